Context: an optimization exercise on an open-source flow, tuned for a short achievable clock period and few clock cycles. The choices shown serve that exercise and are no tape-out recipe. In this exercise RTL edits were held to simulation tests only and were not proved equivalent to the original. The runs stand in the order in which they began. Some may have run side by side, so a run need not build on the results above it, and the first need not be the original design. Some runs may be left out. An edit can pass the tests and still lose a function that they never use. Power figures rest on the tool's default switching activity, not on a simulated workload.

## flow/run.sh

```bash
#!/bin/bash
# synth_recipe.tcl (not shown) runs the flow's synth.tcl, then flattens the netlist and writes it again
# the make line also repeats each setting of config.mk as NAME=value (left out here)
make -C /OpenROAD-flow-scripts/flow DESIGN_CONFIG=/design/flow/config.mk WORK_HOME=/design/flow/orfs CLKGATE_MAP_FILE= SYNTH_SCRIPT=/design/flow/synth_recipe.tcl finish
```

## flow/config.mk

```make
export PLATFORM = sky130hd
export DESIGN_NAME = arm_cpu
export DESIGN_NICKNAME = arm_cpu
export VERILOG_FILES = /design/flow/design.v
export SDC_FILE = /design/flow/constraint.sdc
export NUM_CORES = 4
export LEC_CHECK = 0
export CAP_MARGIN = 20
export CELL_PAD_IN_SITES_DETAIL_PLACEMENT = 1
export CELL_PAD_IN_SITES_GLOBAL_PLACEMENT = 2
export CORE_MARGIN = 2
export CORE_UTILIZATION = 30
export PLACE_DENSITY = 0.35
export SLEW_MARGIN = 20
```

## flow/constraint.sdc

```tcl
create_clock -name core_clock -period 11.0 [get_ports {CLOCK}]
set_input_delay 2.2000 -clock core_clock [delete_from_list [all_inputs] [get_ports {CLOCK}]]
set_output_delay 2.2000 -clock core_clock [all_outputs]
set_load 0.01 [all_outputs]
```

## flow/design.v

```verilog
`timescale 1ns/1ps
package cpu_pkg;
  localparam int XLEN    = 64;
  localparam int INSTR_W = 32;
  localparam int REG_AW  = 5;
  localparam logic [REG_AW-1:0] ZERO_REG = 5'd31;   
  typedef enum logic [10:0] {
    OP_LDUR = 11'b11111000010,
    OP_STUR = 11'b11111000000,
    OP_ADD  = 11'b10001011000,
    OP_SUB  = 11'b11001011000,
    OP_AND  = 11'b10001010000,
    OP_ORR  = 11'b10101010000
  } opcode_e;
  localparam logic [5:0] B_PREFIX   = 6'b000101;
  localparam logic [7:0] CBZ_PREFIX = 8'b10110100;
  typedef enum logic [1:0] {
    ALUOP_ADDR  = 2'b00,   
    ALUOP_PASS  = 2'b01,   
    ALUOP_RTYPE = 2'b10
  } alu_op_e;
  typedef enum logic [3:0] {
    ALU_AND    = 4'b0000,
    ALU_ORR    = 4'b0001,
    ALU_ADD    = 4'b0010,
    ALU_SUB    = 4'b0110,
    ALU_PASS_B = 4'b0111
  } alu_ctrl_e;
  typedef enum logic [1:0] {
    FWD_NONE = 2'b00,
    FWD_WB   = 2'b01,
    FWD_MEM  = 2'b10
  } fwd_sel_e;
endpackage
`timescale 1ns/1ps
module alu (
  input  logic [cpu_pkg::XLEN-1:0] a,
  input  logic [cpu_pkg::XLEN-1:0] b,
  input  logic                     op_sub,
  input  logic                     op_and,
  input  logic                     op_orr,
  output logic [cpu_pkg::XLEN-1:0] result,
  output logic                     zero
);
  logic [cpu_pkg::XLEN-1:0] bx;
  logic [cpu_pkg::XLEN-1:0] sum;
  logic [cpu_pkg::XLEN-1:0] x;
  logic [cpu_pkg::XLEN-1:0] o;
  logic                     z_add;
  logic                     z_sub;
  assign bx  = op_sub ? ~b : b;
  assign sum = a + bx + {63'd0, op_sub};
  always_comb begin
    if (op_and)      result = a & b;
    else if (op_orr) result = a | b;
    else             result = sum;
  end
  assign x     = a ^ b;
  assign o     = a | b;
  assign z_add = (x == {o[cpu_pkg::XLEN-2:0], 1'b0});
  assign z_sub = (x == '0);
  always_comb begin
    if (op_and)      zero = ((a & b) == '0);
    else if (op_orr) zero = (o == '0);
    else if (op_sub) zero = z_sub;
    else             zero = z_add;
  end
endmodule
`timescale 1ns/1ps
module register_file (
  input  logic                      CLOCK,
  input  logic                      rst_n,
  input  logic [cpu_pkg::REG_AW-1:0] rd_addr1,
  input  logic [cpu_pkg::REG_AW-1:0] rd_addr2,
  input  logic                      wb_en,
  input  logic [cpu_pkg::REG_AW-1:0] wb_reg,
  input  logic [cpu_pkg::XLEN-1:0]   wb_data,
  input  logic                      wb_zero,
  output logic [cpu_pkg::XLEN-1:0]   rd_data1,
  output logic [cpu_pkg::XLEN-1:0]   rd_data2,
  output logic                      rd_zero2
);
  logic [cpu_pkg::XLEN-1:0] regs [31];
  logic [30:0]              zflag;
  always_ff @(posedge CLOCK or negedge rst_n) begin
    if (!rst_n) begin
      for (int i = 0; i < 31; i++) begin
        regs[i] <= cpu_pkg::XLEN'(i);   
      end
      zflag <= 31'd1;   
    end else if (wb_en && wb_reg != cpu_pkg::ZERO_REG) begin
      regs[wb_reg]  <= wb_data;
      zflag[wb_reg] <= wb_zero;
    end
  end
  assign rd_data1 = (rd_addr1 == cpu_pkg::ZERO_REG) ? '0 :
                    (wb_en && wb_reg == rd_addr1) ? wb_data : regs[rd_addr1];
  assign rd_data2 = (rd_addr2 == cpu_pkg::ZERO_REG) ? '0 :
                    (wb_en && wb_reg == rd_addr2) ? wb_data : regs[rd_addr2];
  assign rd_zero2 = (rd_addr2 == cpu_pkg::ZERO_REG) ? 1'b1 :
                    (wb_en && wb_reg == rd_addr2) ? wb_zero : zflag[rd_addr2];
endmodule
`timescale 1ns/1ps
module arm_cpu #(
  parameter logic [cpu_pkg::XLEN-1:0] RESET_PC = '0
) (
  input  logic                       CLOCK,
  input  logic                       rst_n,
  input  logic [cpu_pkg::INSTR_W-1:0] instr,
  input  logic [cpu_pkg::XLEN-1:0]    mem_rdata,
  output logic [cpu_pkg::XLEN-1:0]    pc,
  output logic [cpu_pkg::XLEN-1:0]    mem_addr,
  output logic [cpu_pkg::XLEN-1:0]    mem_wdata,
  output logic                       mem_read,
  output logic                       mem_write
);
  localparam int XLEN = cpu_pkg::XLEN;
  localparam int SRC_RF = 0;   
  localparam int SRC_M  = 1;   
  localparam int SRC_W  = 2;   
  localparam int SRC_LD = 3;   
  logic             d_valid;
  logic [31:0]      d_instr;
  logic [XLEN-1:0]  d_pc;
  logic             e_valid;
  logic             e_ld;
  logic             e_st;
  logic             e_wen;
  logic [4:0]       e_rd;
  logic             e_sub;
  logic             e_and;
  logic             e_orr;
  logic             e_use_imm;
  logic [XLEN-1:0]  e_imm;
  logic [XLEN-1:0]  e_a;
  logic [XLEN-1:0]  e_b;
  logic [2:0]       e_sel_a;
  logic [3:0]       e_sel_b;
  logic             m_ld;
  logic             m_wen;
  logic [4:0]       m_rd;
  logic             m_zero;
  logic             w_en;
  logic [4:0]       w_rd;
  logic [XLEN-1:0]  w_data;
  logic             w_zero;
  logic [10:0]      op;
  logic [4:0]       rn, rm, rt, rb;
  logic             is_b, is_cbz, is_ld, is_st, is_alu;
  logic             i_sub, i_and, i_orr;
  logic             wen;
  logic             use_a, use_b_alu;
  logic [XLEN-1:0]  rf_a, rf_b;
  logic             rf_zb;
  logic [XLEN-1:0]  imm_d, br_off, target;
  logic             stall, taken, cbz_zero;
  logic             e_fast_zero;
  logic [2:0]       sel_a;
  logic [3:0]       sel_b;
  assign op  = d_instr[31:21];
  assign rt  = d_instr[4:0];
  assign rn  = d_instr[9:5];
  assign rm  = d_instr[20:16];
  assign rb  = d_instr[28] ? rt : rm;   
  assign is_b   = d_valid && d_instr[31:26] == cpu_pkg::B_PREFIX;
  assign is_cbz = d_valid && d_instr[31:24] == cpu_pkg::CBZ_PREFIX;
  assign is_ld  = d_valid && op == cpu_pkg::OP_LDUR;
  assign is_st  = d_valid && op == cpu_pkg::OP_STUR;
  assign i_sub  = op == cpu_pkg::OP_SUB;
  assign i_and  = op == cpu_pkg::OP_AND;
  assign i_orr  = op == cpu_pkg::OP_ORR;
  assign is_alu = d_valid && (op == cpu_pkg::OP_ADD || i_sub || i_and || i_orr);
  assign wen    = (is_ld || is_alu) && rt != cpu_pkg::ZERO_REG;
  assign use_a     = is_ld || is_st || is_alu;
  assign use_b_alu = is_alu;
  register_file i_rf (
    .CLOCK, .rst_n,
    .rd_addr1(rn), .rd_addr2(rb),
    .wb_en(w_en), .wb_reg(w_rd), .wb_data(w_data), .wb_zero(w_zero),
    .rd_data1(rf_a), .rd_data2(rf_b), .rd_zero2(rf_zb)
  );
  assign stall = (e_valid && e_ld && e_wen &&
                  ((use_a && rn == e_rd) || (use_b_alu && rm == e_rd) || (is_cbz && rt == e_rd))) ||
                 (m_ld && m_wen && is_cbz && rt == m_rd);
  always_comb begin
    if (rt == cpu_pkg::ZERO_REG)          cbz_zero = 1'b1;
    else if (e_valid && e_wen && e_rd == rt) cbz_zero = e_fast_zero;
    else if (m_wen && m_rd == rt)         cbz_zero = m_zero;
    else                                  cbz_zero = rf_zb;   
  end
  assign taken = !stall && (is_b || (is_cbz && cbz_zero));
  assign br_off = is_b ? {{(XLEN-26){d_instr[25]}}, d_instr[25:0]}
                       : {{(XLEN-19){d_instr[23]}}, d_instr[23:5]};
  assign target = d_pc + {br_off[XLEN-3:0], 2'b00};
  assign imm_d = {{(XLEN-9){d_instr[20]}}, d_instr[20:12]};   
  always_comb begin
    sel_a = '0;
    if (e_valid && e_wen && e_rd == rn)  sel_a[SRC_M]  = 1'b1;
    else if (m_wen && m_rd == rn)        sel_a[SRC_W]  = 1'b1;
    else                                 sel_a[SRC_RF] = 1'b1;
    sel_b = '0;
    if (e_valid && e_wen && e_rd == rb) begin
      if (e_ld) sel_b[SRC_LD] = 1'b1;   
      else      sel_b[SRC_M]  = 1'b1;
    end else if (m_wen && m_rd == rb)    sel_b[SRC_W]  = 1'b1;
    else                                 sel_b[SRC_RF] = 1'b1;
  end
  always_ff @(posedge CLOCK or negedge rst_n) begin
    if (!rst_n) begin
      pc      <= RESET_PC;
      d_valid <= 1'b0;
    end else if (taken) begin
      pc      <= target;
      d_valid <= 1'b0;   
    end else if (!stall) begin
      pc      <= pc + XLEN'(4);
      d_valid <= 1'b1;
    end
  end
  always_ff @(posedge CLOCK) begin
    if (!stall) begin
      d_instr <= instr;
      d_pc    <= pc;
    end
  end
  always_ff @(posedge CLOCK or negedge rst_n) begin
    if (!rst_n) begin
      e_valid <= 1'b0;
      e_ld    <= 1'b0;
      e_st    <= 1'b0;
      e_wen   <= 1'b0;
    end else begin
      e_valid <= use_a && !stall;
      e_ld    <= is_ld && !stall;
      e_st    <= is_st && !stall;
      e_wen   <= wen && !stall;
    end
  end
  always_ff @(posedge CLOCK) begin
    e_rd      <= rt;
    e_sub     <= i_sub && is_alu;
    e_and     <= i_and && is_alu;
    e_orr     <= i_orr && is_alu;
    e_use_imm <= !is_alu;
    e_imm     <= imm_d;
    e_a       <= rf_a;
    e_b       <= rf_b;
    e_sel_a   <= sel_a;
    e_sel_b   <= sel_b;
  end
  logic [XLEN-1:0] op_a, fwd_b, op_b, alu_res, st_data;
  logic            alu_zero;
  assign op_a  = ({XLEN{e_sel_a[SRC_RF]}} & e_a) |
                 ({XLEN{e_sel_a[SRC_M]}}  & mem_addr) |
                 ({XLEN{e_sel_a[SRC_W]}}  & w_data);
  assign fwd_b = ({XLEN{e_sel_b[SRC_RF]}} & e_b) |
                 ({XLEN{e_sel_b[SRC_M]}}  & mem_addr) |
                 ({XLEN{e_sel_b[SRC_W]}}  & w_data);
  assign op_b    = e_use_imm ? e_imm : fwd_b;
  assign st_data = e_sel_b[SRC_LD] ? mem_rdata : fwd_b;
  alu i_alu (
    .a(op_a), .b(op_b),
    .op_sub(e_sub), .op_and(e_and), .op_orr(e_orr),
    .result(alu_res), .zero(alu_zero)
  );
  assign e_fast_zero = alu_zero;
  always_ff @(posedge CLOCK or negedge rst_n) begin
    if (!rst_n) begin
      m_ld      <= 1'b0;
      m_wen     <= 1'b0;
      mem_read  <= 1'b0;
      mem_write <= 1'b0;
    end else begin
      m_ld      <= e_ld;
      m_wen     <= e_wen;
      mem_read  <= e_ld;
      mem_write <= e_st;
    end
  end
  always_ff @(posedge CLOCK) begin
    m_rd      <= e_rd;
    m_zero    <= alu_zero;
    mem_addr  <= alu_res;   
    mem_wdata <= st_data;
  end
  always_ff @(posedge CLOCK or negedge rst_n) begin
    if (!rst_n) begin
      w_en <= 1'b0;
    end else begin
      w_en <= m_wen;
    end
  end
  always_ff @(posedge CLOCK) begin
    w_rd   <= m_rd;
    w_data <= m_ld ? mem_rdata : mem_addr;
    w_zero <= m_ld ? (mem_rdata == '0) : m_zero;
  end
endmodule
```

==> results.sh, run 1 <==
export IMPL_status="complete, no violations"
export IMPL_switching_share_pct=29.4
export IMPL_cts_root_buf="clkbuf_16"
export IMPL_yosysSeqAreaShare_pct=47.7
export IMPL_vdd_ir_drop_max_uv=130
export IMPL_rrSetupSlack_ns=3.38
export IMPL_hp_class="flop to flop"
export IMPL_cap_violations=0
export IMPL_drt_wl_total_mm=854
export IMPL_final_area_um2=153000
export IMPL_yosysWarnings=4
export IMPL_timing_final_crit_share_pct=69.3
export IMPL_fp_row_count=242
export IMPL_overflow=0
export IMPL_hpwl_mm=516
export IMPL_grt_pass1_vias=118000
export IMPL_fin_nets=12000
export IMPL_setup_viol=0
export IMPL_r2r_start="e_imm[8]$_DFF_P_"
export IMPL_die_height_um=665
export IMPL_drv_slew=0
export IMPL_power_leakage_nw=67.3
export IMPL_grt_usage_pct=37.5
export IMPL_post_synth_top_area_cell="dfrtp_1"
export IMPL_maxSlewHeadroom_pct=16.7
export IMPL_crit_end="pc[52]$_DFFE_PN0P_"
export IMPL_synthDistinctLibCells=107
export IMPL_drtIter0Drc=15100
export IMPL_routed_via_count=118000
export IMPL_seqPwrFrac_pct=41.5
export IMPL_cts_resized_gates=0
export IMPL_cp_top_family="compound AO/OA/AOI/OAI gates"
export IMPL_crit_cells=24
export IMPL_port_buffers=291
export IMPL_clock_sinks=2541
export IMPL_cp_slowest_cell="o21ai_4"
export IMPL_skew_ns=0.0480
export IMPL_die_area_um2=442000
export IMPL_synthCells=11800
export IMPL_gp_congestion=0.902
export IMPL_fin_hold_ws_ns=0.369
export IMPL_postCtsSetupBuffers=0
export IMPL_power_total_mw=24.4
export IMPL_ff2ff_path_depth=24
export IMPL_worst_endpoint_required_ns=11.88
export IMPL_syn_to_final_growth_pct=17.2
export IMPL_wl_per_cell_um=48.0
export IMPL_crit_path_end_kind="flop"
export IMPL_cts_tree="built"
export IMPL_synthesis_area_um2=131000
export IMPL_drive_above_1_share_pct=28.4
export IMPL_grt_start_max_net_pins=147
export IMPL_combPwrFrac_pct=12.4
export IMPL_path_common_cell="buf_4"
export IMPL_synthArstFlopShare_pct=82.2
export IMPL_cp_startpoint="e_imm[8]$_DFF_P_"
export IMPL_antenna_found_initial=87
export IMPL_cts_made_buffers=326
export IMPL_drt_first_pass_iters=7
export IMPL_synthTopCellsByArea="dfrtp_1 38%, mux2_2 18%, a22oi_1 5.9%"
export IMPL_worstSetupStartpointType="flop"
export IMPL_final_setup_worst_slack_ns=3.38
export IMPL_intPower_mw=17.2
export IMPL_path_max_fanout=36
export IMPL_coreArea_um2=435000
export IMPL_ios=292
export IMPL_grt_pass1_wl_mm=1140
export IMPL_synth_ff_type="dfrtp_1"
export IMPL_hold_viol=0
export IMPL_fillers=46300
export IMPL_r2r_end="pc[52]$_DFFE_PN0P_"
export IMPL_drcViolationCount=0
export IMPL_finalCriticalPeriod_ns=7.62
export IMPL_fmax_mhz=131
export IMPL_synth_most_common_cell="mux2_2"
export IMPL_synth_top_area_share_pct=38.5
export IMPL_vias_per_cell=6.61
export IMPL_worstSkewPairLatency_ns=0.99
export IMPL_synth_nets=12000
export IMPL_path_clk_slew_ns=0.06
export IMPL_crit_arrival_ns=8.50
export IMPL_cp_cell_sequence="buf_4 > inv_1 > nand2_2 > buf_4 > o21ai_0 > inv_1 > ha_1 > xnor2_1 > nor4_1 > nand4_1 > nor2_1 > o2111ai_1 > or4_1 > a2111oi_0 > nand3_1 > nor4_1 > o22ai_1 > a21oi_1 > a211oi_1 > o21ai_4 > buf_16 > buf_4 > mux2_2 > a21oi_1"
export IMPL_ys_seq_elements=2541
export IMPL_crit_type="flop to flop"
export IMPL_max_clock_path_buffers=4
export IMPL_place_area_um2=142000
export IMPL_postRouteAntennaNets=0
export IMPL_initial_core_util_pct=30.1
export IMPL_slowest_delay_ns=0.60
export IMPL_powerDensity_nw_per_um2=159
export IMPL_ctsHoldBuffers=0
export IMPL_p_clk_share_pct=46.1
export IMPL_h_tree_depth=5
export IMPL_rsz0062_at_grt="false"
export IMPL_dieWidth_um=665
export IMPL_pre_cts_ws_ns=3.34
export IMPL_yosys_top_cells_count="2,139 x mux2_2, 2,012 x dfrtp_1, 1,024 x a22oi_1, 939 x clkbuf_1, 535 x nand2_1"
export IMPL_p_switching_mw=7.17
export IMPL_synth_edff_count=96
export IMPL_crit_buf_inv=6
export IMPL_setup_tns_ns=0
export IMPL_max_slew_worst_pin_slew_ns=1.24
export IMPL_syn_area_per_cell_um2=11.1
-- worst min path at each step --
| stage | from | depth (start not counted) | endpoint | slack (ns) |
|---|---|---|---|---|
| 4_1_cts | e_st$_DFF_PN0_ | 0 | mem_write$_DFF_PN0_ | 0.38 |
| 3_3_place_gp | e_st$_DFF_PN0_ | 0 | mem_write$_DFF_PN0_ | 0.35 |
| 2_1_floorplan | e_rd[2]$_DFF_P_ | 0 | m_rd[2]$_DFF_P_ | 0.33 |
| 5_1_grt | e_st$_DFF_PN0_ | 0 | mem_write$_DFF_PN0_ | 0.37 |
| 3_5_place_dp | e_st$_DFF_PN0_ | 0 | mem_write$_DFF_PN0_ | 0.36 |
| 6_report | e_st$_DFF_PN0_ | 0 | mem_write$_DFF_PN0_ | 0.37 |
-- per-layer routing --
| layer | share of wire, % | track usage, % |
|---|---|---|
| met1 | 43 | 50.7 |
| met2 | 43 | 56.6 |
| met3 | 7.5 | 6.82 |
| met4 | 6.6 | 20.5 |
| met5 | 0.054 | 0.109 |
-- power groups by stage --
stage	sequential, mW	combinational, mW	clock [mW]
after global routing	10.2	3.20	11.8
after global placement	10.3	2.99	0
final	10.1	3.03	11.3
after detailed placement	10.3	2.98	0
after CTS	10.1	3.00	11.4
after floorplan	10.1	1.41	0
-- logic make-up after synthesis --
family          share of synthesized area (%)
compound gates                           18.6
flops                                    47.7
mux                                      18.7
simple gates                             7.73
buf+inv                                  3.50
xor+xnor                                 1.96
fa+ha+maj                                1.86
-- sequential cells by signal (all words and copies together), names as in the netlist, 3 cells and up --
signal,flops
d_instr,32
e_b,64
e_imm,9
e_sel_a,3
i_rf.zflag,31
mem_addr,64
e_sel_b,4
m_rd,5
pc,64
w_data,64
mem_wdata,64
w_rd,5
d_pc,64
i_rf.regs,1984
e_a,64
e_rd,5
-- metrics by stage --
stage / instances / utilization, %
after CTS: 17800 / 35.3
after floorplan: 11800 / -
final: 17800 / 35.3
after detailed placement: 17200 / 32.7
after global routing: 17800 / 35.3
after global placement: 17200 / 32.7
-- cell usage in the layout (no fill, tap or decap), types with 33 or more instances in the layout --
master and n:
a211oi_1 83, a21o_1 86, a21oi_1 412, a221oi_1 418
a222oi_1 187, a22o_1 401, a22oi_1 1024, a31oi_1 34
and2_1 50, buf_12 63, buf_4 381, clkbuf_1 87
clkbuf_16 342, clkbuf_8 65, clkdlybuf4s50_1 290, clkinv_2 56
dfrtp_1 2011, dfstp_2 76, dfxtp_1 335, diode_2 42
edfxtp_1 96, ha_1 175, inv_1 146, mux2_2 2139
nand2_1 532, nand2b_1 39, nand3_1 198, nand4_1 358
nor2_1 432, nor2_4 84, nor2b_1 33, nor3_1 112
nor4_1 97, o21ai_0 284, o32ai_1 44, xnor2_1 219
xor2_1 69
-- cell type report --
type	count	area [um2]	share of cell area [%]
well taps	5734	7170	4.68
clock buffers	494	9780	6.38
repair buffers	742	7170	4.68
clock inverters	100	1120	0.728
inverters	154	583	0.380
flip-flops and latches	2541	62400	40.7
diodes	42	105	0.0685
multi-input cells	8002	65000	42.4
Testbench counts, summed over its fixed seeds: cycles 61,445.
==> run 2, diff against run 1 <==
==> flow/design.v (replaced) <==
`timescale 1ns/1ps
package cpu_pkg;
  localparam int XLEN    = 64;
  localparam int INSTR_W = 32;
  localparam int REG_AW  = 5;
  localparam logic [REG_AW-1:0] ZERO_REG = 5'd31;   
  typedef enum logic [10:0] {
    OP_LDUR = 11'b11111000010,
    OP_STUR = 11'b11111000000,
    OP_ADD  = 11'b10001011000,
    OP_SUB  = 11'b11001011000,
    OP_AND  = 11'b10001010000,
    OP_ORR  = 11'b10101010000
  } opcode_e;
  localparam logic [5:0] B_PREFIX   = 6'b000101;
  localparam logic [7:0] CBZ_PREFIX = 8'b10110100;
  typedef enum logic [1:0] {
    ALUOP_ADDR  = 2'b00,   
    ALUOP_PASS  = 2'b01,   
    ALUOP_RTYPE = 2'b10
  } alu_op_e;
  typedef enum logic [3:0] {
    ALU_AND    = 4'b0000,
    ALU_ORR    = 4'b0001,
    ALU_ADD    = 4'b0010,
    ALU_SUB    = 4'b0110,
    ALU_PASS_B = 4'b0111
  } alu_ctrl_e;
  typedef enum logic [1:0] {
    FWD_NONE = 2'b00,
    FWD_WB   = 2'b01,
    FWD_MEM  = 2'b10
  } fwd_sel_e;
endpackage
`timescale 1ns/1ps
module alu (
  input  logic [cpu_pkg::XLEN-1:0] a,
  input  logic [cpu_pkg::XLEN-1:0] b,       
  input  logic                     arith,   
  input  logic                     cin,     
  input  logic                     op_and,
  input  logic                     op_orr,
  output logic [cpu_pkg::XLEN-1:0] result,
  output logic                     zero
);
  localparam int N = cpu_pkg::XLEN;
  localparam int L = 6;   
  logic [N-1:0] h, g, t, c, k;
  logic [N-1:0] gg [L+1];
  logic [N-1:0] pp [L+1];
  always_comb begin
    for (int i = 0; i < N; i++) begin
      g[i] = arith & a[i] & b[i];
      t[i] = arith & (a[i] | b[i]);
      if (op_and)      h[i] = a[i] & b[i];
      else if (op_orr) h[i] = a[i] | b[i];
      else             h[i] = a[i] ^ b[i];
    end
  end
  always_comb begin
    gg[0] = g;
    pp[0] = t;
    gg[0][0] = g[0] | (t[0] & cin);
    for (int l = 0; l < L; l++) begin
      for (int i = 0; i < N; i++) begin
        if (i >= (1 << l)) begin
          gg[l+1][i] = gg[l][i] | (pp[l][i] & gg[l][i - (1 << l)]);
          pp[l+1][i] = pp[l][i] & pp[l][i - (1 << l)];
        end else begin
          gg[l+1][i] = gg[l][i];
          pp[l+1][i] = pp[l][i];
        end
      end
    end
    c = {gg[L][N-2:0], cin};
    k = {t[N-2:0], cin};
  end
  assign result = h ^ c;
  assign zero   = (h == k);
endmodule
`timescale 1ns/1ps
module register_file (
  input  logic                      CLOCK,
  input  logic                      rst_n,
  input  logic [cpu_pkg::REG_AW-1:0] rd_addr1,
  input  logic [cpu_pkg::REG_AW-1:0] rd_addr2,
  input  logic [31:0]               rd_oh1,   
  input  logic [31:0]               rd_oh2,   
  input  logic                      wb_en,
  input  logic [cpu_pkg::REG_AW-1:0] wb_reg,
  input  logic [cpu_pkg::XLEN-1:0]   wb_data,
  input  logic                      wb_zero,
  output logic [cpu_pkg::XLEN-1:0]   rd_data1,
  output logic [cpu_pkg::XLEN-1:0]   rd_data2,
  output logic                      rd_zero2
);
  logic [cpu_pkg::XLEN-1:0] regs [31];
  logic [30:0]              zflag;
  logic [30:0]              written;
  logic [cpu_pkg::XLEN-1:0] val [32];
  logic [31:0]              zval;
  always_ff @(posedge CLOCK or negedge rst_n) begin
    if (!rst_n) begin
      written <= '0;
    end else if (wb_en && wb_reg != cpu_pkg::ZERO_REG) begin
      written[wb_reg] <= 1'b1;
    end
  end
  always_ff @(posedge CLOCK) begin
    if (wb_en && wb_reg != cpu_pkg::ZERO_REG) begin
      regs[wb_reg]  <= wb_data;
      zflag[wb_reg] <= wb_zero;
    end
  end
  always_comb begin
    for (int i = 0; i < 31; i++) begin
      val[i]  = written[i] ? regs[i] : cpu_pkg::XLEN'(i);   
      zval[i] = written[i] ? zflag[i] : (i == 0);
    end
    val[31]  = '0;
    zval[31] = 1'b1;
  end
  logic [cpu_pkg::XLEN-1:0] rv1, rv2;
  logic                     rz2;
  always_comb begin
    rv1 = '0;
    rv2 = '0;
    rz2 = 1'b0;
    for (int i = 0; i < 32; i++) begin
      rv1 = rv1 | ({cpu_pkg::XLEN{rd_oh1[i]}} & val[i]);
      rv2 = rv2 | ({cpu_pkg::XLEN{rd_oh2[i]}} & val[i]);
      rz2 = rz2 | (rd_oh2[i] & zval[i]);
    end
  end
  assign rd_data1 = (wb_en && wb_reg == rd_addr1 && rd_addr1 != cpu_pkg::ZERO_REG) ? wb_data : rv1;
  assign rd_data2 = (wb_en && wb_reg == rd_addr2 && rd_addr2 != cpu_pkg::ZERO_REG) ? wb_data : rv2;
  assign rd_zero2 = (wb_en && wb_reg == rd_addr2 && rd_addr2 != cpu_pkg::ZERO_REG) ? wb_zero : rz2;
endmodule
`timescale 1ns/1ps
module arm_cpu #(
  parameter logic [cpu_pkg::XLEN-1:0] RESET_PC = '0
) (
  input  logic                       CLOCK,
  input  logic                       rst_n,
  input  logic [cpu_pkg::INSTR_W-1:0] instr,
  input  logic [cpu_pkg::XLEN-1:0]    mem_rdata,
  output logic [cpu_pkg::XLEN-1:0]    pc,
  output logic [cpu_pkg::XLEN-1:0]    mem_addr,
  output logic [cpu_pkg::XLEN-1:0]    mem_wdata,
  output logic                       mem_read,
  output logic                       mem_write
);
  localparam int XLEN = cpu_pkg::XLEN;
  localparam int SRC_RF = 0;   
  localparam int SRC_M  = 1;   
  localparam int SRC_W  = 2;   
  localparam int SRC_LD = 3;   
  localparam int SRC_MN = 3;   
  localparam int SRC_WN = 4;   
  logic             d_valid;
  logic [31:0]      d_instr;
  logic [XLEN-1:0]  d_pc;
  logic [XLEN-1:28] d_pc_inc;    
  logic [XLEN-1:28] d_pc_dec;    
  logic [27:0]      d_off;       
  logic             d_b, d_cbz, d_ld, d_st, d_alu, d_sub, d_and, d_orr;
  logic [31:0]      d_oh_a;      
  logic [31:0]      d_oh_b;      
  logic [XLEN-1:0]  d_pc4;       
  logic             d_pred;      
  logic             e_valid;
  logic             e_ld;
  logic             e_st;
  logic             e_wen;
  logic [4:0]       e_rd;
  logic             e_arith;
  logic             e_cin;
  logic             e_and;
  logic             e_orr;
  logic [XLEN-1:0]  e_a;
  logic [XLEN-1:0]  e_b;    
  logic [XLEN-1:0]  e_sd;   
  logic [2:0]       e_sel_a;
  logic [4:0]       e_sel_b;
  logic [3:0]       e_sel_s;
  logic             m_ld;
  logic             m_wen;
  logic [4:0]       m_rd;
  logic             m_zero;
  logic             w_en;
  logic [4:0]       w_rd;
  logic [XLEN-1:0]  w_data;
  logic             w_zero;
  logic [10:0]      op;
  logic [4:0]       rn, rm, rt, rb;
  logic             is_b, is_cbz, is_ld, is_st, is_alu;
  logic             i_sub, i_and, i_orr;
  logic             wen;
  logic             use_a, use_b_alu;
  logic [XLEN-1:0]  rf_a, rf_b;
  logic             rf_zb;
  logic [XLEN-1:0]  imm_d, target;
  logic             stall, taken, cbz_zero;
  logic             e_fast_zero;
  logic [2:0]       sel_a;
  logic [4:0]       sel_b;
  logic [3:0]       sel_s;
  assign op  = d_instr[31:21];
  assign rt  = d_instr[4:0];
  assign rn  = d_instr[9:5];
  assign rm  = d_instr[20:16];
  assign rb  = d_instr[28] ? rt : rm;   
  assign is_b   = d_valid && d_b;
  assign is_cbz = d_valid && d_cbz;
  assign is_ld  = d_valid && d_ld;
  assign is_st  = d_valid && d_st;
  assign i_sub  = d_sub;
  assign i_and  = d_and;
  assign i_orr  = d_orr;
  assign is_alu = d_valid && d_alu;
  assign wen    = (is_ld || is_alu) && rt != cpu_pkg::ZERO_REG;
  assign use_a     = is_ld || is_st || is_alu;
  assign use_b_alu = is_alu;
  register_file i_rf (
    .CLOCK, .rst_n,
    .rd_addr1(rn), .rd_addr2(rb), .rd_oh1(d_oh_a), .rd_oh2(d_oh_b),
    .wb_en(w_en), .wb_reg(w_rd), .wb_data(w_data), .wb_zero(w_zero),
    .rd_data1(rf_a), .rd_data2(rf_b), .rd_zero2(rf_zb)
  );
  assign stall = e_valid && e_ld && e_wen &&
                 ((use_a && rn == e_rd) || (use_b_alu && rm == e_rd) || (is_cbz && rt == e_rd));
  always_comb begin
    if (rt == cpu_pkg::ZERO_REG)             cbz_zero = 1'b1;
    else if (e_valid && e_wen && e_rd == rt) cbz_zero = e_fast_zero;
    else if (m_wen && m_rd == rt)            cbz_zero = m_ld ? (mem_rdata == '0) : m_zero;
    else                                     cbz_zero = rf_zb;   
  end
  logic redir_tgt, redir_seq;
  assign redir_tgt = (is_b && !d_pred) || (is_cbz && cbz_zero);
  assign redir_seq = d_valid && d_pred && !d_b && !(is_cbz && cbz_zero);
  assign taken     = !stall && (redir_tgt || redir_seq);
  logic [28:0] tgt_lo;
  assign tgt_lo = {1'b0, d_pc[27:0]} + {1'b0, d_off};
  always_comb begin
    target[27:0] = tgt_lo[27:0];
    if (tgt_lo[28] && !d_off[27])      target[XLEN-1:28] = d_pc_inc;
    else if (!tgt_lo[28] && d_off[27]) target[XLEN-1:28] = d_pc_dec;
    else                               target[XLEN-1:28] = d_pc[XLEN-1:28];
  end
  assign imm_d = {{(XLEN-9){d_instr[20]}}, d_instr[20:12]};   
  logic hit_e_a, hit_m_a, hit_e_b, hit_m_b;
  assign hit_e_a = e_valid && e_wen && e_rd == rn;
  assign hit_m_a = m_wen && m_rd == rn;
  assign hit_e_b = e_valid && e_wen && e_rd == rb;
  assign hit_m_b = m_wen && m_rd == rb;
  always_comb begin
    sel_a = '0;
    if (hit_e_a)      sel_a[SRC_M]  = 1'b1;
    else if (hit_m_a) sel_a[SRC_W]  = 1'b1;
    else              sel_a[SRC_RF] = 1'b1;
    sel_b = '0;
    if (is_alu && hit_e_b)      sel_b[i_sub ? SRC_MN : SRC_M] = 1'b1;
    else if (is_alu && hit_m_b) sel_b[i_sub ? SRC_WN : SRC_W] = 1'b1;
    else                        sel_b[SRC_RF] = 1'b1;
    sel_s = '0;
    if (hit_e_b) begin
      if (e_ld) sel_s[SRC_LD] = 1'b1;   
      else      sel_s[SRC_M]  = 1'b1;
    end else if (hit_m_b) sel_s[SRC_W]  = 1'b1;
    else                  sel_s[SRC_RF] = 1'b1;
  end
  always_ff @(posedge CLOCK or negedge rst_n) begin
    if (!rst_n) begin
      pc      <= RESET_PC;
      d_valid <= 1'b0;
    end else if (taken) begin
      pc      <= redir_tgt ? target : d_pc4;
      d_valid <= 1'b0;   
    end else if (!stall) begin
      pc      <= btb_hit ? btb_target : f_pc4;
      d_valid <= 1'b1;
    end
  end
  localparam int NBTB = 4;
  logic [NBTB-1:0] btb_v;
  logic [XLEN-1:0] btb_tag [NBTB];
  logic [XLEN-1:0] btb_tgt [NBTB];
  logic [1:0]      btb_ptr;
  logic            btb_hit;
  logic [XLEN-1:0] btb_target;
  logic [XLEN-1:0] f_pc4;
  logic            btb_fill;
  assign f_pc4 = pc + XLEN'(4);
  always_comb begin
    btb_hit    = 1'b0;
    btb_target = '0;
    for (int i = 0; i < NBTB; i++) begin
      if (btb_v[i] && btb_tag[i] == pc) begin
        btb_hit    = 1'b1;
        btb_target = btb_target | btb_tgt[i];
      end
    end
  end
  assign btb_fill = !stall && is_b && !d_pred;
  always_ff @(posedge CLOCK or negedge rst_n) begin
    if (!rst_n) begin
      btb_v   <= '0;
      btb_ptr <= '0;
    end else if (btb_fill) begin
      btb_v[btb_ptr] <= 1'b1;
      btb_ptr        <= btb_ptr + 2'd1;
    end
  end
  always_ff @(posedge CLOCK) begin
    if (btb_fill) begin
      btb_tag[btb_ptr] <= d_pc;
      btb_tgt[btb_ptr] <= target;
    end
  end
  logic [10:0] f_op;
  logic [4:0]  f_rb;
  logic        f_b;
  assign f_op = instr[31:21];
  assign f_b  = instr[31:26] == cpu_pkg::B_PREFIX;
  assign f_rb = instr[28] ? instr[4:0] : instr[20:16];
  always_ff @(posedge CLOCK) begin
    if (!stall) begin
      d_instr  <= instr;
      d_pc     <= pc;
      d_pc4    <= f_pc4;
      d_pred   <= btb_hit;
      d_pc_inc <= pc[XLEN-1:28] + 1'b1;
      d_pc_dec <= pc[XLEN-1:28] - 1'b1;
      d_off    <= f_b ? {instr[25:0], 2'b00} : {{7{instr[23]}}, instr[23:5], 2'b00};
      d_b      <= f_b;
      d_cbz    <= instr[31:24] == cpu_pkg::CBZ_PREFIX;
      d_ld     <= f_op == cpu_pkg::OP_LDUR;
      d_st     <= f_op == cpu_pkg::OP_STUR;
      d_alu    <= f_op == cpu_pkg::OP_ADD || f_op == cpu_pkg::OP_SUB ||
                  f_op == cpu_pkg::OP_AND || f_op == cpu_pkg::OP_ORR;
      d_sub    <= f_op == cpu_pkg::OP_SUB;
      d_and    <= f_op == cpu_pkg::OP_AND;
      d_orr    <= f_op == cpu_pkg::OP_ORR;
      d_oh_a   <= 32'd1 << instr[9:5];
      d_oh_b   <= 32'd1 << f_rb;
    end
  end
  always_ff @(posedge CLOCK or negedge rst_n) begin
    if (!rst_n) begin
      e_valid <= 1'b0;
      e_ld    <= 1'b0;
      e_st    <= 1'b0;
      e_wen   <= 1'b0;
    end else begin
      e_valid <= use_a && !stall;
      e_ld    <= is_ld && !stall;
      e_st    <= is_st && !stall;
      e_wen   <= wen && !stall;
    end
  end
  always_ff @(posedge CLOCK) begin
    e_rd      <= rt;
    e_arith   <= !(is_alu && (i_and || i_orr));
    e_cin     <= is_alu && i_sub;
    e_and     <= is_alu && i_and;
    e_orr     <= is_alu && i_orr;
    e_a       <= rf_a;
    e_b       <= !is_alu ? imm_d : (i_sub ? ~rf_b : rf_b);
    e_sd      <= rf_b;
    e_sel_a   <= sel_a;
    e_sel_b   <= sel_b;
    e_sel_s   <= sel_s;
  end
  logic [XLEN-1:0] op_a, op_b, alu_res, st_data;
  assign op_a = ({XLEN{e_sel_a[SRC_RF]}} & e_a) |
                ({XLEN{e_sel_a[SRC_M]}}  & mem_addr) |
                ({XLEN{e_sel_a[SRC_W]}}  & w_data);
  assign op_b = ({XLEN{e_sel_b[SRC_RF]}} & e_b) |
                ({XLEN{e_sel_b[SRC_M]}}  & mem_addr) |
                ({XLEN{e_sel_b[SRC_MN]}} & ~mem_addr) |
                ({XLEN{e_sel_b[SRC_W]}}  & w_data) |
                ({XLEN{e_sel_b[SRC_WN]}} & ~w_data);
  assign st_data = ({XLEN{e_sel_s[SRC_RF]}} & e_sd) |
                   ({XLEN{e_sel_s[SRC_M]}}  & mem_addr) |
                   ({XLEN{e_sel_s[SRC_W]}}  & w_data) |
                   ({XLEN{e_sel_s[SRC_LD]}} & mem_rdata);
  alu i_alu (
    .a(op_a), .b(op_b),
    .arith(e_arith), .cin(e_cin), .op_and(e_and), .op_orr(e_orr),
    .result(alu_res), .zero(e_fast_zero)
  );
  always_ff @(posedge CLOCK or negedge rst_n) begin
    if (!rst_n) begin
      m_ld      <= 1'b0;
      m_wen     <= 1'b0;
      mem_read  <= 1'b0;
      mem_write <= 1'b0;
    end else begin
      m_ld      <= e_ld;
      m_wen     <= e_wen;
      mem_read  <= e_ld;
      mem_write <= e_st;
    end
  end
  always_ff @(posedge CLOCK) begin
    m_rd      <= e_rd;
    m_zero    <= e_fast_zero;
    mem_addr  <= alu_res;   
    mem_wdata <= st_data;
  end
  always_ff @(posedge CLOCK or negedge rst_n) begin
    if (!rst_n) begin
      w_en <= 1'b0;
    end else begin
      w_en <= m_wen;
    end
  end
  always_ff @(posedge CLOCK) begin
    w_rd   <= m_rd;
    w_data <= m_ld ? mem_rdata : mem_addr;
    w_zero <= m_ld ? (mem_rdata == '0) : m_zero;
  end
endmodule
==> flow/flow/run.sh (new file) <==
#!/bin/bash
# Standard layout (standard.sh, unchanged synthesis), with timing
# repair asked to aim below the clock period: the repair steps keep working
# until the setup slack reaches SETUP_SLACK_MARGIN (in ns) or no move helps.
set -o pipefail
bash standard.sh SETUP_SLACK_MARGIN=7.5 finish > standard_flow.log 2>&1
==> flow/standard.sh (new file) <==
#!/bin/bash
# synth_recipe.tcl (not shown) runs the flow's synth.tcl, then flattens the netlist and writes it again
# the make line also repeats each setting of config.mk as NAME=value (left out here)
make -C /OpenROAD-flow-scripts/flow DESIGN_CONFIG=/design/flow/config.mk WORK_HOME=/design/flow/orfs CLKGATE_MAP_FILE= SYNTH_SCRIPT=/design/flow/synth_recipe.tcl "${@:-finish}"
--- a/flow/config.mk
+++ b/flow/config.mk
@@ -7,2 +7,3 @@
 export LEC_CHECK = 0
+export ABC_CLOCK_PERIOD_IN_PS = 1000
 export CAP_MARGIN = 20
@@ -11,4 +12,6 @@
 export CORE_MARGIN = 2
-export CORE_UTILIZATION = 30
-export PLACE_DENSITY = 0.35
+export CORE_UTILIZATION = 45
+export PLACE_DENSITY = 0.55
+export SETUP_SLACK_MARGIN = 5
 export SLEW_MARGIN = 20
+export TNS_END_PERCENT = 10
removed: flow/run.sh
==> results.sh, run 2 <==
export IMPL_seqCellArea_um2=96300
export IMPL_r2r_end="pc[48]$_DFFE_PN0P_"
export IMPL_drtIter0Drc=24900
export IMPL_powerDensity_nw_per_um2=171
export IMPL_worst_endpoint_required_ns=11.91
export IMPL_largest_reg_flops=1984
export IMPL_crit_end="pc[48]$_DFFE_PN0P_"
export IMPL_initial_core_util_pct=45.1
export IMPL_gp_congestion=0.969
export IMPL_routed_via_count=127000
export IMPL_ys_seq_elements=3361
export IMPL_grt_start_max_net_pins=163
export IMPL_drt_first_pass_iters=12
export IMPL_grt_pass1_vias=120000
export IMPL_die_height_um=579
export IMPL_overflow=0
export IMPL_postRouteAntennaNets=0
export IMPL_synthTopCellsByArea="edfxtp_1 57%, a22oi_1 6.1%, dfxtp_1 5.6%"
export IMPL_crit_arrival_ns=6.10
export IMPL_drv_slew=26
export IMPL_finalCriticalPeriod_ns=5.18
export IMPL_rsz0062_at_grt="true"
export IMPL_clock_sinks=3361
export IMPL_fp_row_count=211
export IMPL_post_synth_top_area_cell="edfxtp_1"
export IMPL_r2r_start="e_sel_a[2]$_SDFF_PP0_"
export IMPL_ios=292
export IMPL_synth_edff_count=2834
export IMPL_cap_violations=0
export IMPL_fin_hold_ws_ns=0.349
export IMPL_final_cell_mix="2,834 x edfxtp_1, 1,200 x a22oi_1, 573 x buf_4"
export IMPL_syn_area_per_cell_um2=13.2
export IMPL_timing_final_crit_share_pct=47.1
export IMPL_worstSkewPairLatency_ns=1.02
export IMPL_fin_nets=12200
export IMPL_so_faults="slew limit"
export IMPL_top_regs="i_rf.regs x1984, btb_tag x256, btb_tgt x248"
export IMPL_setup_viol=0
export IMPL_cp_cell_sequence="buf_16 > a222oi_1 > buf_4 > buf_4 > ha_2 > and2b_2 > nor4_4 > a2111oi_4 > o221ai_2 > a2111oi_2 > nand4_1 > or4_4 > o21ai_4 > buf_12 > buf_6 > o211ai_4 > nand2_2 > buf_12 > buf_12 > o22ai_2 > a21oi_1"
export IMPL_vias_per_cell=7.61
export IMPL_path_max_fanout=28
export IMPL_top_register="i_rf.regs"
export IMPL_ctsHoldBuffers=0
export IMPL_slowest_delay_ns=0.67
export IMPL_hold_viol=0
export IMPL_setup_tns_ns=0
export IMPL_synthDistinctLibCells=102
export IMPL_die_area_um2=335000
export IMPL_max_clock_path_buffers=4
export IMPL_cp_top_family="compound AO/OA/AOI/OAI gates"
export IMPL_synth_ff_type="edfxtp_1"
export IMPL_yosys_top_cells_count="2,834 x edfxtp_1, 1,211 x a22oi_1, 560 x clkbuf_1, 557 x nor2_1, 492 x nand2_1"
export IMPL_power_leakage_nw=61.2
export IMPL_drt_wl_total_mm=817
export IMPL_yosysSeqAreaShare_pct=64.7
export IMPL_grt_pass1_wl_mm=1070
export IMPL_synthesis_area_um2=149000
export IMPL_crit_type="flop to flop"
export IMPL_port_buffers=291
export IMPL_synth_nets=11500
export IMPL_cp_slowest_cell="or4_4"
export IMPL_synth_top_area_share_pct=57.2
export IMPL_synthCells=11200
export IMPL_coreArea_um2=329000
export IMPL_fmax_mhz=193
export IMPL_hp_class="flop to flop"
export IMPL_crit_cells=21
export IMPL_dieWidth_um=579
export IMPL_drive_above_1_share_pct=17.4
export IMPL_cts_made_buffers=373
export IMPL_path_common_cell="buf_12"
export IMPL_wl_per_cell_um=49.1
export IMPL_synthArstFlopShare_pct=3.27
export IMPL_cts_tree="built"
export IMPL_max_slew_worst_pin_slew_ns=1.52
export IMPL_status="finished with violations"
export IMPL_crit_path_end_kind="flop"
export IMPL_worstSetupStartpointType="flop"
export IMPL_maxSlewHeadroom_pct=-1.34
export IMPL_mostFrequentLayoutCell="edfxtp_1"
export IMPL_drcViolationCount=0
export IMPL_hpwl_mm=474
export IMPL_grt_usage_pct=46.9
export IMPL_synth_most_common_cell="edfxtp_1"
export IMPL_fillers=31900
export IMPL_multi_input_area_um2=51400
export IMPL_yosysWarnings=6
export IMPL_antenna_found_initial=85
export IMPL_cts_root_buf="clkbuf_16"
export IMPL_syn_to_final_growth_pct=19.8
export IMPL_vdd_ir_drop_max_uv=128
export IMPL_path_clk_slew_ns=0.06
export IMPL_cp_startpoint="e_sel_a[2]$_SDFF_PP0_"
export IMPL_ff2ff_path_depth=21
export IMPL_crit_buf_inv=7
export IMPL_skew_ns=0.0785
export IMPL_rrSetupSlack_ns=5.82
export IMPL_h_tree_depth=5
[run 2: changes by cell type in the layout (fill, tap and decap cells not counted), moves of 133 or more]
cell	change
buf_4	+192
mux2i_1	+142
edfxtp_1	+2738
mux2_2	-2025
a21oi_1	-147
nand3_1	+205
a22oi_1	+176
xor2_1	+133
dfrtp_1	-1913
o21ai_0	-154
[run 2: logic make-up after synthesis]
logic type / count (synthesis) / share of synthesized area (%)
muxes: 331 / 2.34
DFF: 3361 / 64.7
buffers and inverters: 1087 / 2.94
adders and majority gates: 169 / 1.43
AOI/OAI and AO/OA: 3292 / 17.1
xor gates and xnor gates: 532 / 3.13
and+or+nand+nor: 2475 / 8.30
[run 2: area by class of cell]
type / instances / share of cell area (%)
sequential: 3361 / 54.1
multi-input combinational: 6811 / 28.8
timing repair buffer: 1109 / 6.52
clock buffer: 500 / 5.79
tap: 4366 / 3.07
clock inverter: 190 / 1.07
inverter: 242 / 0.539
antenna: 57 / 0.0801
timing repair inverter: 5 / 0.0302
[run 2: worst min-delay path by stage]
stage	slack [ns]	start	endpoint	depth (start not counted)
global route	0.35	e_st$_DFF_PN0_	mem_write$_DFF_PN0_	0
global placement	0.33	e_st$_DFF_PN0_	mem_write$_DFF_PN0_	0
detailed placement	0.34	e_st$_DFF_PN0_	mem_write$_DFF_PN0_	0
CTS	0.35	e_st$_DFF_PN0_	mem_write$_DFF_PN0_	0
floorplan	0.33	e_rd[0]$_DFF_P_	m_rd[0]$_DFF_P_	0
finish	0.35	e_st$_DFF_PN0_	mem_write$_DFF_PN0_	0
[run 2: worst reg2reg max path, cell delays in order, from the launching register on]
cell	delay [ns]
dfxtp_4	0.52
buf_16	0.31
a222oi_1	0.12
buf_4	0.17
buf_4	0.13
ha_2	0.20
and2b_2	0.29
nor4_4	0.07
a2111oi_4	0.48
o221ai_2	0.22
a2111oi_2	0.41
nand4_1	0.20
or4_4	0.67
o21ai_4	0.19
buf_12	0.17
buf_6	0.12
o211ai_4	0.10
nand2_2	0.15
buf_12	0.13
buf_12	0.16
o22ai_2	0.11
a21oi_1	0.18
[run 2: per-layer routing]
| metal | up-vias | global-route usage, % | part of all wire (%) |
|---|---|---|---|
| met3 | 3034 | 17.9 | 16 |
| met2 | 12300 | 66.0 | 41 |
| met1 | 64800 | 62.1 | 36 |
| met5 | - | 0 | 0.042 |
| met4 | 46 | 26.1 | 7.1 |
| li1 | 46400 | - | - |
[run 2: power by group]
group          internal [mW]  leakage [nW]  switching (mW)  total, mW
Clock                   7.33          5.96            5.53       12.9
Sequential              14.3          31.1           0.442       14.8
Combinational          0.965          24.1            1.82       2.78
Total                   22.6          61.2            7.79       30.4
[run 2: through the flow]
stage                     cells  power (mW)  utilization [%]  area [um2]  setup slack, ns
final                     16600        30.4             54.1      178000             5.82
after detailed placement  15400        17.3             47.8      157000             3.43
after floorplan           11200        16.0                -      149000             6.49
after global routing      16600        30.9             54.0      178000             5.75
after CTS                 16400        30.0             53.0      175000             6.10
after global placement    15400        17.2             47.8      157000             2.73
[run 2: timing repair]
action / CTS / global route
resized for setup: 516 / 353
cloned: 29 / 17
pin swaps: 117 / 81
setup buffers: 240 / 166
setup endpoints to repair: 2167 / 1934
Testbench counts for the RTL of run 2, summed over its fixed seeds: cycles 58,749.
==> run 3, diff against run 2 <==
--- a/flow/design.v
+++ b/flow/design.v
@@ -90,2 +90,3 @@
   input  logic [cpu_pkg::REG_AW-1:0] wb_reg,
+  input  logic [30:0]               wb_oh,    
   input  logic [cpu_pkg::XLEN-1:0]   wb_data,
@@ -104,4 +105,4 @@
       written <= '0;
-    end else if (wb_en && wb_reg != cpu_pkg::ZERO_REG) begin
-      written[wb_reg] <= 1'b1;
+    end else begin
+      written <= written | wb_oh;
     end
@@ -109,5 +110,7 @@
   always_ff @(posedge CLOCK) begin
-    if (wb_en && wb_reg != cpu_pkg::ZERO_REG) begin
-      regs[wb_reg]  <= wb_data;
-      zflag[wb_reg] <= wb_zero;
+    for (int i = 0; i < 31; i++) begin
+      if (wb_oh[i]) begin
+        regs[i]  <= wb_data;
+        zflag[i] <= wb_zero;
+      end
     end
@@ -153,8 +156,2 @@
   localparam int XLEN = cpu_pkg::XLEN;
-  localparam int SRC_RF = 0;   
-  localparam int SRC_M  = 1;   
-  localparam int SRC_W  = 2;   
-  localparam int SRC_LD = 3;   
-  localparam int SRC_MN = 3;   
-  localparam int SRC_WN = 4;   
   logic             d_valid;
@@ -172,2 +169,4 @@
   logic             e_ld;
+  logic             e_cbz;      
+  logic [XLEN-1:0]  e_target;
   logic             e_st;
@@ -182,6 +181,4 @@
   logic [XLEN-1:0]  e_sd;   
-  logic [2:0]       e_sel_a;
-  logic [4:0]       e_sel_b;
-  logic [3:0]       e_sel_s;
-  logic             m_ld;
+  logic             e_sd_ld;   
+  logic             m_ld;        
   logic             m_wen;
@@ -193,2 +190,4 @@
   logic             w_zero;
+  logic [3:0]       w_zp;        
+  logic [30:0]      w_oh;        
   logic [10:0]      op;
@@ -204,5 +203,2 @@
   logic             e_fast_zero;
-  logic [2:0]       sel_a;
-  logic [4:0]       sel_b;
-  logic [3:0]       sel_s;
   assign op  = d_instr[31:21];
@@ -226,3 +222,3 @@
     .rd_addr1(rn), .rd_addr2(rb), .rd_oh1(d_oh_a), .rd_oh2(d_oh_b),
-    .wb_en(w_en), .wb_reg(w_rd), .wb_data(w_data), .wb_zero(w_zero),
+    .wb_en(w_en), .wb_reg(w_rd), .wb_oh(w_oh), .wb_data(w_data), .wb_zero(w_zero),
     .rd_data1(rf_a), .rd_data2(rf_b), .rd_zero2(rf_zb)
@@ -231,2 +227,4 @@
                  ((use_a && rn == e_rd) || (use_b_alu && rm == e_rd) || (is_cbz && rt == e_rd));
+  logic cbz_late;
+  assign cbz_late = is_cbz && !(e_valid && e_wen && e_rd == rt) && m_ld && m_wen && m_rd == rt;
   always_comb begin
@@ -234,8 +232,9 @@
     else if (e_valid && e_wen && e_rd == rt) cbz_zero = e_fast_zero;
-    else if (m_wen && m_rd == rt)            cbz_zero = m_ld ? (mem_rdata == '0) : m_zero;
+    else if (m_wen && m_rd == rt)            cbz_zero = m_zero;
     else                                     cbz_zero = rf_zb;   
   end
-  logic redir_tgt, redir_seq;
-  assign redir_tgt = (is_b && !d_pred) || (is_cbz && cbz_zero);
-  assign redir_seq = d_valid && d_pred && !d_b && !(is_cbz && cbz_zero);
+  logic e_taken, redir_tgt, redir_seq;
+  assign e_taken   = e_cbz && w_zero;
+  assign redir_tgt = (is_b && !d_pred) || (is_cbz && !cbz_late && cbz_zero);
+  assign redir_seq = d_valid && d_pred && !d_b && !(is_cbz && !cbz_late && cbz_zero);
   assign taken     = !stall && (redir_tgt || redir_seq);
@@ -250,3 +249,4 @@
   assign imm_d = {{(XLEN-9){d_instr[20]}}, d_instr[20:12]};   
-  logic hit_e_a, hit_m_a, hit_e_b, hit_m_b;
+  logic            hit_e_a, hit_m_a, hit_e_b, hit_m_b;
+  logic [XLEN-1:0] alu_res, m_val, fwd_a, fwd_b;
   assign hit_e_a = e_valid && e_wen && e_rd == rn;
@@ -255,17 +255,21 @@
   assign hit_m_b = m_wen && m_rd == rb;
+  assign m_val   = m_ld ? mem_rdata : mem_addr;
+  assign fwd_a   = hit_e_a ? alu_res : (hit_m_a ? m_val : rf_a);
+  assign fwd_b   = hit_e_b ? alu_res : (hit_m_b ? m_val : rf_b);
+  logic            b_e_pos, b_e_neg, b_other;
+  logic [XLEN-1:0] b_early, b_next;
+  assign b_e_pos = is_alu && hit_e_b && !i_sub;
+  assign b_e_neg = is_alu && hit_e_b && i_sub;
+  assign b_other = !(is_alu && hit_e_b);
+  assign b_early = !is_alu ? imm_d :
+                   (i_sub ? ~(hit_m_b ? m_val : rf_b) : (hit_m_b ? m_val : rf_b));
+  assign b_next  = ({XLEN{b_e_pos}} & alu_res) | ({XLEN{b_e_neg}} & ~alu_res) |
+                   ({XLEN{b_other}} & b_early);
+  logic [XLEN-1:0] pc_next, pc_n, f_pc;
+  assign f_pc = ~pc_n;
   always_comb begin
-    sel_a = '0;
-    if (hit_e_a)      sel_a[SRC_M]  = 1'b1;
-    else if (hit_m_a) sel_a[SRC_W]  = 1'b1;
-    else              sel_a[SRC_RF] = 1'b1;
-    sel_b = '0;
-    if (is_alu && hit_e_b)      sel_b[i_sub ? SRC_MN : SRC_M] = 1'b1;
-    else if (is_alu && hit_m_b) sel_b[i_sub ? SRC_WN : SRC_W] = 1'b1;
-    else                        sel_b[SRC_RF] = 1'b1;
-    sel_s = '0;
-    if (hit_e_b) begin
-      if (e_ld) sel_s[SRC_LD] = 1'b1;   
-      else      sel_s[SRC_M]  = 1'b1;
-    end else if (hit_m_b) sel_s[SRC_W]  = 1'b1;
-    else                  sel_s[SRC_RF] = 1'b1;
+    if (e_taken)     pc_next = e_target;
+    else if (taken)  pc_next = redir_tgt ? target : d_pc4;
+    else if (!stall) pc_next = btb_hit ? btb_target : f_pc4;
+    else             pc_next = f_pc;
   end
@@ -274,9 +278,9 @@
       pc      <= RESET_PC;
+      pc_n    <= ~RESET_PC;
       d_valid <= 1'b0;
-    end else if (taken) begin
-      pc      <= redir_tgt ? target : d_pc4;
-      d_valid <= 1'b0;   
-    end else if (!stall) begin
-      pc      <= btb_hit ? btb_target : f_pc4;
-      d_valid <= 1'b1;
+    end else begin
+      pc      <= pc_next;
+      pc_n    <= ~pc_next;
+      if (e_taken || taken) d_valid <= 1'b0;   
+      else if (!stall)      d_valid <= 1'b1;
     end
@@ -292,3 +296,3 @@
   logic            btb_fill;
-  assign f_pc4 = pc + XLEN'(4);
+  assign f_pc4 = f_pc + XLEN'(4);
   always_comb begin
@@ -297,3 +301,3 @@
     for (int i = 0; i < NBTB; i++) begin
-      if (btb_v[i] && btb_tag[i] == pc) begin
+      if (btb_v[i] && btb_tag[i] == f_pc) begin
         btb_hit    = 1'b1;
@@ -303,3 +307,3 @@
   end
-  assign btb_fill = !stall && is_b && !d_pred;
+  assign btb_fill = !e_taken && !stall && is_b && !d_pred;
   always_ff @(posedge CLOCK or negedge rst_n) begin
@@ -328,7 +332,7 @@
       d_instr  <= instr;
-      d_pc     <= pc;
+      d_pc     <= f_pc;
       d_pc4    <= f_pc4;
       d_pred   <= btb_hit;
-      d_pc_inc <= pc[XLEN-1:28] + 1'b1;
-      d_pc_dec <= pc[XLEN-1:28] - 1'b1;
+      d_pc_inc <= f_pc[XLEN-1:28] + 1'b1;
+      d_pc_dec <= f_pc[XLEN-1:28] - 1'b1;
       d_off    <= f_b ? {instr[25:0], 2'b00} : {{7{instr[23]}}, instr[23:5], 2'b00};
@@ -353,7 +357,9 @@
       e_wen   <= 1'b0;
-    end else begin
-      e_valid <= use_a && !stall;
-      e_ld    <= is_ld && !stall;
-      e_st    <= is_st && !stall;
-      e_wen   <= wen && !stall;
+      e_cbz   <= 1'b0;
+    end else begin   
+      e_valid <= use_a && !stall && !e_taken;
+      e_ld    <= is_ld && !stall && !e_taken;
+      e_st    <= is_st && !stall && !e_taken;
+      e_wen   <= wen && !stall && !e_taken;
+      e_cbz   <= cbz_late && !stall && !e_taken;
     end
@@ -362,2 +368,3 @@
     e_rd      <= rt;
+    e_target  <= target;
     e_arith   <= !(is_alu && (i_and || i_orr));
@@ -366,24 +373,11 @@
     e_orr     <= is_alu && i_orr;
-    e_a       <= rf_a;
-    e_b       <= !is_alu ? imm_d : (i_sub ? ~rf_b : rf_b);
-    e_sd      <= rf_b;
-    e_sel_a   <= sel_a;
-    e_sel_b   <= sel_b;
-    e_sel_s   <= sel_s;
-  end
-  logic [XLEN-1:0] op_a, op_b, alu_res, st_data;
-  assign op_a = ({XLEN{e_sel_a[SRC_RF]}} & e_a) |
-                ({XLEN{e_sel_a[SRC_M]}}  & mem_addr) |
-                ({XLEN{e_sel_a[SRC_W]}}  & w_data);
-  assign op_b = ({XLEN{e_sel_b[SRC_RF]}} & e_b) |
-                ({XLEN{e_sel_b[SRC_M]}}  & mem_addr) |
-                ({XLEN{e_sel_b[SRC_MN]}} & ~mem_addr) |
-                ({XLEN{e_sel_b[SRC_W]}}  & w_data) |
-                ({XLEN{e_sel_b[SRC_WN]}} & ~w_data);
-  assign st_data = ({XLEN{e_sel_s[SRC_RF]}} & e_sd) |
-                   ({XLEN{e_sel_s[SRC_M]}}  & mem_addr) |
-                   ({XLEN{e_sel_s[SRC_W]}}  & w_data) |
-                   ({XLEN{e_sel_s[SRC_LD]}} & mem_rdata);
+    e_a       <= fwd_a;
+    e_b       <= b_next;
+    e_sd      <= fwd_b;
+    e_sd_ld   <= hit_e_b && e_ld;   
+  end
+  logic [XLEN-1:0] st_data;
+  assign st_data = e_sd_ld ? mem_rdata : e_sd;
   alu i_alu (
-    .a(op_a), .b(op_b),
+    .a(e_a), .b(e_b),
     .arith(e_arith), .cin(e_cin), .op_and(e_and), .op_orr(e_orr),
@@ -398,3 +392,3 @@
     end else begin
-      m_ld      <= e_ld;
+      m_ld      <= e_ld && e_wen;
       m_wen     <= e_wen;
@@ -410,2 +404,3 @@
   end
+  assign w_zero = &w_zp;
   always_ff @(posedge CLOCK or negedge rst_n) begin
@@ -413,4 +408,6 @@
       w_en <= 1'b0;
+      w_oh <= '0;
     end else begin
       w_en <= m_wen;
+      w_oh <= m_wen ? 31'(32'd1 << m_rd) : '0;
     end
@@ -420,3 +417,5 @@
     w_data <= m_ld ? mem_rdata : mem_addr;
-    w_zero <= m_ld ? (mem_rdata == '0) : m_zero;
+    for (int k = 0; k < 4; k++) begin
+      w_zp[k] <= m_ld ? (mem_rdata[16*k +: 16] == '0) : m_zero;
+    end
   end
==> flow/flow/run.sh (replaced) <==
#!/bin/bash
# Standard layout (standard.sh, unchanged synthesis), with
# - timing repair asked to aim below the clock period: the repair steps keep
#   working until the setup slack reaches SETUP_SLACK_MARGIN (ns) or no move helps;
# - the port buffers made from buf_4 cells rather than the default choice.
set -o pipefail
bash standard.sh SETUP_SLACK_MARGIN=7.5 "BUFFER_PORTS_ARGS=-buffer_cell sky130_fd_sc_hd__buf_4" finish > standard_flow.log 2>&1
--- a/flow/config.mk
+++ b/flow/config.mk
@@ -8,3 +8,3 @@
 export ABC_CLOCK_PERIOD_IN_PS = 1000
-export CAP_MARGIN = 20
+export CAP_MARGIN = 50
 export CELL_PAD_IN_SITES_DETAIL_PLACEMENT = 1
@@ -15,3 +15,3 @@
 export SETUP_SLACK_MARGIN = 5
-export SLEW_MARGIN = 20
+export SLEW_MARGIN = 50
 export TNS_END_PERCENT = 10
==> results.sh, run 3 <==
export IMPL_status="complete, no violations"
export IMPL_die_area_um2=345000
export IMPL_setup_viol=0
export IMPL_vias_per_cell=7.55
export IMPL_ios=292
export IMPL_grt_pass1_vias=122000
export IMPL_post_synth_top_area_cell="edfxtp_1"
export IMPL_antenna_found_initial=117
export IMPL_cap_violations=0
export IMPL_power_leakage_nw=64.1
export IMPL_crit_buf_inv=3
export IMPL_drive_above_1_share_pct=21.6
export IMPL_syn_to_final_growth_pct=20.3
export IMPL_fin_hold_ws_ns=0.350
export IMPL_hold_depth=0
export IMPL_final_setup_worst_slack_ns=6.65
export IMPL_timing_final_crit_share_pct=39.5
export IMPL_path_clk_slew_ns=0.06
export IMPL_syn_area_per_cell_um2=13.4
export IMPL_final_util_pct=54.3
export IMPL_rsz0062_at_grt="true"
export IMPL_cts_tree="built"
export IMPL_setup_tns_ns=0
export IMPL_hpwl_mm=510
export IMPL_switching_share_pct=25.1
export IMPL_crit_type="flop to flop"
export IMPL_top_register="i_rf.regs"
export IMPL_crit_cells=13
export IMPL_intPower_mw=23.7
export IMPL_gp_congestion=0.968
export IMPL_yosysSeqAreaShare_pct=65.2
export IMPL_drt_wl_total_mm=847
export IMPL_synth_top_area_share_pct=55.6
export IMPL_combPwrFrac_pct=7.1
export IMPL_drcViolationCount=0
export IMPL_p_switching_mw=7.92
export IMPL_synth_most_common_cell="edfxtp_1"
export IMPL_seqPwrFrac_pct=49.6
export IMPL_cts_made_buffers=381
export IMPL_postRouteAntennaNets=0
export IMPL_wl_per_cell_um=50.0
export IMPL_ctsHoldBuffers=0
export IMPL_grt_usage_pct=47.2
export IMPL_dp_cells=15800
export IMPL_cp_slowest_cell="buf_4"
export IMPL_grt_start_max_net_pins=88
export IMPL_yosysWarnings=7
export IMPL_initial_core_util_pct=45.1
export IMPL_synthTopCellsByArea="edfxtp_1 56%, dfxtp_1 6.2%, a221oi_1 3.7%"
export IMPL_max_clock_path_buffers=4
export IMPL_fin_nets=12300
export IMPL_worstSetupStartpointType="flop"
export IMPL_final_cell_mix="2,834 x edfxtp_1, 690 x a22oi_1, 679 x buf_4"
export IMPL_grt_pass1_wl_mm=1110
export IMPL_pre_cts_ws_ns=4.98
export IMPL_drv_slew=0
export IMPL_fmax_mhz=230
export IMPL_coreArea_um2=339000
export IMPL_slowest_delay_ns=0.55
export IMPL_powerDensity_nw_per_um2=172
export IMPL_maxSlewHeadroom_pct=37.9
export IMPL_top_regs="i_rf.regs x1984, btb_tag x256, btb_tgt x248"
export IMPL_die_height_um=587
export IMPL_place_area_um2=163000
export IMPL_max_slew_worst_pin_slew_ns=0.931
export IMPL_fp_row_count=214
export IMPL_finalCriticalPeriod_ns=4.35
export IMPL_clock_sinks=3514
export IMPL_overflow=0
export IMPL_yosys_top_cells_count="2,834 x edfxtp_1, 697 x a22oi_1, 642 x a221oi_1, 627 x a22o_1, 616 x clkbuf_1"
export IMPL_drtIter0Drc=23400
export IMPL_crit_path_end_kind="flop"
export IMPL_finalNonFillerCells=16900
export IMPL_synth_nets=11700
export IMPL_skew_ns=0.0949
export IMPL_vdd_ir_drop_max_uv=189
export IMPL_power_total_mw=31.6
export IMPL_path_max_fanout=25
export IMPL_synth_ff_type="edfxtp_1"
export IMPL_fillers=32600
export IMPL_p_clk_share_pct=43.3
export IMPL_synthArstFlopShare_pct=5.89
export IMPL_cp_cell_sequence="and2_4 > buf_6 > buf_4 > a22oi_1 > nand4_1 > nor3_1 > buf_4 > a21oi_2 > mux2_2 > o221ai_1 > nor2_1 > nor2_1 > a211oi_1"
export IMPL_synthDistinctLibCells=109
export IMPL_synthCells=11500
export IMPL_largest_reg_flops=1984
export IMPL_synth_edff_count=2834
export IMPL_cts_root_buf="clkbuf_16"
export IMPL_drt_first_pass_iters=10
export IMPL_ys_seq_elements=3514
export IMPL_cp_top_family="buffers and inverters"
export IMPL_h_tree_depth=5
export IMPL_dieWidth_um=587
export IMPL_synthesis_area_um2=153000
export IMPL_routed_via_count=128000
export IMPL_hp_class="flop to flop"
export IMPL_worstSkewPairLatency_ns=1.04
export IMPL_ff2ff_path_depth=13
export IMPL_port_buffers=291
export IMPL_crit_arrival_ns=5.19
export IMPL_worst_endpoint_required_ns=11.85
export IMPL_mostFrequentLayoutCell="edfxtp_1"
export IMPL_final_area_um2=184000
export IMPL_hold_viol=0
-- run 3: layer usage --
metal | routed length, um | up-vias | part of all wire [%] | track usage (%)
li1 | - | 47000 | - | -
met1 | 308000 | 65700 | 36 | 62.4
met4 | 61900 | 63 | 7.3 | 26.8
met5 | 681 | - | 0.080 | 0.664
met2 | 347000 | 12000 | 41 | 66.7
met3 | 130000 | 3164 | 15 | 17.2
-- run 3: kinds of logic after synthesis --
family | after synthesis | share of synthesized area, %
flops | 3514 | 65.2
fa+ha+maj | 164 | 1.35
simple gates | 2554 | 8.61
mux | 290 | 2.05
compound gates | 3331 | 17.0
buf+inv | 1092 | 2.84
xor+xnor | 509 | 2.91
-- run 3: power groups by stage --
stage | Sequential [mW] | Combinational [mW] | Clock, mW
2_1_floorplan | 15.5 | 1.08 | 0
4_1_cts | 15.6 | 2.10 | 13.7
6_report | 15.7 | 2.24 | 13.7
5_1_grt | 15.7 | 2.33 | 14.1
3_3_place_gp | 15.9 | 1.82 | 0
3_5_place_dp | 15.9 | 1.90 | 0
-- run 3: path summary, 6_finish.rpt --
path                                            startpoint                          to  slack [ns]
min in group asynchronous                            rst_n            pc[38]$_DFF_PN0_        1.19
worst max register to register  i_rf.written[16]$_DFF_PN0_             e_b[62]$_DFF_P_        6.65
worst min-delay path                        e_st$_DFF_PN0_         mem_write$_DFF_PN0_        0.35
max in group asynchronous                            rst_n  i_rf.written[30]$_DFF_PN0_        8.59
worst max-delay path            i_rf.written[16]$_DFF_PN0_             e_b[62]$_DFF_P_        6.65
worst min register to register              e_st$_DFF_PN0_         mem_write$_DFF_PN0_        0.35
-- run 3: layout make-up --
type                       count  area [um2]  share of cell area [%]
timing repair buffer        1024       11400                    6.20
tap                         4536        5680                    3.08
timing repair inverter         1        8.76                 0.00476
clock inverter               211        2580                    1.40
antenna                       56         140                  0.0761
clock buffer                 498       10400                    5.65
inverter                     248         970                   0.527
sequential                  3514      100000                    54.4
multi-input combinational   6857       52800                    28.7
-- run 3: timing repair --
action | CTS | global route
cloned | 45 | 14
gates resized for setup | 609 | 202
setup endpoints to repair | 1409 | 1305
setup buffers | 189 | 93
hold endpoints to repair | 0 | 0
pin swaps | 147 | 83
Testbench counts for the RTL of run 3, summed over its fixed seeds: cycles 58,795.
==> run 4, diff against run 3 <==
==> flow/run.sh (new file) <==
#!/bin/bash
# synth_recipe.tcl (not shown) runs the flow's synth.tcl, then flattens the netlist and writes it again
# the make line also repeats each setting of config.mk as NAME=value (left out here)
make -C /OpenROAD-flow-scripts/flow DESIGN_CONFIG=/design/flow/config.mk WORK_HOME=/design/flow/orfs CLKGATE_MAP_FILE= SYNTH_SCRIPT=/design/flow/synth_recipe.tcl finish
--- a/flow/config.mk
+++ b/flow/config.mk
@@ -12,4 +12,4 @@
 export CORE_MARGIN = 2
-export CORE_UTILIZATION = 45
-export PLACE_DENSITY = 0.55
+export CORE_UTILIZATION = 30
+export PLACE_DENSITY = 0.35
 export SETUP_SLACK_MARGIN = 5
removed: flow/flow/run.sh
removed: flow/standard.sh
==> results.sh, run 4 <==
export IMPL_gp_congestion=0.923
export IMPL_port_buffers=291
export IMPL_rsz0062_at_grt="false"
export IMPL_die_height_um=718
export IMPL_synth_top_area_share_pct=55.6
export IMPL_yosys_top_cells_count="2,834 x edfxtp_1, 697 x a22oi_1, 642 x a221oi_1, 627 x a22o_1, 616 x clkbuf_1"
export IMPL_vias_per_cell=6.47
export IMPL_synthCells=11500
export IMPL_final_cell_mix="2,834 x edfxtp_1, 697 x a22oi_1, 642 x a221oi_1"
export IMPL_synthTopCellsByArea="edfxtp_1 56%, dfxtp_1 6.2%, a221oi_1 3.7%"
export IMPL_setup_viol=0
export IMPL_status="complete, no violations"
export IMPL_cp_slowest_cell="dfxtp_4"
export IMPL_path_clk_slew_ns=0.06
export IMPL_cp_cell_sequence="buf_6 > or2b_1 > a222oi_1 > o22ai_1 > a221oi_1 > and3_1 > nand4_1 > nor4_4 > buf_4 > o41a_2 > buf_16 > a21oi_2 > nand2_2 > buf_4 > inv_2 > a221o_1"
export IMPL_worstSkewPairLatency_ns=1.06
export IMPL_synth_ff_type="edfxtp_1"
export IMPL_ios=292
export IMPL_cts_made_buffers=418
export IMPL_maxSlewHeadroom_pct=34.0
export IMPL_yosysSeqAreaShare_pct=65.2
export IMPL_cp_top_family="simple AND/OR/NAND/NOR gates"
export IMPL_drtIter0Drc=18600
export IMPL_overflow=0
export IMPL_synthDistinctLibCells=109
export IMPL_post_synth_top_area_cell="edfxtp_1"
export IMPL_routed_via_count=123000
export IMPL_clock_sinks=3514
export IMPL_setup_tns_ns=0
export IMPL_hpwl_mm=616
export IMPL_max_clock_path_buffers=4
export IMPL_ctsHoldBuffers=0
export IMPL_dieWidth_um=718
export IMPL_power_total_mw=32.3
export IMPL_finalCriticalPeriod_ns=5.70
export IMPL_mostFrequentLayoutCell="edfxtp_1"
export IMPL_hold_viol=0
export IMPL_crit_buf_inv=5
export IMPL_grt_usage_pct=35.6
export IMPL_place_area_um2=168000
export IMPL_skew_ns=0.0711
export IMPL_die_area_um2=516000
export IMPL_drt_first_pass_iters=9
export IMPL_grt_pass1_wl_mm=1230
export IMPL_h_tree_depth=5
export IMPL_synthArstFlopShare_pct=5.89
export IMPL_worst_endpoint_required_ns=11.88
export IMPL_path_common_cell="buf_4"
export IMPL_antenna_found_initial=84
export IMPL_final_util_pct=35.8
export IMPL_top_register="i_rf.regs"
export IMPL_grt_pass1_vias=119000
export IMPL_ys_seq_elements=3514
export IMPL_postRouteAntennaNets=0
export IMPL_power_leakage_nw=61.9
export IMPL_synthesis_area_um2=153000
export IMPL_drv_slew=0
export IMPL_largest_reg_flops=1984
export IMPL_wl_per_cell_um=50.2
export IMPL_synth_nets=11700
export IMPL_path_max_fanout=59
export IMPL_drive_above_1_share_pct=15.6
export IMPL_hp_class="flop to flop"
export IMPL_worstSetupStartpointType="flop"
export IMPL_fmax_mhz=175
export IMPL_powerDensity_nw_per_um2=177
export IMPL_max_slew_worst_pin_slew_ns=0.990
export IMPL_drt_wl_total_mm=953
export IMPL_crit_arrival_ns=6.58
export IMPL_fin_nets=12100
export IMPL_slowest_delay_ns=0.66
export IMPL_grt_start_max_net_pins=128
export IMPL_cts_tree="built"
export IMPL_finalNonFillerCells=19000
export IMPL_drcViolationCount=0
export IMPL_final_area_um2=182000
export IMPL_crit_path_end_kind="flop"
export IMPL_vdd_ir_drop_max_uv=136
export IMPL_timing_final_crit_share_pct=51.8
export IMPL_syn_area_per_cell_um2=13.4
export IMPL_crit_type="flop to flop"
export IMPL_syn_to_final_growth_pct=19.1
export IMPL_dp_cells=18100
export IMPL_synth_most_common_cell="edfxtp_1"
export IMPL_cap_violations=0
export IMPL_initial_core_util_pct=30.1
export IMPL_coreArea_um2=509000
export IMPL_fp_row_count=262
export IMPL_synth_edff_count=2834
export IMPL_top_regs="i_rf.regs x1984, btb_tag x256, btb_tgt x248"
export IMPL_cts_root_buf="clkbuf_16"
export IMPL_yosysWarnings=7
==> run 4: cell counts after synthesis <==
No cell type changed its count.
==> run 4: worst paths after layout <==
path	start	to	slack, ns	cells past startpoint
max	e_arith$_DFF_P_	pc[22]$_DFF_PN0_	5.30	16
min	e_st$_DFF_PN0_	mem_write$_DFF_PN0_	0.35	0
max reg2reg	e_arith$_DFF_P_	pc[22]$_DFF_PN0_	5.30	16
min reg2reg	e_st$_DFF_PN0_	mem_write$_DFF_PN0_	0.35	0
max in group asynchronous	rst_n	w_oh[13]$_DFF_PN0_	8.15	3
min in group asynchronous	rst_n	pc[52]$_DFF_PN0_	1.12	1
==> run 4: repair_timing <==
action                     CTS  global route
setup buffers                2             0
setup endpoints to repair   56             8
hold endpoints to repair     0             0
gates cloned                 2             1
pin swaps                    1             1
resized for setup           12             1
==> run 4: logic make-up after synthesis <==
kind of cell             count (synthesis)  share of synthesized area, %
adder cells (fa/ha/maj)                164                          1.35
AND/OR/NAND/NOR                       2554                          8.61
buffers and inverters                 1092                          2.84
AO/OA/AOI/OAI                         3331                          17.0
flip-flops                            3514                          65.2
multiplexers                           290                          2.05
XOR/XNOR                               509                          2.91
==> run 4: power by group <==
group	internal (mW)	switching (mW)	total [mW]
Clock	8.36	6.18	14.5
Sequential	15.0	0.551	15.5
Combinational	0.733	1.51	2.25
Total	24.1	8.24	32.3
==> run 4: worst reg2reg max path: stages (launching register included) <==
cell,delay [ns]
dfxtp_4,0.66
buf_6,0.52
or2b_1,0.40
a222oi_1,0.31
o22ai_1,0.13
a221oi_1,0.22
and3_1,0.21
nand4_1,0.27
nor4_4,0.61
buf_4,0.23
o41a_2,0.33
buf_16,0.32
a21oi_2,0.19
nand2_2,0.23
buf_4,0.33
inv_2,0.21
a221o_1,0.37
==> run 4: routing by layer <==
layer | routed length (um) | GRT usage, %
met1 | 411000 | 50.2
met2 | 412000 | 53.8
met3 | 85100 | 7.01
met4 | 44500 | 13.4
met5 | 205 | 0
==> run 4: final cells by class <==
cell class              instances  area (um2)
multi-input cells            6848       50500
fillers                     52400      326000
well taps                    6732        8420
diodes                         42         105
flip-flops and latches       3514      100000
clock buffers                 551       11400
clock inverters               231        2570
repair buffers                809        8420
inverters                     248         943
==> run 4: per-stage QoR <==
stage | setup WS (ns) | hold WS [ns]
floorplan | 5.78 | 0.329
global placement | 4.01 | 0.335
detailed placement | 4.40 | 0.339
CTS | 5.00 | 0.354
global route | 5.08 | 0.368
finish | 5.30 | 0.351

==> afterwards: timing with drivers on the ports <==
The flow's constraints put no driver on any port. The routed layouts listed below were extracted and timed again, unchanged, in two steps. Step 1 (the two cells are an assumption about what drives the block):
set clk [get_ports {CLOCK}]
set_driving_cell -lib_cell sky130_fd_sc_hd__clkbuf_16 $clk
set_driving_cell -lib_cell sky130_fd_sc_hd__buf_2 [delete_from_list [all_inputs] $clk]
Step 2, shift: input delay + t, output delay - t, t = (earliest + latest rising clock arrival at the registers) / 2. This alone moves slack from input paths to output paths. a / b / c = ideal ports / drivers / drivers and shift; a / b = the first two.
run	t, ns	setup slack, ns	worst setup path at the end	worst data-port slew with drivers (ns)
run 1	1.082	3.380 / 3.380 / 3.380	register to register	0.08
run 2	1.108	5.816 / 5.816 / 5.125	input to register	0.11
run 3	1.116	6.654 / 6.654 / 6.654	register to register	0.20
run 4	1.144	5.299 / 5.299 / 5.299	register to register	0.11
For run 2, which loses most, drivers alone change the setup slack by 0.000 ns; drivers and shift together by -0.691 ns.
